From an optimization exercise on the open Yosys and OpenROAD flow, aimed at small area; shortcuts taken in it are not production practice. Only simulation tests tie the RTL to the original design; equivalence was not proved. The runs stand in the order in which they began. Some may have run side by side, so a run need not build on the results above it, and the first need not be the original design. The series may have gaps, and a smaller design here may also do less where the tests do not look. Power figures rest on the tool's default switching activity, not on a simulated workload. The clock port is modelled as an ideal driver; clocking choices that lean on that would not hold on a real chip.

<file path="run.sh">
#!/bin/bash
# synth_recipe.tcl (not shown) runs the flow's synth.tcl, then flattens the netlist and writes it again
# the make line also repeats each setting of config.mk as NAME=value (left out here)
make -C /OpenROAD-flow-scripts/flow DESIGN_CONFIG=/design/flow/config.mk WORK_HOME=/design/flow/orfs CLKGATE_MAP_FILE= SYNTH_SCRIPT=/design/flow/synth_recipe.tcl finish
</file>
<file path="config.mk">
export PLATFORM = sky130hd
export DESIGN_NAME = aes_128_key_store
export DESIGN_NICKNAME = aes_128_key_store
export VERILOG_FILES = /design/flow/design.v
export SDC_FILE = /design/flow/constraint.sdc
export NUM_CORES = 4
export LEC_CHECK = 0
export CAP_MARGIN = 20
export CORE_MARGIN = 2
export CORE_UTILIZATION = 40
export SLEW_MARGIN = 20
</file>
<file path="constraint.sdc">
create_clock -name core_clock -period 5.0 [get_ports {clk}]
set_input_delay 1.0000 -clock core_clock [delete_from_list [all_inputs] [get_ports {clk}]]
set_output_delay 1.0000 -clock core_clock [all_outputs]
set_load 0.01 [all_outputs]
</file>
<file path="design.v">
package aes_128_key_pkg;
  localparam int KEY_WORD_W    = 64;
  localparam int NUM_ROUNDS    = 11;
  localparam int WORDS_PER_SET = 2 * NUM_ROUNDS;
  typedef logic [127:0]          round_key_t;
  typedef logic [KEY_WORD_W-1:0] key_word_t;
  typedef logic [4:0]            key_ptr_t;
  typedef enum logic {
    ST_EMPTY  = 1'b0,
    ST_ACTIVE = 1'b1
  } store_state_t;
  localparam key_ptr_t LAST_PTR = key_ptr_t'(WORDS_PER_SET - 1);
endpackage
module aes_128_key_bank (
  input  logic                        clk,
  input  logic                        we,
  input  aes_128_key_pkg::key_ptr_t   waddr,
  input  aes_128_key_pkg::key_word_t  wdata,
  input  logic [3:0]                  r,
  output aes_128_key_pkg::round_key_t rd
);
  aes_128_key_pkg::key_word_t mem [aes_128_key_pkg::WORDS_PER_SET];
  always_ff @(posedge clk) begin
    if (we) mem[waddr] <= wdata;
  end
  always_comb begin
    rd = '0;
    if (r < 4'(aes_128_key_pkg::NUM_ROUNDS)) rd = {mem[{r, 1'b1}], mem[{r, 1'b0}]};
  end
endmodule
module aes_128_key_store (
  input  logic         clk,
  input  logic         kill,
  input  logic         en_wr,
  input  logic [63:0]  key_round_wr,
  input  logic         switch_key,
  input  logic [3:0]   rd_round,
  output logic [127:0] rd_key,
  output logic         key_idx,
  output logic         key_valid,
  output logic         shadow_full,
  output logic         switch_err_pulse
);
  aes_128_key_pkg::store_state_t state_q, state_d;
  aes_128_key_pkg::key_ptr_t     wp_q;
  logic         full_q;
  logic         key_idx_q;
  logic         err_p1;
  aes_128_key_pkg::round_key_t   rd_key_p1;
  aes_128_key_pkg::round_key_t   rd0, rd1;
  logic         switch_ok, switch_rej;
  logic         we0, we1;
  aes_128_key_pkg::key_ptr_t     waddr;
  assign switch_ok  = switch_key && full_q && !en_wr;
  assign switch_rej = switch_key && !switch_ok;
  assign we0   = en_wr && !kill &&  key_idx_q;
  assign we1   = en_wr && !kill && !key_idx_q;
  assign waddr = full_q ? '0 : wp_q;
  aes_128_key_bank u_bank0 (
    .clk   (clk),
    .we    (we0),
    .waddr (waddr),
    .wdata (key_round_wr),
    .r     (rd_round),
    .rd    (rd0)
  );
  aes_128_key_bank u_bank1 (
    .clk   (clk),
    .we    (we1),
    .waddr (waddr),
    .wdata (key_round_wr),
    .r     (rd_round),
    .rd    (rd1)
  );
  always_ff @(posedge clk) begin
    if (kill) state_q <= aes_128_key_pkg::ST_EMPTY;
    else      state_q <= state_d;
  end
  always_comb begin
    state_d = state_q;
    if (switch_ok) state_d = aes_128_key_pkg::ST_ACTIVE;
  end
  always_ff @(posedge clk) begin
    if (kill) begin
      wp_q      <= '0;
      full_q    <= 1'b0;
      key_idx_q <= 1'b0;
      err_p1    <= 1'b0;
      rd_key_p1 <= '0;
    end else begin
      err_p1    <= switch_rej;
      rd_key_p1 <= (state_q == aes_128_key_pkg::ST_ACTIVE) ? (key_idx_q ? rd1 : rd0) : '0;
      if (en_wr) begin
        if (full_q) begin
          wp_q   <= aes_128_key_pkg::key_ptr_t'(1);
          full_q <= 1'b0;
        end else if (wp_q == aes_128_key_pkg::LAST_PTR) begin
          wp_q   <= '0;
          full_q <= 1'b1;
        end else begin
          wp_q <= wp_q + aes_128_key_pkg::key_ptr_t'(1);
        end
      end else if (switch_ok) begin
        wp_q      <= '0;
        full_q    <= 1'b0;
        key_idx_q <= ~key_idx_q;
      end
    end
  end
  assign rd_key           = rd_key_p1;
  assign key_idx          = key_idx_q;
  assign key_valid        = (state_q == aes_128_key_pkg::ST_ACTIVE);
  assign shadow_full      = full_q;
  assign switch_err_pulse = err_p1;
endmodule
</file>
==> results of run 1 <==
## state kept, by name (all words and copies together) (netlist names)
register and cells:
u_bank1.mem 1408, state_q 1, full_q 1, wp_q 5, err_p1 1, rd_key_p1 128
key_idx_q 1, u_bank0.mem 1408
## cells by family after synthesis
group / synth area share
simple gates: 0.01107
fa+ha+maj: 0.0002244
flops: 0.7832
buf+inv: 0.01773
xor+xnor: 0.0003142
mux: 0.1523
compound gates: 0.03520
## routing by layer
| layer | GRT usage | part of all wire |
|---|---|---|
| met1 | 0.2639 | 0.43 |
| met2 | 0.3191 | 0.50 |
| met3 | 0.02372 | 0.052 |
| met4 | 0.05007 | 0.024 |
| met5 | 0 | 0.00011 |
## layout by cell type, fill, tap and decap left out, types with 31 or more instances in the layout
master and instances:
edfxtp_1 2816, mux4_2 512, clkbuf_16 312, a211oi_1 258, mux2i_1 256, mux2_2 248, clkdlybuf4s50_1 184, buf_4 162
dfxtp_1 136, inv_1 129, nor2b_1 129, a22oi_1 128, o211ai_1 128, clkbuf_1 82, buf_12 66, clkinv_2 51
nor2_4 42, clkinv_1 33, clkbuf_8 31
## critical path, delay by kind of cell (launching register included)
kind / cells / cell delay [ns]
flops: 1 / 0.69
buf+inv: 2 / 1.12
## final timing paths
check             from             to  slack [ns]  depth (start not counted)
max          key_idx_q        key_idx        1.31                          2
min            wp_q[1]        wp_q[1]        0.60                          2
max reg2reg  key_idx_q  rd_key_p1[76]        2.00                          5
min reg2reg    wp_q[1]        wp_q[1]        0.60                          2
## where the power goes
part	total, mW	internal, mW	switching [mW]	leakage (nW)
Combinational	1.69	0.652	1.04	9.40
Sequential	27.1	27.1	0.0152	26.4
Clock	22.2	12.9	9.34	4.78
## final cells by class
type	instances	area share
Tap cell	3705	0.03585
Sequential cell	2953	0.6752
Multi-Input combinational cell	1775	0.1746
Timing Repair Buffer	431	0.03490
Antenna cell	4	0.00007741
Clock buffer	424	0.06596
Inverter	129	0.003745
Clock inverter	130	0.009676
## through the flow
| step | area, µm² | instances | hold WS (ns) | TNS (ns) | util |
|---|---|---|---|---|---|
| after global routing | 129300 | 9548 | 0.6574 | 0 | 0.4672 |
| after CTS | 129300 | 9547 | 0.6021 | 0 | 0.4672 |
| final | 129300 | 9551 | 0.6000 | 0 | 0.4672 |
| after detailed placement | 119500 | 8993 | 0.5954 | 0 | 0.4319 |
| after global placement | 119500 | 8993 | 0.5761 | 0 | 0.4319 |
| after floorplan | 111500 | 5150 | 0.5204 | -11.77 | - |
==> summary.md, run 1 <==
| Metric | Value |
|---|---|
| HPWL Detailed | `144.0 mm` |
| Synth top cells by count | `2,816 x edfxtp_1, 512 x mux4_2, 258 x a211oi_1` |
| CTS H-tree lvls | `5` |
| Minimum clock period | `~3.7 ns` |
| Skew final | `0.04480 ns` |
| Post-CTS Setup Inserts | `0` |
| Via count | `between 50,000 and 60,000` |
| Cell taking the most area after synthesis | `edfxtp_1` |
| Die width | `531.9 µm` |
| Total power | `just over 50 mW` |
| Post-CTS Hold Fix Bufs | `0` |
| Routed wire per std cell | `~29 µm` |
| Die Ht | `531.9 µm` |
| # rows | `between 150 and 200` |
| Crit path DAT | `2.69 ns` |
| Largest net degree at the start of global routing | `102` |
| Clk slew on worst S/H paths | `about 0.06 ns` |
| HP Class | `reg -> reg` |
| Mapped Area | `around 110,000 µm²` |
| PortBufs | `203` |
| Slew @ Worst Pin | `around 1.0 ns` |
| Syn-to-layout area delta | `15.99%` |
| Count leader, synth | `edfxtp_1` |
| Nature of the critical path endpoint | `output pin` |
| Achievable clock frequency | `270.8 MHz` |
| Vias per cell | `approximately 5.6` |
| DRC | `0` |
| Num CTS Buffers | `307` |
| Final estimated routing congestion in global placement | `0.7413` |
| Later-pin clock latency in the skew report | `0.87 ns` |
| Max_cap viols | `0` |
| Share of cells above drive strength 1 | `0.2564` |
| Sequential Area | `just under 90,000 µm²` |
| Area contributors post-synth | `edfxtp_1 76%, mux4_2 10%, mux2_2 2.5%` |
| Synth Register Bits | `roughly 3,000` |
| Area of the core | `276,700 µm²` |
| GRT Overall Usage | `0.1905` |
| Final ANT Viol Nets | `0` |
| Avg Cell Area, Syn | `21.65 µm²` |
| FILL cells | `22,910` |
| Die area | `282,900 µm²` |
| Worst rel slew slack | `0.3088` |
| First-pass GRT wire length | `393.5 mm` |
| Iteration count of the initial detailed-routing pass | `6` |
| WP data required | `4.00 ns` |
| CTS Buffer Depth | `4` |
| # setup viols final | `0` |
| CP max stage delay | `approximately 0.7 ns` |
| Clock sink count | `2,953` |
| Most used DFF post-synth | `edfxtp_1` |
| Worst Setup Path Type | `reg -> out` |
| WL final | `275.1 mm` |
| Tcrit/Tclk final | `0.7385` |
| Dpl ws | `0.8448 ns` |
| # IOs | `204` |
| Syn. warnings | `2` |
| Initial Utilization | `0.4028` |
| Root Buffer | `clkbuf_16` |
| Resize count post-CTS | `0` |
| Synthesized Nets | `5,224` |
| Pwr Density | `394.7 nW/µm²` |
| Initial drt markers | `~5,200` |
| Gr ovfl total | `0` |
| Synth unique cells | `38` |
| CP Cell Sequence | `buf_12 -> clkdlybuf4s50_1` |
| Initial antenna violation count | `5` |
| Max VDD drop | `around 0.00025 V` |
| Top-area cell type share of the netlist area | `0.7586` |
| Unrepaired setup endpoints after global routing | `no` |
| Final WS setup | `1.308 ns` |
| Leakage power | `40.61 nW` |
| Multi-input logic area | `approximately 23,000 µm²` |
| CTS tree | `built` |
| Seq/Total Area, Yosys | `0.7832` |
| Fin. Hold Viols | `0` |
| Vias in the first global route | `54,340` |
| Synth Instances | `5,150` |
| Crit start category | `flop` |
| Crit Path Max Fanout | `47` |
| Slowest CP cell | `dfxtp_4` |
| Nets | `between 5,000 and 6,000` |
| EDFF count, synth | `~2,800` |
| Fraction of registers with async set/reset | `0` |
| Status | `no timing/DRC/antenna violations` |
| Pins Over Slew Limit | `0` |
==> inputs of run 2 (changes only) <==
==> design.v (replaced) <==
package aes_128_key_pkg;
  localparam int KEY_WORD_W    = 64;
  localparam int NUM_ROUNDS    = 11;
  localparam int WORDS_PER_SET = 2 * NUM_ROUNDS;
  typedef logic [127:0]          round_key_t;
  typedef logic [KEY_WORD_W-1:0] key_word_t;
  typedef logic [4:0]            key_ptr_t;
  localparam key_ptr_t LAST_PTR = key_ptr_t'(WORDS_PER_SET - 1);
endpackage
module aes_128_key_bank (
  input  logic                        clk,
  input  logic                        shift,    
  input  aes_128_key_pkg::key_word_t  wdata,
  input  logic                        copy,     
  input  logic [10:0]                 sel,      
  output aes_128_key_pkg::round_key_t rd
);
  logic [63:0]  sh  [22];
  logic [127:0] act [11];
  always_ff @(posedge clk) begin
    if (shift) begin
      sh[0] <= wdata;
      for (int i = 1; i < 22; i++) sh[i] <= sh[i-1];
    end
  end
  always_ff @(posedge clk) begin
    if (copy) begin
      for (int r = 0; r < 11; r++)
        act[r] <= {sh[20-2*r], sh[21-2*r]};
    end
  end
  always_comb begin
    rd = '0;
    for (int r = 0; r < 11; r++)
      rd = rd | (act[r] & {128{sel[r]}});
  end
endmodule
module aes_128_key_store (
  input  logic         clk,
  input  logic         kill,
  input  logic         en_wr,
  input  logic [63:0]  key_round_wr,
  input  logic         switch_key,
  input  logic [3:0]   rd_round,
  output logic [127:0] rd_key,
  output logic         key_idx,
  output logic         key_valid,
  output logic         shadow_full,
  output logic         switch_err_pulse
);
  aes_128_key_pkg::key_ptr_t wp_q;
  logic        full_q;
  logic        key_idx_q;
  logic        valid_q;
  logic        err_q;
  logic        copy_q;
  logic [10:0] sel_q;
  logic        switch_ok;
  assign switch_ok = switch_key && full_q && !en_wr;
  aes_128_key_bank u_bank (
    .clk   (clk),
    .shift (en_wr && !kill),
    .wdata (key_round_wr),
    .copy  (copy_q),
    .sel   (sel_q),
    .rd    (rd_key)
  );
  always_ff @(posedge clk) begin
    if (kill) begin
      wp_q      <= '0;
      full_q    <= 1'b0;
      key_idx_q <= 1'b0;
      valid_q   <= 1'b0;
      err_q     <= 1'b0;
      copy_q    <= 1'b0;
      sel_q     <= '0;
    end else begin
      err_q  <= switch_key && !switch_ok;
      copy_q <= switch_ok;
      for (int r = 0; r < 11; r++)
        sel_q[r] <= valid_q && (rd_round == 4'(r));
      if (en_wr) begin
        if (full_q) begin
          wp_q   <= aes_128_key_pkg::key_ptr_t'(1);
          full_q <= 1'b0;
        end else if (wp_q == aes_128_key_pkg::LAST_PTR) begin
          wp_q   <= '0;
          full_q <= 1'b1;
        end else begin
          wp_q <= wp_q + aes_128_key_pkg::key_ptr_t'(1);
        end
      end else if (switch_ok) begin
        wp_q      <= '0;
        full_q    <= 1'b0;
        key_idx_q <= ~key_idx_q;
        valid_q   <= 1'b1;
      end
    end
  end
  assign key_idx          = key_idx_q;
  assign key_valid        = valid_q;
  assign shadow_full      = full_q;
  assign switch_err_pulse = err_q;
endmodule
==> run 2 against run 1 <==
Against the previous run: largest cell class unchanged; synthesized cell count is 26% lower; sequential share of layout area is 11 points higher; critical path depth is 2 higher; still clean on timing, DRC and antenna; worst setup slack worse by 0.70 ns; core utilization is 0.40 points higher; fmax is 16% lower; critical path type unchanged; flip-flop and latch count is 116 lower.
==> summary.md, run 2 <==
| Metric | Value |
|---|---|
| Clock sink count | `2,837` |
| HP Start | `u_bank.sh[21][32]` |
| CTS H-tree lvls | `5` |
| Reg-to-Reg Start | `copy_q` |
| Die Ht | `484.8 µm` |
| Fin. Hold Viols | `0` |
| Final ANT Viol Nets | `0` |
| Pins Over Slew Limit | `0` |
| Vias in the first global route | `approximately 41,000` |
| Synth Register Bits | `2,837` |
| Synth unique cells | `36` |
| Initial drt markers | `4,833` |
| Biggest regs | `u_bank.act: 1408 flops, u_bank.sh: 1408 flops, sel_q: 11 flops` |
| Syn-to-layout area delta | `17.16%` |
| Skew final | `0.08454 ns` |
| Achievable clock frequency | `227.8 MHz` |
| Nature of the critical path endpoint | `output pin` |
| Post-route non-filler standard cell count | `7,539` |
| Initial antenna violation count | `5` |
| Synth top cells by count | `2,816 x edfxtp_1, 255 x a221oi_1, 255 x a22o_1` |
| Post-CTS Setup Inserts | `0` |
| Via count | `40,100` |
| Crit path DAT | `3.39 ns` |
| First-pass GRT wire length | `approximately 260 mm` |
| DRC | `0` |
| Worst rel slew slack | `0.3600` |
| Share of cells above drive strength 1 | `0.1206` |
| Status | `no timing/DRC/antenna violations` |
| Later-pin clock latency in the skew report | `0.93 ns` |
| WL final | `179.4 mm` |
| Iteration count of the initial detailed-routing pass | `8` |
| EDFF count, synth | `2,816` |
| Max_cap viols | `0` |
| Synth Instances | `3,820` |
| HPWL Detailed | `roughly 99 mm` |
| Unrepaired setup endpoints after global routing | `no` |
| Leakage power | `34.22 nW` |
| Cell taking the most area after synthesis | `edfxtp_1` |
| WP data required | `roughly 4.0 ns` |
| HP Class | `reg -> reg` |
| Root Buffer | `clkbuf_16` |
| # rows | `176` |
| Crit start category | `flop` |
| CTS tree | `built` |
| Final Util | `0.4713` |
| Total power | `47.98 mW` |
| Crit Path Max Fanout | `37` |
| Max VDD drop | `0.0003411 V` |
| Area of the core | `229,900 µm²` |
| Slew @ Worst Pin | `between 0.9 and 1 ns` |
| Placed insts | `7,018` |
| CP startpoint | `sel_q[3]` |
| Initial Utilization | `0.4022` |
| Most frequent cells in the layout | `2,816 x edfxtp_1, 305 x clkbuf_16, 255 x a22o_1, 255 x a221oi_1, 203 x clkdlybuf4s50_1` |
| FILL cells | `18,620` |
| Area contributors post-synth | `edfxtp_1 91%, a221oi_1 2.4%, a22o_1 2.4%` |
| Sequential Area | `85,030 µm²` |
| GRT Overall Usage | `0.1491` |
| Routed wire per std cell | `23.80 µm` |
| Pwr Density | `about 440 nW/µm²` |
| Multi-input logic area | `6745 µm²` |
| Count leader, synth | `edfxtp_1` |
| Worst Setup Path Type | `reg -> out` |
| Resize count post-CTS | `0` |
| Avg Cell Area, Syn | `approximately 24 µm²` |
| Fraction of registers with async set/reset | `0` |
| # IOs | `204` |
| Most used DFF post-synth | `edfxtp_1` |
| Mapped Area | `92,470 µm²` |
| Minimum clock period | `between 4 and 5 ns` |
| Final estimated routing congestion in global placement | `0.7350` |
| Commonest non-fill, non-tap cell in the layout | `edfxtp_1` |
| Num CTS Buffers | `around 300` |
| Top-area cell type share of the netlist area | `0.9145` |
| # setup viols final | `0` |
| Gr ovfl total | `0` |
| Setup TNS | `0 ns` |
| Clk slew on worst S/H paths | `0.06 ns` |
| CTS Buffer Depth | `4` |
| Tcrit/Tclk final | `0.8779` |
| Nets | `4,367` |
| Syn. warnings | `4` |
| Seq/Total Area, Yosys | `0.9190` |
| Worst hold margin | `between 0.3 and 0.4 ns` |
| PortBufs | `203` |
| Vias per cell | `5.319` |
| Synthesized Nets | `3,894` |
| Die width | `484.8 µm` |
| Post-CTS Hold Fix Bufs | `0` |
| Largest net degree at the start of global routing | `142` |
| Die area | `235,000 µm²` |
## run 2: per-stage QoR
stage | area [µm²] | worst slack [ns]
4_1_cts | 108300 | 0.4470
5_1_grt | 108300 | 0.3743
2_1_floorplan | 92490 | -17.43
3_3_place_gp | 99150 | 1.227
6_report | 108300 | 0.6106
3_5_place_dp | 99170 | 1.192
## run 2: cell type report
type / count / area share
inverters: 2 / 0.00006929
diodes: 10 / 0.0002310
flip-flops and latches: 2837 / 0.7848
well taps: 3026 / 0.03495
clock buffers: 365 / 0.07253
clock inverters: 146 / 0.01186
repair buffers: 327 / 0.03331
multi-input cells: 826 / 0.06226
## run 2: worst paths after layout
kind	depth (start not counted)	slack (ns)	endpoint
hold / removal	0	0.38	u_bank.act[0][32]
setup reg to reg	3	2.77	u_bank.act[7][10]
setup / recovery	4	0.61	rd_key[56]
hold reg to reg	0	0.38	u_bank.act[0][32]
## run 2: where the power goes
group          internal [mW]  switching, mW
logic                  0.102          0.265
clock network           12.2           8.64
registers               26.6          0.235
## run 2: cells by family (layout without fill, tap and decap cells)
family                   count (synthesis)  count (layout)  synth area share
buffers and inverters                  157             840          0.008119
other                                    0              10                 0
AO/OA/AOI/OAI                          651             651           0.06309
flip-flops                            2837            2837            0.9190
XOR/XNOR                                 1               1        0.00009473
adder cells (fa/ha/maj)                  2               2         0.0002706
AND/OR/NAND/NOR                        172             172          0.009404
## run 2: critical path, cell delays in order, from the launching register on
cell and delay [ns]:
dfxtp_4 0.88, buf_4 0.47, a222oi_1 0.17, nand3_1 0.24, clkdlybuf4s50_1 0.58
## run 2: routing by layer
metal / vias to the layer above / global-route usage / part of all wire
li1: 17390 / - / -
met1: 21080 / 0.2137 / 0.44
met2: 1354 / 0.2313 / 0.47
met3: 274 / 0.03068 / 0.062
met4: 0 / 0.04389 / 0.023
met5: - / 0 / 0
==> inputs of run 3 (changes only) <==
--- a/config.mk
+++ b/config.mk
@@ -7,5 +7,6 @@
 export LEC_CHECK = 0
 export CAP_MARGIN = 20
 export CORE_MARGIN = 2
-export CORE_UTILIZATION = 40
+export CORE_UTILIZATION = 60
+export CTS_BUF_LIST = sky130_fd_sc_hd__clkbuf_4
 export SLEW_MARGIN = 20
==> run 3 against run 2 <==
Against the previous run: power shrank 6.3%; flip-flop and latch count is the same; hold slack lost 0.15 ns; count of clock-buffer cells in the layout up 615; worst setup slack got worse by 0.35 ns; final cell count fell by 4.5%; sequential share of layout area rose by 1.8 points; wire length shrank 1.5%; clock power decreased by 14%; register-to-register slack barely moved; critical endpoint is now rd_key[93]; largest cell class unchanged; largest power group unchanged.
==> summary.md, run 3 <==
| Metric | Value |
|---|---|
| Clk slew on worst S/H paths | `0.07 ns` |
| Achievable clock frequency | `roughly 210 MHz` |
| Crit Path Max Fanout | `48` |
| CP Cell Sequence | `buf_12 -> a222oi_1 -> nand3_1 -> clkdlybuf4s50_1` |
| Vias in the first global route | `44,170` |
| Top-area cell type share of the netlist area | `0.9145` |
| Tcrit/Tclk final | `0.9480` |
| CP max stage delay | `0.87 ns` |
| Main combinational cell family by area after synthesis | `compound AO/OA/AOI/OAI gates` |
| Num CTS Buffers | `~690` |
| Area share of and/or/nand/nor cells after synthesis | `0.009404` |
| Clock sink count | `2,837` |
| Cell taking the most area after synthesis | `edfxtp_1` |
| EDFF count, synth | `roughly 2,800` |
| Final WS setup | `0.2601 ns` |
| Synth top cells by count | `2,816 x edfxtp_1, 255 x a221oi_1, 255 x a22o_1` |
| Worst R2R Setup Slack | `between 2 and 3 ns` |
| Fin. Hold Viols | `0` |
| First-pass GRT wire length | `265.1 mm` |
| Slowest CP cell | `dfxtp_4` |
| Share of cells above drive strength 1 | `0.2203` |
| Crit-path leading delay family | `buffers and inverters` |
| Later-pin clock latency in the skew report | `1.34 ns` |
| Sequential Area | `around 85,000 µm²` |
| CTS tree | `built` |
| Routed wire per std cell | `24.56 µm` |
| Setup TNS | `0 ns` |
| Multi-input logic area | `~6700 µm²` |
| Placed insts | `6,011` |
| CTS H-tree lvls | `6` |
| Gr ovfl total | `0` |
| Initial drt markers | `around 4,600` |
| Synth unique cells | `36` |
| Initial antenna violation count | `3` |
| Post-route non-filler standard cell count | `7,199` |
| Die area | `157,300 µm²` |
| Initial Utilization | `0.6024` |
| CTS Buffer Depth | `4` |
| Iteration count of the initial detailed-routing pass | `8` |
| # setup viols final | `0` |
| Pint | `roughly 36 mW` |
| Nets | `4,733` |
| RR Endpoint | `u_bank.act[2][6]` |
| Via count | `42,330` |
| Most frequent cells in the layout | `2,816 x edfxtp_1, 980 x clkbuf_4, 255 x a22o_1, 255 x a221oi_1, 203 x clkdlybuf4s50_1` |
| Hold path cells | `1` |
| # rows | `144` |
| HP Class | `in -> reg` |
| # IOs | `between 200 and 250` |
| PortBufs | `203` |
| Fraction of registers with async set/reset | `0` |
| Post-CTS Hold Fix Bufs | `0` |
| Max_cap viols | `0` |
| Commonest non-fill, non-tap cell in the layout | `edfxtp_1` |
| Skew final | `0.06136 ns` |
| Worst Setup Path Type | `reg -> out` |
| Final Util | `0.6899` |
| Hold endpoint | `u_bank.sh[0][31]` |
| Switching portion of total power | `0.2031` |
| Mapped Area | `slightly above 90,000 µm²` |
| Synth Register Bits | `2,837` |
| Xor-xnor portion of the synthesized cell area | `0.00009472` |
| Unrepaired setup endpoints after global routing | `no` |
| Pwr Density | `approximately 420 nW/µm²` |
| Root Buffer | `clkbuf_4` |
| Largest net degree at the start of global routing | `roughly 160` |
| Critical path depth in cells | `4` |
| Synth Instances | `about 3,800` |
| Total power | `between 40 and 50 mW` |
| Die Ht | `396.6 µm` |
| Post-synthesis adder-cell area fraction | `0.0002706` |
| WL final | `176.8 mm` |
| Max VDD drop | `a little over 0.0003 V` |
| Syn. warnings | `4` |
| GRT Overall Usage | `0.2246` |
| Compound-gate portion of the synthesized area | `0.06309` |
| Worst rel slew slack | `0.3895` |
| HPWL Detailed | `between 90 and 100 mm` |
| Dpl ws | `1.360 ns` |
| Synthesized Nets | `3,894` |
| Final ANT Viol Nets | `0` |
| Biggest regs | `u_bank.act: 1408 flops, u_bank.sh: 1408 flops, sel_q: 11 flops` |
| Nature of the critical path endpoint | `output pin` |
| HP Start | `key_round_wr[31]` |
| WP data required | `~4.0 ns` |
| Most used DFF post-synth | `edfxtp_1` |
| FILL cells | `9,709` |
| Syn-to-layout area delta | `14.53%` |
| Combinational power share | `0.008` |
| Reg-to-Reg Start | `copy_q` |
| Vias per cell | `roughly 6` |
| Count leader, synth | `edfxtp_1` |
| Area contributors post-synth | `edfxtp_1 91%, a221oi_1 2.4%, a22o_1 2.4%` |
| Minimum clock period | `about 4.7 ns` |
| Seq/Total Area, Yosys | `0.9190` |
| Post-synthesis mux area share | `0` |
| Crit path DAT | `3.74 ns` |
| Seq pwr share | `0.596` |
| Slew @ Worst Pin | `roughly 0.92 ns` |
| Crit start category | `flop` |
| DRC | `0` |
| Die width | `approximately 400 µm` |
| Sw Pwr | `9.135 mW` |
| Leakage power | `roughly 35 nW` |
| Pins Over Slew Limit | `0` |
| Status | `no timing/DRC/antenna violations` |
| WP buf/inv | `2` |
| Area of the core | `153,500 µm²` |
| Avg Cell Area, Syn | `24.21 µm²` |
| Final estimated routing congestion in global placement | `between 0.7 and 0.8` |
| Clk pwr share | `0.397` |
| Reg2Reg Depth | `2` |
## run 3: what timing repair did
| item | CTS | global route |
|---|---|---|
| setup buffers | 3 | 0 |
| resized for setup | 0 | 0 |
| endpoints found under the setup margin | 27 | 0 |
## run 3: worst register-to-register path: stages, from the launching register on
cell	delay, ns
dfxtp_4	0.75
buf_12	0.38
buf_4	0.72
## run 3: per-layer routing
metal	up-vias	track usage	share of wire
met5	-	0	0
met4	0	0.07740	0.020
met3	244	0.05371	0.066
met2	1642	0.3466	0.48
met1	21900	0.3207	0.43
li1	18550	-	-
## run 3: metrics by stage
step                      hold WS (ns)  area [µm²]
after floorplan                 0.4003       92490
after global placement          0.4008       97600
after detailed placement        0.4045       97600
after CTS                      0.05310      105900
after global routing           0.08572      105900
final                           0.2298      105900
## run 3: cell families after synthesis
| logic type | count (synthesis) |
|---|---|
| flip-flops | 2837 |
| AO/OA/AOI/OAI | 651 |
| AND/OR/NAND/NOR | 172 |
| buffers and inverters | 157 |
| adder cells (fa/ha/maj) | 2 |
| XOR/XNOR | 1 |
## run 3: area by class of cell
type,count,share of cell area
multi-input cells,826,0.06369
inverters,2,0.00007088
flip-flops and latches,2837,0.8028
clock inverters,194,0.008140
diodes,11,0.0002599
clock buffers,980,0.06947
well taps,2044,0.02415
repair buffers,305,0.03138
## run 3: worst max-delay path by stage
stage / end / slack [ns] / start
after floorplan: u_bank.sh[0][0] / -17.43 / en_wr
after global placement: rd_key[51] / 1.38 / sel_q[8]
after CTS: rd_key[110] / 0.06 / sel_q[0]
final: rd_key[93] / 0.26 / sel_q[9]
after global routing: rd_key[110] / 0.02 / sel_q[0]
after detailed placement: rd_key[115] / 1.36 / sel_q[8]
## run 3: power groups by stage
stage	clock network, mW	logic [mW]	registers, mW
floorplan	0	0.166	27.5
global placement	0	0.340	27.3
detailed placement	0	0.357	27.3
CTS	18.5	0.354	26.8
global route	19.7	0.378	26.8
finish	17.8	0.345	26.8
==> inputs of run 4 (changes only) <==
--- a/config.mk
+++ b/config.mk
@@ -8,5 +8,6 @@
 export CAP_MARGIN = 20
 export CORE_MARGIN = 2
 export CORE_UTILIZATION = 60
-export CTS_BUF_LIST = sky130_fd_sc_hd__clkbuf_4
+export CTS_BUF_LIST = sky130_fd_sc_hd__clkbuf_8
+export CTS_CLUSTER_SIZE = 30
 export SLEW_MARGIN = 20
==> run 4 against run 3 <==
Against the previous run: still clean; core utilization down 0.29 points; area after synthesis unchanged; worst setup slack gained 0.12 ns; synthesized cell count did not move.
==> summary.md, run 4 <==
| Metric | Value |
|---|---|
| Vias per cell | `6.011` |
| Top-area cell type share of the netlist area | `0.9145` |
| Cell taking the most area after synthesis | `edfxtp_1` |
| Most frequent cells in the layout | `2,816 x edfxtp_1, 441 x clkbuf_8, 255 x a22o_1, 255 x a221oi_1, 203 x clkdlybuf4s50_1` |
| Commonest non-fill, non-tap cell in the layout | `edfxtp_1` |
| Syn-to-layout area delta | `14.05%` |
| Post-CTS Setup Inserts | `0` |
| Achievable clock frequency | `216.2 MHz` |
| Hold endpoint | `u_bank.act[0][63]` |
| Via count | `40,700` |
| Max VDD drop | `around 0.00026 V` |
| Avg Cell Area, Syn | `24.21 µm²` |
| CTS tree | `built` |
| Pwr Density | `423.1 nW/µm²` |
| Final WS setup | `around 0.38 ns` |
| RR Endpoint | `u_bank.act[1][86]` |
| Initial Utilization | `0.6024` |
| WL final | `173.2 mm` |
| HPWL Detailed | `~94 mm` |
| Slew @ Worst Pin | `roughly 1.1 ns` |
| WP data required | `4.00 ns` |
| Clk slew on worst S/H paths | `0.06 ns` |
| Dpl ws | `1.360 ns` |
| HP Start | `u_bank.sh[21][63]` |
| First-pass GRT wire length | `258.5 mm` |
| Synthesized Nets | `slightly below 4,000` |
| # setup viols final | `0` |
| Synth top cells by count | `2,816 x edfxtp_1, 255 x a221oi_1, 255 x a22o_1` |
| Clock sink count | `2,837` |
| Status | `no timing/DRC/antenna violations` |
| Vias in the first global route | `42,060` |
| Initial drt markers | `4,288` |
| Num CTS Buffers | `438` |
| Largest net degree at the start of global routing | `156` |
| Reg2Reg Depth | `2` |
| Share of cells above drive strength 1 | `0.1374` |
| Area of the core | `153,500 µm²` |
| Crit Path Max Fanout | `50` |
| Worst R2R Setup Slack | `2.73 ns` |
| Resize count post-CTS | `0` |
| Mapped Area | `92,470 µm²` |
| PortBufs | `203` |
| Gr ovfl total | `0` |
| Synth unique cells | `36` |
| CTS Buffer Depth | `4` |
| Area contributors post-synth | `edfxtp_1 91%, a221oi_1 2.4%, a22o_1 2.4%` |
| Syn. warnings | `4` |
| Die Ht | `396.6 µm` |
| HP Class | `reg -> reg` |
| EDFF count, synth | `2,816` |
| Pins Over Slew Limit | `0` |
| Reg-to-Reg Start | `copy_q` |
| Final ANT Viol Nets | `0` |
| Max_cap viols | `0` |
| Final estimated routing congestion in global placement | `0.7893` |
| DRC | `0` |
| Final Util | `0.6870` |
| FILL cells | `around 9,500` |
| Synth Instances | `3,820` |
| Crit path DAT | `approximately 3.6 ns` |
| GRT Overall Usage | `0.2190` |
| Nature of the critical path endpoint | `output pin` |
| Initial antenna violation count | `2` |
| Fraction of registers with async set/reset | `0` |
| # rows | `around 140` |
| # IOs | `204` |
| Most used DFF post-synth | `edfxtp_1` |
| Die area | `~160,000 µm²` |
| Crit start category | `flop` |
| Nets | `4,481` |
| Fin. Hold Viols | `0` |
| Routed wire per std cell | `25.58 µm` |
| Later-pin clock latency in the skew report | `between 0.9 and 1 ns` |
| Worst Setup Path Type | `reg -> out` |
| Unrepaired setup endpoints after global routing | `no` |
| Post-CTS Hold Fix Bufs | `0` |
| Iteration count of the initial detailed-routing pass | `6` |
| Hold path cells | `0` |
| Seq/Total Area, Yosys | `0.9190` |
| Synth Register Bits | `2,837` |
| Leakage power | `~34 nW` |
| Worst rel slew slack | `0.2839` |
| Biggest regs | `u_bank.act: 1408 flops, u_bank.sh: 1408 flops, sel_q: 11 flops` |
| Setup TNS | `0 ns` |
| Minimum clock period | `roughly 4.6 ns` |
| Tcrit/Tclk final | `0.9250` |
| CTS H-tree lvls | `5` |
| Skew final | `a little over 0.06 ns` |
| Root Buffer | `clkbuf_8` |
| Die width | `396.6 µm` |
| Count leader, synth | `edfxtp_1` |
run 4: cell counts after synthesis:
No cell type changed its count.
run 4: worst max path at each step:
stage | start | to | slack (ns) | cells after the start
2_1_floorplan | en_wr | u_bank.sh[0][0] | -17.43 | 1
3_3_place_gp | sel_q[8] | rd_key[51] | 1.38 | 5
3_5_place_dp | sel_q[8] | rd_key[115] | 1.36 | 5
4_1_cts | sel_q[8] | rd_key[51] | 0.23 | 5
5_1_grt | sel_q[8] | rd_key[51] | 0.21 | 5
6_report | sel_q[8] | rd_key[115] | 0.38 | 5
run 4: final cells by class:
cell class              instances  area [µm²]  share of cell area
diodes                          2       5.005          0.00004746
multi-input cells             826        6745             0.06396
repair buffers                302        3263             0.03094
inverters                       2       7.507          0.00007119
well taps                    2044        2557             0.02425
clock inverters               316        1784             0.01692
clock buffers                 441        6070             0.05755
flip-flops and latches       2837       85030              0.8063
run 4: critical path: stages, from the launching register on:
cell and delay (ns):
dfxtp_4 1.02, buf_4 0.48, a22o_1 0.20, a221oi_1 0.07, nand3_1 0.24, clkdlybuf4s50_1 0.56
run 4: stage by stage:
stage	cells	instance area (µm²)	total power, mW	hold slack, ns
after global routing	6769	105500	46.16	0.3928
after global placement	6011	97600	27.60	0.4008
after floorplan	3820	92490	27.70	0.4003
after detailed placement	6011	97600	27.64	0.4045
final	6770	105500	44.62	0.3871
after CTS	6768	105500	45.13	0.3812
run 4: power breakdown:
group	internal (mW)	total (mW)	switching (mW)	leakage, nW
combinational	0.0902	0.344	0.254	3.56
sequential	26.6	26.8	0.237	26.0
clock	9.10	17.5	8.37	4.51
run 4: per-layer routing:
metal  vias up  wire (µm)  track usage
li1      17660          -            -
met1     21330      76210       0.3217
met2      1414      83710       0.3437
met3       290       9680      0.03756
met4         0       3601      0.06729
met5         -          0            0
run 4: kinds of logic (layout without fill, tap and decap cells):
family | after synthesis | count (layout) | synth area share
flops | 2837 | 2837 | 0.9190
compound gates | 651 | 651 | 0.06309
simple gates | 172 | 172 | 0.009404
buf+inv | 157 | 1061 | 0.008119
fa+ha+maj | 2 | 2 | 0.0002706
xor+xnor | 1 | 1 | 0.00009473
other cells | 0 | 2 | 0
==> inputs of run 5 (changes only) <==
--- a/config.mk
+++ b/config.mk
@@ -8,6 +8,7 @@
 export CAP_MARGIN = 20
 export CORE_MARGIN = 2
 export CORE_UTILIZATION = 60
-export CTS_BUF_LIST = sky130_fd_sc_hd__clkbuf_8
+export CTS_BUF_LIST = sky130_fd_sc_hd__clkbuf_16
+export CTS_CLUSTER_DIAMETER = 80
 export CTS_CLUSTER_SIZE = 30
 export SLEW_MARGIN = 20
==> run 5 against run 4 <==
Against the previous run: die area unchanged; power down 12%; area after synthesis did not move; register-to-register slack improved by 0.03 ns; clock skew decreased by 0.042 ns; final cell count is 8.2% lower; flip-flop and latch count did not move; count of clock-buffer cells in the layout down 313; largest power group unchanged; critical endpoint unchanged; fmax is 4.9% higher; hold slack better by 0.027 ns; cell area is 3.7% lower.
==> summary.md, run 5 <==
| Metric | Value |
|---|---|
| Status | `no timing/DRC/antenna violations` |
| Leakage power | `between 30 and 40 nW` |
| Max VDD drop | `0.0003875 V` |
| Die width | `396.6 µm` |
| Slowest CP cell | `dfxtp_4` |
| Worst R2R Setup Slack | `roughly 2.8 ns` |
| Most frequent cells in the layout | `2,816 x edfxtp_1, 255 x a22o_1, 255 x a221oi_1` |
| Max_cap viols | `0` |
| Tcrit/Tclk final | `0.8820` |
| Post-synthesis mux area share | `0` |
| Synth unique cells | `36` |
| Num CTS Buffers | `119` |
| Initial drt markers | `approximately 4,600` |
| Worst Setup Path Type | `reg -> out` |
| Mapped Area | `92,470 µm²` |
| Synth Instances | `3,820` |
| Share of cells above drive strength 1 | `0.07364` |
| # rows | `between 100 and 150` |
| Final ANT Viol Nets | `0` |
| Crit Path Max Fanout | `50` |
| WP data required | `4.00 ns` |
| Iteration count of the initial detailed-routing pass | `6` |
| Area share of and/or/nand/nor cells after synthesis | `0.009404` |
| Later-pin clock latency in the skew report | `between 0.7 and 0.8 ns` |
| Synthesized Nets | `3,894` |
| Crit-path leading delay family | `flip-flops` |
| Hold path cells | `0` |
| Xor-xnor portion of the synthesized cell area | `0.00009472` |
| Area of the core | `153,500 µm²` |
| Seq/Total Area, Yosys | `0.9190` |
| Count leader, synth | `edfxtp_1` |
| Post-CTS Setup Inserts | `0` |
| Pwr Density | `approximately 390 nW/µm²` |
| Via count | `38,720` |
| Most used DFF post-synth | `edfxtp_1` |
| Combinational power share | `0.009` |
| Nets | `4,162` |
| Biggest regs | `u_bank.act: 1408 flops, u_bank.sh: 1408 flops, sel_q: 11 flops` |
| Fin. Hold Viols | `0` |
| Main combinational cell family by area after synthesis | `compound AO/OA/AOI/OAI gates` |
| Die area | `157,300 µm²` |
| Vias in the first global route | `38,700` |
| Clk pwr share | `0.308` |
| Nature of the critical path endpoint | `output pin` |
| Initial antenna violation count | `1` |
| Clock sink count | `2,837` |
| Unrepaired setup endpoints after global routing | `no` |
| CTS tree | `built` |
| Seq pwr share | `0.683` |
| CP Cell Sequence | `buf_4 -> a22o_1 -> a221oi_1 -> nand3_1 -> clkdlybuf4s50_1` |
| Crit path DAT | `3.41 ns` |
| Switching portion of total power | `0.1919` |
| Syn. warnings | `4` |
| Gr ovfl total | `0` |
| Worst rel slew slack | `0.2699` |
| Skew final | `0.02006 ns` |
| HP Class | `reg -> reg` |
| Cell taking the most area after synthesis | `edfxtp_1` |
| Area contributors post-synth | `edfxtp_1 91%, a221oi_1 2.4%, a22o_1 2.4%` |
| Top-area cell type share of the netlist area | `0.9145` |
| Achievable clock frequency | `226.8 MHz` |
| # IOs | `204` |
| Syn-to-layout area delta | `9.791%` |
| Commonest non-fill, non-tap cell in the layout | `edfxtp_1` |
| Avg Cell Area, Syn | `approximately 24 µm²` |
| Root Buffer | `clkbuf_16` |
| Reg2Reg Depth | `2` |
| Largest net degree at the start of global routing | `156` |
| DRC | `0` |
| Ant. Diodes | `0` |
| Resize count post-CTS | `0` |
| First-pass GRT wire length | `247.4 mm` |
| Hold endpoint | `u_bank.act[0][32]` |
| Sw Pwr | `between 7 and 8 mW` |
| CP max stage delay | `1.04 ns` |
| HPWL Detailed | `around 94 mm` |
| Final Util | `0.6614` |
| Synth Register Bits | `2,837` |
| Vias per cell | `6.233` |
| Post-CTS Hold Fix Bufs | `0` |
| Routed wire per std cell | `26.80 µm` |
| Clk slew on worst S/H paths | `approximately 0.11 ns` |
| Fraction of registers with async set/reset | `0` |
| Pint | `31.64 mW` |
| CTS Buffer Depth | `3` |
| Initial Utilization | `0.6024` |
| Minimum clock period | `4.410 ns` |
| WP buf/inv | `2` |
| RR Endpoint | `u_bank.act[7][70]` |
| Total power | `between 30 and 40 mW` |
| Die Ht | `396.6 µm` |
| Reg-to-Reg Start | `copy_q` |
| Crit start category | `flop` |
| Setup TNS | `0 ns` |
| Dpl ws | `around 1.4 ns` |
| Compound-gate portion of the synthesized area | `0.06309` |
| PortBufs | `203` |
| CTS H-tree lvls | `3` |
| WL final | `166.5 mm` |
| GRT Overall Usage | `0.2093` |
| # setup viols final | `0` |
| Synth top cells by count | `2,816 x edfxtp_1, 255 x a221oi_1, 255 x a22o_1` |
| Final WS setup | `0.5900 ns` |
| Slew @ Worst Pin | `about 1.1 ns` |
| EDFF count, synth | `2,816` |
| Pins Over Slew Limit | `0` |
| Post-synthesis adder-cell area fraction | `0.0002706` |
| Final estimated routing congestion in global placement | `0.7893` |
| HP Start | `u_bank.sh[21][32]` |
==> run 5: kinds of logic after synthesis <==
| group | Yosys count |
|---|---|
| flip-flops | 2837 |
| adder cells (fa/ha/maj) | 2 |
| AO/OA/AOI/OAI | 651 |
| XOR/XNOR | 1 |
| buffers and inverters | 157 |
| AND/OR/NAND/NOR | 172 |
==> run 5: stage by stage <==
stage	instances	hold slack, ns	instance area (µm²)
2_1_floorplan	3820	0.4003	92490
3_3_place_gp	6011	0.4008	97600
3_5_place_dp	6011	0.4045	97600
4_1_cts	6213	0.4109	101500
5_1_grt	6213	0.4253	101500
6_report	6213	0.4143	101500
==> run 5: routing by layer <==
metal,share of wire,up-vias,global-route usage
met5,0,-,0
met1,0.45,20600,0.3178
li1,-,16810,-
met4,0.016,0,0.03687
met3,0.051,160,0.02612
met2,0.49,1150,0.3380
==> run 5: final cells by class <==
| type | instances | area (µm²) |
|---|---|---|
| clock buffer | 128 | 3203 |
| clock inverter | 74 | 720.7 |
| fill | 9753 | 51980 |
| inverter | 2 | 7.507 |
| multi-input combinational | 826 | 6745 |
| sequential | 2837 | 85030 |
| tap | 2044 | 2557 |
| timing repair buffer | 302 | 3263 |
==> run 5: worst reg2reg max path: stages (launching register included) <==
cell and delay, ns:
dfxtp_4 0.75, buf_12 0.38, buf_4 0.71
==> run 5: worst max path at each step <==
stage | start | end | slack [ns] | cells past startpoint
finish | sel_q[8] | rd_key[115] | 0.59 | 5
global route | sel_q[8] | rd_key[51] | 0.45 | 5
detailed placement | sel_q[8] | rd_key[115] | 1.36 | 5
floorplan | en_wr | u_bank.sh[0][0] | -17.43 | 1
global placement | sel_q[8] | rd_key[51] | 1.38 | 5
CTS | sel_q[8] | rd_key[115] | 0.48 | 5
==> run 5: power groups by stage <==
stage               combinational [mW]  clock, mW  sequential [mW]
floorplan                        0.166          0             27.5
CTS                              0.354       12.4             26.8
global placement                 0.340          0             27.3
detailed placement               0.357          0             27.3
finish                           0.344       12.1             26.8
global route                     0.378       13.2             26.8
==> inputs of run 6 (changes only) <==
--- a/design.v
+++ b/design.v
@@ -10,24 +10,22 @@
 module aes_128_key_bank (
   input  logic                        clk,
   input  logic                        shift,    
+  input  logic                        keep,     
   input  aes_128_key_pkg::key_word_t  wdata,
   input  logic                        copy,     
+  input  logic                        hold,     
   input  logic [10:0]                 sel,      
   output aes_128_key_pkg::round_key_t rd
 );
   logic [63:0]  sh  [22];
   logic [127:0] act [11];
   always_ff @(posedge clk) begin
-    if (shift) begin
-      sh[0] <= wdata;
-      for (int i = 1; i < 22; i++) sh[i] <= sh[i-1];
-    end
+    sh[0] <= (sh[0] & {64{keep}}) | (wdata & {64{shift}});
+    for (int i = 1; i < 22; i++) sh[i] <= (sh[i] & {64{keep}}) | (sh[i-1] & {64{shift}});
   end
   always_ff @(posedge clk) begin
-    if (copy) begin
-      for (int r = 0; r < 11; r++)
-        act[r] <= {sh[20-2*r], sh[21-2*r]};
-    end
+    for (int r = 0; r < 11; r++)
+      act[r] <= (act[r] & {128{hold}}) | ({sh[20-2*r], sh[21-2*r]} & {128{copy}});
   end
   always_comb begin
     rd = '0;
@@ -54,14 +52,17 @@
   logic        valid_q;
   logic        err_q;
   logic        copy_q;
+  logic        hold_q;
   logic [10:0] sel_q;
   logic        switch_ok;
   assign switch_ok = switch_key && full_q && !en_wr;
   aes_128_key_bank u_bank (
     .clk   (clk),
     .shift (en_wr && !kill),
+    .keep  (!en_wr),
     .wdata (key_round_wr),
     .copy  (copy_q),
+    .hold  (hold_q),
     .sel   (sel_q),
     .rd    (rd_key)
   );
@@ -73,10 +74,12 @@
       valid_q   <= 1'b0;
       err_q     <= 1'b0;
       copy_q    <= 1'b0;
+      hold_q    <= 1'b0;
       sel_q     <= '0;
     end else begin
       err_q  <= switch_key && !switch_ok;
       copy_q <= switch_ok;
+      hold_q <= !switch_ok;
       for (int r = 0; r < 11; r++)
         sel_q[r] <= valid_q && (rd_round == 4'(r));
       if (en_wr) begin
--- a/config.mk
+++ b/config.mk
@@ -12,3 +12,4 @@
 export CTS_CLUSTER_DIAMETER = 80
 export CTS_CLUSTER_SIZE = 30
 export SLEW_MARGIN = 20
+export SYNTH_HIERARCHICAL = 1
==> run 6 against run 5 <==
Against the previous run: still clean on timing, DRC and antenna; sequential share of layout area decreased by 26 points; die area about the same; core utilization decreased by 1.9 points; synthesized cell count is 90% higher; final cell count rose by 46%; cell area fell by 2.9%; critical endpoint is now rd_key[76]; largest cell class unchanged.
==> summary.md, run 6 <==
| Metric | Value |
|---|---|
| Initial drt markers | `about 6,000` |
| # rows | `144` |
| Minimum clock period | `4.397 ns` |
| Post-synthesis mux area share | `0` |
| Nets | `roughly 7,000` |
| Clk slew on worst S/H paths | `~0.11 ns` |
| Nature of the critical path endpoint | `output pin` |
| Commonest non-fill, non-tap cell in the layout | `a22o_1` |
| Crit Path Max Fanout | `47` |
| Root Buffer | `clkbuf_16` |
| Worst R2R Setup Slack | `2.94 ns` |
| Most used DFF post-synth | `dfxtp_1` |
| Resize count post-CTS | `0` |
| Vias in the first global route | `about 58,000` |
| Die area | `157,300 µm²` |
| Synth unique cells | `36` |
| CTS H-tree lvls | `3` |
| Max VDD drop | `0.0003092 V` |
| WL final | `219.1 mm` |
| Slew @ Worst Pin | `approximately 1.1 ns` |
| Post-synthesis adder-cell area fraction | `0.0002705` |
| Gr ovfl total | `0` |
| Combinational power share | `0.024` |
| # IOs | `204` |
| Mapped Area | `about 90,000 µm²` |
| WP data required | `around 4.0 ns` |
| Routed wire per std cell | `between 20 and 25 µm` |
| Main combinational cell family by area after synthesis | `compound AO/OA/AOI/OAI gates` |
| GRT Overall Usage | `0.2664` |
| Unrepaired setup endpoints after global routing | `no` |
| Synth Instances | `around 7,300` |
| Area of the core | `153,500 µm²` |
| Vias per cell | `6.793` |
| CTS tree | `built` |
| Seq/Total Area, Yosys | `0.6141` |
| Clock sink count | `2,838` |
| Compound-gate portion of the synthesized area | `0.3319` |
| EDFF count, synth | `0` |
| Top-area cell type share of the netlist area | `0.6141` |
| Area contributors post-synth | `dfxtp_1 61%, a22o_1 29%, buf_2 3.4%` |
| Iteration count of the initial detailed-routing pass | `8` |
| Die Ht | `396.7 µm` |
| Pint | `27.66 mW` |
| Share of cells above drive strength 1 | `0.05238` |
| Sw Pwr | `7.983 mW` |
| Skew final | `0.03009 ns` |
| Cell taking the most area after synthesis | `dfxtp_1` |
| Avg Cell Area, Syn | `roughly 13 µm²` |
| Max_cap viols | `0` |
| Via count | `just over 60,000` |
| Post-CTS Hold Fix Bufs | `0` |
| Final estimated routing congestion in global placement | `0.7702` |
| FILL cells | `11,920` |
| Worst Setup Path Type | `reg -> out` |
| Post-CTS Setup Inserts | `0` |
| Clk pwr share | `0.334` |
| Biggest regs | `u_bank.act: 1408 flops, u_bank.sh: 1408 flops, sel_q: 11 flops` |
| Pins Over Slew Limit | `0` |
| DRC | `0` |
| Final ANT Viol Nets | `0` |
| Synth Register Bits | `approximately 2,800` |
| Syn. warnings | `10` |
| Num CTS Buffers | `118` |
| Synthesized Nets | `7,338` |
| Initial Utilization | `0.6027` |
| Seq pwr share | `0.642` |
| Count leader, synth | `a22o_1` |
| Fin. Hold Viols | `0` |
| Post-route non-filler standard cell count | `9,051` |
| First-pass GRT wire length | `343.3 mm` |
| Die width | `396.7 µm` |
| Crit path DAT | `around 3.4 ns` |
| PortBufs | `203` |
| # setup viols final | `0` |
| Tcrit/Tclk final | `0.8795` |
| Later-pin clock latency in the skew report | `a little under 0.8 ns` |
| Leakage power | `37.24 nW` |
| CTS Buffer Depth | `3` |
| Most frequent cells in the layout | `3,071 x a22o_1, 2,825 x dfxtp_1, 220 x a221oi_1` |
| Placed insts | `roughly 8,900` |
| Area share of and/or/nand/nor cells after synthesis | `0.009602` |
| Worst rel slew slack | `0.2660` |
| Fraction of registers with async set/reset | `0` |
| Switching portion of total power | `0.2240` |
| Crit start category | `flop` |
| Initial antenna violation count | `13` |
| HP Class | `reg -> reg` |
| Largest net degree at the start of global routing | `201` |
| Achievable clock frequency | `227.4 MHz` |
| Syn-to-layout area delta | `6.545%` |
| Synth top cells by count | `3,071 x a22o_1, 2,838 x dfxtp_1, 625 x buf_2` |
| Xor-xnor portion of the synthesized cell area | `0.00009467` |
| Setup TNS | `0 ns` |
| Pwr Density | `361.6 nW/µm²` |
| Status | `no timing/DRC/antenna violations` |
| HPWL Detailed | `124.6 mm` |
-- run 6: cell count changes in the layout (fill, tap and decap cells not counted), sizes merged, moves of 7 or more --
| cell | change |
|---|---|
| buf | +30 |
| edfxtp | -2816 |
| dfxtp | +2817 |
| a22o | +2816 |
| clkbuf | -7 |
-- run 6: final timing paths --
| path | startpoint | end | cells after the start |
|---|---|---|---|
| hold reg to reg | u_bank.sh[21][1] | u_bank.act[0][1] | 1 |
| setup reg to reg | hold_q | u_bank.act[3][51] | 3 |
| setup / recovery | sel_q[4] | rd_key[76] | 5 |
| hold / removal | u_bank.sh[21][1] | u_bank.act[0][1] | 1 |
-- run 6: cell type report --
cell class / count / area, µm² / area share
Clock inverter: 72 / 669.4 / 0.006791
Timing Repair Buffer: 332 / 3789 / 0.03844
Multi-Input combinational cell: 3639 / 31640 / 0.3210
Tap cell: 2044 / 2557 / 0.02595
Inverter: 4 / 22.52 / 0.0002285
Antenna cell: 1 / 2.502 / 0.00002539
Sequential cell: 2838 / 56860 / 0.5769
Clock buffer: 121 / 3028 / 0.03072
-- run 6: cell families after synthesis --
kind of cell | Yosys count
AND/OR/NAND/NOR | 171
adder cells (fa/ha/maj) | 2
buffers and inverters | 787
XOR/XNOR | 1
AO/OA/AOI/OAI | 3465
flip-flops | 2838
-- run 6: metal layers --
metal	wire (µm)	share of wire	GRT usage
met5	115	0.00052	0
met4	4488	0.020	0.05568
met3	12490	0.057	0.04084
met2	96190	0.44	0.3973
met1	105900	0.48	0.4072
-- run 6: metrics by stage --
stage | power, mW | utilization | hold slack [ns] | cell area (µm²) | setup slack [ns]
3_3_place_gp | 24.24 | 0.6180 | 0.4510 | 94870 | 1.513
4_1_cts | 35.90 | 0.6421 | 0.4782 | 98570 | 0.5815
2_1_floorplan | 23.97 | - | 0.4388 | 92510 | 2.826
3_5_place_dp | 24.25 | 0.6180 | 0.4539 | 94870 | 1.443
6_report | 35.64 | 0.6421 | 0.4761 | 98570 | 0.6027
5_1_grt | 36.77 | 0.6421 | 0.4903 | 98570 | 0.5272
-- run 6: power by group through the flow --
stage / clock network, mW / registers, mW / logic, mW
finish: 11.9 / 22.9 / 0.858
CTS: 12.2 / 22.9 / 0.860
detailed placement: 0 / 23.4 / 0.858
global placement: 0 / 23.4 / 0.850
global route: 12.9 / 22.9 / 0.930
floorplan: 0 / 23.3 / 0.641
-- run 6: worst max-delay path: stages (launching register included) --
cell and delay (ns):
dfxtp_4 0.88, buf_12 0.40, a22o_1 0.21, a221oi_1 0.08, nand3_1 0.34, clkdlybuf4s50_1 0.61
-- run 6: per-module statistics from Yosys, one instance, submodules excluded --
module	flip-flops and latches	cells	cell area, µm²
aes_128_key_bank	2816	7183	91720
aes_128_key_store	22	81	797.0
==> inputs of run 7 (changes only) <==
==> flow/run.sh (new file) <==
#!/bin/bash
set -e
cp standard.sh standard_copy.sh.txt 2>/dev/null || true
export BUFFER_PORTS_ARGS="-buffer_cell sky130_fd_sc_hd__buf_1"
export CTS_ARGS="-sink_clustering_enable -repair_clock_nets -sink_clustering_size 30 -sink_clustering_max_diameter 80 -buf_list sky130_fd_sc_hd__clkbuf_16 -dont_use_dummy_load"
bash standard.sh > standard.log 2>&1
==> standard.sh (new file) <==
#!/bin/bash
# synth_recipe.tcl (not shown) runs the flow's synth.tcl, then flattens the netlist and writes it again
# the make line also repeats each setting of config.mk as NAME=value (left out here)
make -C /OpenROAD-flow-scripts/flow DESIGN_CONFIG=/design/flow/config.mk WORK_HOME=/design/flow/orfs CLKGATE_MAP_FILE= SYNTH_SCRIPT=/design/flow/synth_recipe.tcl "${@:-finish}"
removed: run.sh
==> run 7 against run 6 <==
Against the previous run: cell area is 2.0% lower; die area stayed put; core utilization is 1.3 points lower; count of clock-buffer cells in the layout stayed put; still clean on timing, DRC and antenna; largest cell class unchanged; largest power group unchanged.
==> summary.md, run 7 <==
| Metric | Value |
|---|---|
| Slowest CP cell | `dfxtp_4` |
| Leakage power | `36.42 nW` |
| Avg Cell Area, Syn | `~13 µm²` |
| Critical path depth in cells | `5` |
| Share of cells above drive strength 1 | `0.04384` |
| Crit-path leading delay family | `flip-flops` |
| Root Buffer | `clkbuf_16` |
| Pins Over Slew Limit | `0` |
| Vias in the first global route | `roughly 60,000` |
| Area of the core | `153,500 µm²` |
| Combinational power share | `0.024` |
| Clk slew on worst S/H paths | `0.11 ns` |
| Unrepaired setup endpoints after global routing | `no` |
| Synth unique cells | `36` |
| Seq/Total Area, Yosys | `0.6141` |
| Worst Setup Path Type | `reg -> out` |
| Pwr Density | `358.5 nW/µm²` |
| Nets | `7,011` |
| Fin. Hold Viols | `0` |
| Commonest non-fill, non-tap cell in the layout | `a22o_1` |
| GRT Overall Usage | `0.2687` |
| Minimum clock period | `4.150 ns` |
| Achievable clock frequency | `240.9 MHz` |
| Later-pin clock latency in the skew report | `just under 0.8 ns` |
| Setup TNS | `0 ns` |
| FILL cells | `between 10,000 and 15,000` |
| Worst rel slew slack | `0.2191` |
| Synth top cells by count | `3,071 x a22o_1, 2,838 x dfxtp_1, 625 x buf_2` |
| Top-area cell type share of the netlist area | `0.6141` |
| CTS Buffer Depth | `3` |
| Crit path DAT | `approximately 3.2 ns` |
| Mapped Area | `between 90,000 and 100,000 µm²` |
| Syn. warnings | `10` |
| Nature of the critical path endpoint | `output pin` |
| Post-CTS Setup Inserts | `0` |
| Iteration count of the initial detailed-routing pass | `6` |
| Dpl ws | `around 1.6 ns` |
| Via count | `61,420` |
| Area contributors post-synth | `dfxtp_1 61%, a22o_1 29%, buf_2 3.4%` |
| Resize count post-CTS | `0` |
| Biggest regs | `u_bank.act: 1408 flops, u_bank.sh: 1408 flops, sel_q: 11 flops` |
| HPWL Detailed | `126.4 mm` |
| Final WS setup | `0.8496 ns` |
| Die Ht | `just under 400 µm` |
| HP Class | `in -> reg` |
| Reg2Reg Depth | `3` |
| Seq pwr share | `0.660` |
| Max VDD drop | `0.0003217 V` |
| CTS H-tree lvls | `3` |
| WP buf/inv | `2` |
| CP startpoint | `sel_q[5]` |
| EDFF count, synth | `0` |
| Fraction of registers with async set/reset | `0` |
| Initial antenna violation count | `11` |
| Initial Utilization | `0.6027` |
| Synth Instances | `7,264` |
| Crit Path Max Fanout | `45` |
| Crit start category | `flop` |
| PortBufs | `203` |
| Skew final | `0.05319 ns` |
| # setup viols final | `0` |
| CTS tree | `built` |
| Reg-to-Reg Start | `copy_q` |
| Initial drt markers | `between 5,000 and 6,000` |
| Pint | `27.24 mW` |
| Synth Register Bits | `2,838` |
| Last element of the critical path | `rd_key[99]` |
| First-pass GRT wire length | `346.2 mm` |
| Ant. Diodes | `0` |
| Die width | `396.7 µm` |
| Final estimated routing congestion in global placement | `0.7549` |
| Routed wire per std cell | `24.55 µm` |
| Tcrit/Tclk final | `0.8301` |
| Clock sink count | `2,838` |
| Die area | `157,300 µm²` |
| Synthesized Nets | `7,338` |
| # rows | `144` |
| CP Cell Sequence | `buf_4 -> a22o_1 -> a221oi_1 -> nand3_1 -> buf_1` |
| RR Endpoint | `u_bank.act[8][127]` |
| WP data required | `4.00 ns` |
| Worst R2R Setup Slack | `2.87 ns` |
| CP max stage delay | `1.04 ns` |
| Max_cap viols | `0` |
| Count leader, synth | `a22o_1` |
| Status | `no timing/DRC/antenna violations` |
| Gr ovfl total | `0` |
| Largest net degree at the start of global routing | `190` |
| WL final | `220.5 mm` |
| Clk pwr share | `0.316` |
| Switching portion of total power | `0.2136` |
| Post-CTS Hold Fix Bufs | `0` |
| Final ANT Viol Nets | `0` |
| Sw Pwr | `7.400 mW` |
| Most used DFF post-synth | `dfxtp_1` |
| Cell taking the most area after synthesis | `dfxtp_1` |
| Syn-to-layout area delta | `4.440%` |
| # IOs | `204` |
| Num CTS Buffers | `121` |
| Slew @ Worst Pin | `1.171 ns` |
| Vias per cell | `just under 7` |
| Most frequent cells in the layout | `3,071 x a22o_1, 2,825 x dfxtp_1, 220 x a221oi_1` |
| DRC | `0` |
==> run 7: worst min-delay path by stage <==
stage | start | end | slack (ns) | cells after the start
after floorplan | u_bank.act[9][127] | u_bank.act[9][127] | 0.44 | 1
after detailed placement | u_bank.sh[21][24] | u_bank.act[0][24] | 0.45 | 1
final | key_round_wr[57] | u_bank.sh[0][57] | 0.42 | 2
after global routing | key_round_wr[57] | u_bank.sh[0][57] | 0.39 | 2
after CTS | key_round_wr[57] | u_bank.sh[0][57] | 0.38 | 2
after global placement | u_bank.sh[21][49] | u_bank.act[0][49] | 0.45 | 1
==> run 7: cell families (layout without fill, tap and decap cells) <==
kind of cell | after synthesis | in the layout | share of synthesized area
xor+xnor | 1 | 1 | 0.00009469
buf+inv | 787 | 458 | 0.04400
simple gates | 171 | 171 | 0.009602
fa+ha+maj | 2 | 2 | 0.0002704
compound gates | 3465 | 3465 | 0.3319
flops | 2838 | 2838 | 0.6141
==> run 7: layout make-up <==
class / instances / area (µm²) / share of cell area
Sequential cell: 2838 / 56860 / 0.5885
Clock buffer: 121 / 3028 / 0.03134
Timing Repair Buffer: 333 / 2514 / 0.02602
Inverter: 4 / 22.52 / 0.0002331
Multi-Input combinational cell: 3639 / 31640 / 0.3274
Tap cell: 2044 / 2557 / 0.02647
==> run 7: routing by layer <==
metal / global-route usage / up-vias / share of wire
li1: - / 28270 / -
met3: 0.03436 / 234 / 0.049
met1: 0.4114 / 31430 / 0.49
met5: 0 / - / 0.00047
met4: 0.05697 / 14 / 0.020
met2: 0.4049 / 1474 / 0.44
==> run 7: per-stage QoR <==
stage          power (mW)  instances  hold WS [ns]    util  cell area (µm²)
2_1_floorplan       23.97       7264        0.4388       -            92510
3_3_place_gp        24.22       8858        0.4487  0.6097            93590
3_5_place_dp        24.23       8858        0.4540  0.6097            93590
4_1_cts             34.92       8979        0.3818  0.6294            96620
5_1_grt             35.77       8979        0.3873  0.6294            96620
6_report            34.64       8979        0.4236  0.6294            96620
==> run 7: power by group through the flow <==
stage / Sequential (mW) / Combinational (mW) / Clock [mW]
5_1_grt: 22.9 / 0.908 / 12.0
2_1_floorplan: 23.3 / 0.641 / 0
4_1_cts: 22.9 / 0.838 / 11.2
6_report: 22.9 / 0.838 / 10.9
3_3_place_gp: 23.4 / 0.827 / 0
3_5_place_dp: 23.4 / 0.837 / 0
==> run 7: Yosys stat by module (local to each module, per instance) <==
module,flip-flops and latches,area (µm²)
aes_128_key_bank,2816,91720
aes_128_key_store,22,797.0
==> inputs of run 8 (changes only) <==
--- a/design.v
+++ b/design.v
@@ -27,11 +27,31 @@
     for (int r = 0; r < 11; r++)
       act[r] <= (act[r] & {128{hold}}) | ({sh[20-2*r], sh[21-2*r]} & {128{copy}});
   end
-  always_comb begin
-    rd = '0;
-    for (int r = 0; r < 11; r++)
-      rd = rd | (act[r] & {128{sel[r]}});
-  end
+  logic [127:0] gn0, gn1, gn2;
+  aes_128_key_rd3 u_rd0 (.s(sel[2:0]), .d0(act[0]), .d1(act[1]), .d2(act[2]),  .yn(gn0));
+  aes_128_key_rd3 u_rd1 (.s(sel[5:3]), .d0(act[3]), .d1(act[4]), .d2(act[5]),  .yn(gn1));
+  aes_128_key_rd3 u_rd2 (.s(sel[8:6]), .d0(act[6]), .d1(act[7]), .d2(act[8]),  .yn(gn2));
+  aes_128_key_rd2 u_rd3 (.s(sel[10:9]), .d0(act[9]), .d1(act[10]), .gn0(gn0), .gn1(gn1), .gn2(gn2), .y(rd));
+endmodule
+module aes_128_key_rd3 (
+  input  logic [2:0]   s,
+  input  logic [127:0] d0,
+  input  logic [127:0] d1,
+  input  logic [127:0] d2,
+  output logic [127:0] yn
+);
+  assign yn = ~((d0 & {128{s[0]}}) | (d1 & {128{s[1]}}) | (d2 & {128{s[2]}}));
+endmodule
+module aes_128_key_rd2 (
+  input  logic [1:0]   s,
+  input  logic [127:0] d0,
+  input  logic [127:0] d1,
+  input  logic [127:0] gn0,
+  input  logic [127:0] gn1,
+  input  logic [127:0] gn2,
+  output logic [127:0] y
+);
+  assign y = ~(gn0 & gn1 & gn2 & ~((d0 & {128{s[0]}}) | (d1 & {128{s[1]}})));
 endmodule
 module aes_128_key_store (
   input  logic         clk,
==> flow/run.sh (replaced) <==
#!/bin/bash
set -e
export BUFFER_PORTS_ARGS="-buffer_cell sky130_fd_sc_hd__buf_1"
export CTS_ARGS="-sink_clustering_enable -repair_clock_nets -sink_clustering_size 30 -sink_clustering_max_diameter 80 -buf_list sky130_fd_sc_hd__clkbuf_16 -dont_use_dummy_load"
bash standard.sh > standard.log 2>&1
==> run 8 against run 7 <==
Against the previous run: critical path type unchanged; via count shrank 1.3%; worst setup slack got worse by 0.013 ns; count of clock-buffer cells in the layout fell by 3; largest cell class unchanged; still clean on timing, DRC and antenna; hold slack lost 0.00097 ns; largest power group unchanged; global-route usage down 1.0 points.
==> summary.md, run 8 <==
| Metric | Value |
|---|---|
| HPWL Detailed | `121.2 mm` |
| CTS tree | `built` |
| Initial drt markers | `6,691` |
| Largest net degree at the start of global routing | `215` |
| Share of cells above drive strength 1 | `0.04292` |
| Nature of the critical path endpoint | `output pin` |
| Synth Instances | `7,137` |
| Mapped Area | `93,450 µm²` |
| Worst R2R Setup Slack | `2.81 ns` |
| HP Class | `in -> reg` |
| Final WS setup | `0.8366 ns` |
| Syn. warnings | `12` |
| Top-area cell type share of the netlist area | `0.6080` |
| GRT Overall Usage | `0.2587` |
| Synth unique cells | `34` |
| Commonest non-fill, non-tap cell in the layout | `dfxtp_1` |
| Minimum clock period | `between 4 and 5 ns` |
| Worst Setup Path Type | `reg -> out` |
| First-pass GRT wire length | `336.8 mm` |
| Setup TNS | `0 ns` |
| Leakage power | `between 30 and 40 nW` |
| Pwr Density | `approximately 360 nW/µm²` |
| Vias in the first global route | `56,960` |
| Die area | `approximately 160,000 µm²` |
| Gr ovfl total | `0` |
| CTS Buffer Depth | `3` |
| Most used DFF post-synth | `dfxtp_1` |
| Final estimated routing congestion in global placement | `approximately 0.76` |
| Count leader, synth | `dfxtp_1` |
| Clk slew on worst S/H paths | `0.11 ns` |
| Area contributors post-synth | `dfxtp_1 61%, a22o_1 26%, a222oi_1 4.1%` |
| Unrepaired setup endpoints after global routing | `no` |
| Cell taking the most area after synthesis | `dfxtp_1` |
| Crit Path Max Fanout | `48` |
| # IOs | `204` |
| Slew @ Worst Pin | `1.145 ns` |
| Achievable clock frequency | `240.2 MHz` |
| Crit path DAT | `3.16 ns` |
| # rows | `144` |
| Post-CTS Setup Inserts | `0` |
| CP max stage delay | `0.97 ns` |
| DRC | `0` |
| Iteration count of the initial detailed-routing pass | `9` |
| Root Buffer | `clkbuf_16` |
| Placed insts | `just under 9,000` |
| Routed wire per std cell | `24.07 µm` |
| Clock sink count | `2,838` |
| Max_cap viols | `0` |
| Synthesized Nets | `7,211` |
| Initial antenna violation count | `11` |
| Max VDD drop | `~0.00032 V` |
| EDFF count, synth | `0` |
| Final Util | `0.6195` |
| Vias per cell | `6.831` |
| Dpl ws | `about 1.4 ns` |
| Resize count post-CTS | `0` |
| Initial Utilization | `0.6052` |
| Post-route non-filler standard cell count | `8,871` |
| Syn-to-layout area delta | `2.366%` |
| Nets | `about 6,900` |
| Fin. Hold Viols | `0` |
| Via count | `60,600` |
| # setup viols final | `0` |
| Crit-path leading delay family | `flip-flops` |
| Skew final | `0.05214 ns` |
| Fraction of registers with async set/reset | `0` |
| CTS H-tree lvls | `3` |
| Later-pin clock latency in the skew report | `between 0.7 and 0.8 ns` |
| Slowest CP cell | `dfxtp_4` |
| WP data required | `4.00 ns` |
| Final ANT Viol Nets | `0` |
| Worst rel slew slack | `0.2349` |
| Num CTS Buffers | `118` |
| Area of the core | `around 150,000 µm²` |
| Crit start category | `flop` |
| WP buf/inv | `2` |
| Status | `no timing/DRC/antenna violations` |
| Biggest regs | `u_bank.act: 1408 flops, u_bank.sh: 1408 flops, sel_q: 11 flops` |
| Die width | `398.7 µm` |
| Seq/Total Area, Yosys | `0.6080` |
| Pins Over Slew Limit | `0` |
| WL final | `213.5 mm` |
| Avg Cell Area, Syn | `13.09 µm²` |
| Die Ht | `398.7 µm` |
| PortBufs | `203` |
| Synth top cells by count | `2,838 x dfxtp_1, 2,816 x a22o_1, 410 x buf_2` |
| Synth Register Bits | `between 2,000 and 3,000` |
| Most frequent cells in the layout | `2,825 x dfxtp_1, 2,816 x a22o_1, 384 x a222oi_1` |
| Post-CTS Hold Fix Bufs | `0` |
| CP Cell Sequence | `buf_4 -> a222oi_1 -> nand4_1 -> buf_1` |
| Tcrit/Tclk final | `0.8327` |
[run 8: layer usage]
| layer | share of wire | up-vias | global-route usage |
|---|---|---|---|
| met3 | 0.050 | 249 | 0.03645 |
| met5 | 0.00049 | - | 0 |
| met4 | 0.023 | 18 | 0.05876 |
| li1 | - | 28050 | - |
| met2 | 0.44 | 1311 | 0.3840 |
| met1 | 0.49 | 30970 | 0.3974 |
[run 8: report_power, final]
group / total (mW) / internal, mW / switching [mW] / leakage (nW)
logic: 0.850 / 0.228 / 0.622 / 11.2
clock network: 10.8 / 4.22 / 6.58 / 1.45
registers: 22.9 / 22.7 / 0.143 / 22.9
total: 34.5 / 27.2 / 7.35 / 35.5
[run 8: area by class of cell]
type,instances,area (µm²)
Tap cell,2044,2557
Timing Repair Buffer,354,2609
Sequential cell,2838,56860
Inverter,4,22.52
Fill cell,12160,58750
Clock buffer,118,2953
Antenna cell,1,2.502
Multi-Input combinational cell,3512,30650
[run 8: cell families after synthesis]
| logic type | synth area share |
|---|---|
| compound gates | 0.3164 |
| xor+xnor | 0.00009374 |
| fa+ha+maj | 0.0002677 |
| buf+inv | 0.06409 |
| flops | 0.6080 |
| simple gates | 0.01121 |
[run 8: modules after synthesis, one instance, submodules excluded]
| module | flip-flops and latches | area [µm²] | cells inside |
|---|---|---|---|
| aes_128_key_rd2 | 0 | 2046 | 284 |
| aes_128_key_store | 22 | 800.8 | 83 |
| aes_128_key_rd3 | 0 | 1667 | 170 |
| aes_128_key_bank | 2816 | 85600 | 6260 |
[run 8: worst paths after layout]
check | start | cells after the start | to
setup / recovery | sel_q[2] | 4 | rd_key[59]
hold / removal | key_round_wr[42] | 2 | u_bank.sh[0][42]
setup reg to reg | hold_q | 2 | u_bank.act[9][99]
hold reg to reg | u_bank.sh[21][17] | 1 | u_bank.act[0][17]
[run 8: stage by stage]
stage,cell area [µm²],power [mW],hold WS (ns)
floorplan,93450,24.11,0.4388
global placement,92710,24.23,0.4506
detailed placement,92710,24.24,0.4485
CTS,95660,34.83,0.3744
global route,95660,35.70,0.3926
finish,95660,34.52,0.4226
==> inputs of run 9 (changes only) <==
--- a/config.mk
+++ b/config.mk
@@ -5,11 +5,11 @@
 export SDC_FILE = /design/flow/constraint.sdc
 export NUM_CORES = 4
 export LEC_CHECK = 0
-export CAP_MARGIN = 20
+export CAP_MARGIN = 0
 export CORE_MARGIN = 2
-export CORE_UTILIZATION = 60
+export CORE_UTILIZATION = 70
 export CTS_BUF_LIST = sky130_fd_sc_hd__clkbuf_16
 export CTS_CLUSTER_DIAMETER = 80
 export CTS_CLUSTER_SIZE = 30
-export SLEW_MARGIN = 20
+export SLEW_MARGIN = 0
 export SYNTH_HIERARCHICAL = 1
==> run 9 against run 8 <==
Against the previous run: still clean; core utilization grew 9.3 points; area after synthesis is the same; via count grew 0.75%; flip-flop and latch count is the same; sequential power is essentially flat; wire length shrank 2.8%; synthesized cell count is the same; highest routed layer unchanged.
==> summary.md, run 9 <==
| Metric | Value |
|---|---|
| Status | `no timing/DRC/antenna violations` |
| Root Buffer | `clkbuf_16` |
| Slowest CP cell | `dfxtp_4` |
| Initial antenna violation count | `6` |
| WP buf/inv | `2` |
| Final estimated routing congestion in global placement | `roughly 0.77` |
| HP Class | `in -> reg` |
| DRC | `0` |
| Switching portion of total power | `0.2116` |
| WP data required | `4.00 ns` |
| Post-CTS Hold Fix Bufs | `0` |
| Clk slew on worst S/H paths | `0.11 ns` |
| Mapped Area | `93,450 µm²` |
| Die width | `369.4 µm` |
| Resize count post-CTS | `0` |
| CTS Buffer Depth | `3` |
| Seq/Total Area, Yosys | `0.6080` |
| Clock sink count | `2,838` |
| Final ANT Viol Nets | `0` |
| Slew @ Worst Pin | `1.229 ns` |
| Most frequent cells in the layout | `2,825 x dfxtp_1, 2,816 x a22o_1, 384 x a222oi_1` |
| Crit start category | `flop` |
| Skew final | `between 0.05 and 0.06 ns` |
| Die area | `136,400 µm²` |
| Cell taking the most area after synthesis | `dfxtp_1` |
| Gr ovfl total | `0` |
| Seq pwr share | `0.670` |
| Later-pin clock latency in the skew report | `between 0.7 and 0.8 ns` |
| # IOs | `204` |
| Sw Pwr | `7.225 mW` |
| Setup TNS | `0 ns` |
| WL final | `207.4 mm` |
| Iteration count of the initial detailed-routing pass | `7` |
| Biggest regs | `u_bank.act: 1408 flops, u_bank.sh: 1408 flops, sel_q: 11 flops` |
| Pins Over Slew Limit | `0` |
| Routed wire per std cell | `about 24 µm` |
| CTS tree | `built` |
| Synth top cells by count | `2,838 x dfxtp_1, 2,816 x a22o_1, 410 x buf_2` |
| # setup viols final | `0` |
| Nets | `slightly below 7,000` |
| Count leader, synth | `dfxtp_1` |
| Commonest non-fill, non-tap cell in the layout | `dfxtp_1` |
| Post-CTS Setup Inserts | `0` |
| Nature of the critical path endpoint | `output pin` |
| Max_cap viols | `0` |
| Avg Cell Area, Syn | `13.09 µm²` |
| Leakage power | `around 35 nW` |
| Die Ht | `between 300 and 400 µm` |
| Worst Setup Path Type | `reg -> out` |
| Synthesized Nets | `around 7,200` |
| Vias per cell | `7.139` |
| Share of cells above drive strength 1 | `0.03671` |
| Area contributors post-synth | `dfxtp_1 61%, a22o_1 26%, a222oi_1 4.1%` |
| Worst R2R Setup Slack | `approximately 2.7 ns` |
| Synth Register Bits | `2,838` |
| Num CTS Buffers | `111` |
| Synth Instances | `slightly above 7,000` |
| Minimum clock period | `4.048 ns` |
| Area of the core | `133,000 µm²` |
| Largest net degree at the start of global routing | `between 200 and 250` |
| # rows | `134` |
| Syn-to-layout area delta | `1.380%` |
| Worst rel slew slack | `0.1808` |
| EDFF count, synth | `0` |
| Tcrit/Tclk final | `0.8096` |
| Fin. Hold Viols | `0` |
| CP Cell Sequence | `buf_4 -> a222oi_1 -> nand4_1 -> buf_1` |
| Initial Utilization | `0.7029` |
| CTS H-tree lvls | `3` |
| Pwr Density | `between 300 and 400 nW/µm²` |
| CP max stage delay | `roughly 1.1 ns` |
| Most used DFF post-synth | `dfxtp_1` |
| First-pass GRT wire length | `327.8 mm` |
| Total power | `34.14 mW` |
| PortBufs | `203` |
| Unrepaired setup endpoints after global routing | `no` |
| Initial drt markers | `7,720` |
| Via count | `61,050` |
| Combinational power share | `0.024` |
| Vias in the first global route | `57,120` |
| Fraction of registers with async set/reset | `0` |
| Syn. warnings | `12` |
| Max VDD drop | `between 0.0003 and 0.0004 V` |
| Pint | `26.91 mW` |
| Top-area cell type share of the netlist area | `0.6080` |
| Clk pwr share | `0.306` |
| HPWL Detailed | `116.7 mm` |
| Achievable clock frequency | `approximately 250 MHz` |
| Crit path DAT | `3.05 ns` |
| Synth unique cells | `34` |
| FILL cells | `about 9,500` |
| GRT Overall Usage | `0.2903` |
| Crit Path Max Fanout | `54` |
| Crit-path leading delay family | `flip-flops` |
## run 9: worst paths after layout
check | from | to | cells past startpoint
max | sel_q[8] | rd_key[11] | 4
min | key_round_wr[41] | u_bank.sh[0][41] | 2
max reg2reg | copy_q | u_bank.act[9][98] | 2
min reg2reg | u_bank.sh[9][61] | u_bank.act[6][61] | 1
## run 9: per-module statistics from Yosys (local to each module, per instance)
module | copies in the design | flip-flops and latches | area, µm²
aes_128_key_rd3 | 3 | 0 | 1667
aes_128_key_rd2 | 1 | 0 | 2046
aes_128_key_store | 1 | 22 | 800.8
aes_128_key_bank | 1 | 2816 | 85600
## run 9: area by class of cell
cell class | instances | area, µm² | area share
sequential | 2838 | 56860 | 0.6002
clock buffer | 111 | 2778 | 0.02932
multi-input combinational | 3512 | 30650 | 0.3236
timing repair buffer | 317 | 2206 | 0.02328
tap | 1768 | 2212 | 0.02335
inverter | 4 | 22.52 | 0.0002377
antenna | 2 | 5.005 | 0.00005283
## run 9: per-stage QoR
| step | hold WS, ns | setup slack (ns) | instances | instance area (µm²) | util |
|---|---|---|---|---|---|
| after floorplan | 0.4388 | 2.821 | 7137 | 93450 | - |
| after global placement | 0.4474 | 1.703 | 8439 | 91960 | 0.6916 |
| after detailed placement | 0.4534 | 1.645 | 8439 | 91960 | 0.6916 |
| after CTS | 0.3822 | 0.9374 | 8550 | 94730 | 0.7125 |
| after global routing | 0.4065 | 0.8885 | 8550 | 94730 | 0.7125 |
| final | 0.4293 | 0.9518 | 8552 | 94740 | 0.7126 |
## run 9: per-layer routing
layer	part of all wire	global-route usage	routed length, µm
met1	0.47	0.4404	97610
met2	0.45	0.4453	93960
met3	0.057	0.03377	11730
met4	0.020	0.06452	4115
met5	0.00014	0	29
## run 9: worst register-to-register path: stages, from the launching register on
cell and delay (ns):
dfxtp_4 0.93, buf_12 0.66, a22o_1 0.68
## run 9: power groups by stage
stage          sequential (mW)  clock (mW)  combinational [mW]
2_1_floorplan             23.3           0               0.782
3_3_place_gp              23.4           0               0.799
3_5_place_dp              23.4           0               0.808
4_1_cts                   22.9        10.7               0.810
5_1_grt                   22.9        11.4               0.884
6_report                  22.9        10.5               0.816
## run 9: kinds of logic (layout without fill, tap and decap cells)
| group | Yosys count | after routing | share of synthesized area |
|---|---|---|---|
| flops | 2838 | 2838 | 0.6080 |
| xor+xnor | 1 | 1 | 0.00009374 |
| fa+ha+maj | 2 | 2 | 0.0002677 |
| compound gates | 3337 | 3337 | 0.3164 |
| buf+inv | 787 | 432 | 0.06409 |
| simple gates | 172 | 172 | 0.01121 |
| other cells | 0 | 2 | 0 |
==> inputs of run 10 (changes only) <==
--- a/config.mk
+++ b/config.mk
@@ -7,9 +7,10 @@
 export LEC_CHECK = 0
 export CAP_MARGIN = 0
 export CORE_MARGIN = 2
-export CORE_UTILIZATION = 70
+export CORE_UTILIZATION = 80
 export CTS_BUF_LIST = sky130_fd_sc_hd__clkbuf_16
 export CTS_CLUSTER_DIAMETER = 80
 export CTS_CLUSTER_SIZE = 30
+export GPL_TIMING_DRIVEN = 0
 export SLEW_MARGIN = 0
 export SYNTH_HIERARCHICAL = 1
==> run 10 against run 9 <==
Against the previous run: clock skew decreased by 0.012 ns; count of clock-buffer cells in the layout decreased by 6; power increased by 1.9%; hold slack got worse by 0.0088 ns; via count increased by 15%; flip-flop and latch count unchanged; final cell count increased by 5.2%; first-iteration DRC count increased by 52%; largest cell class unchanged; clock power about the same; critical endpoint is now rd_key[56].
==> summary.md, run 10 <==
| Metric | Value |
|---|---|
| Unrepaired setup endpoints after global routing | `no` |
| Post-route non-filler standard cell count | `8,997` |
| Iteration count of the initial detailed-routing pass | `10` |
| Most frequent cells in the layout | `2,838 x dfxtp_1, 2,816 x a22o_1, 410 x buf_2` |
| # IOs | `204` |
| Final estimated routing congestion in global placement | `1.047` |
| GRT Overall Usage | `0.4958` |
| Synth unique cells | `34` |
| Clock sink count | `2,838` |
| Die area | `119,600 µm²` |
| # setup viols final | `0` |
| Cell taking the most area after synthesis | `dfxtp_1` |
| # rows | `125` |
| EDFF count, synth | `0` |
| Biggest regs | `u_bank.act: 1408 flops, u_bank.sh: 1408 flops, sel_q: 11 flops` |
| Minimum clock period | `4.280 ns` |
| Synth top cells by count | `2,838 x dfxtp_1, 2,816 x a22o_1, 410 x buf_2` |
| Setup TNS | `0 ns` |
| Most used DFF post-synth | `dfxtp_1` |
| Avg Cell Area, Syn | `13.09 µm²` |
| Crit path DAT | `around 3.3 ns` |
| CP Cell Sequence | `buf_2 -> buf_2 -> a222oi_1 -> nand4_1 -> buf_1` |
| Syn-to-layout area delta | `5.743%` |
| Nature of the critical path endpoint | `output pin` |
| Num CTS Buffers | `~110` |
| Commonest non-fill, non-tap cell in the layout | `dfxtp_1` |
| Fin area | `98,820 µm²` |
| HP Start | `key_round_wr[52]` |
| Initial antenna violation count | `17` |
| Worst rel slew slack | `0.3182` |
| Placed inst area | `between 90,000 and 100,000 µm²` |
| Pwr Density | `351.9 nW/µm²` |
| Final WS setup | `0.7203 ns` |
| Slew @ Worst Pin | `1.023 ns` |
| Post-CTS Hold Fix Bufs | `0` |
| Resize count post-CTS | `0` |
| Crit start category | `flop` |
| Synth Instances | `between 7,000 and 8,000` |
| Dpl ws | `~1.2 ns` |
| CTS tree | `built` |
| Largest net degree at the start of global routing | `31` |
| Crit Path Max Fanout | `10` |
| Final Util | `0.8515` |
| PortBufs | `roughly 200` |
| Pins Over Slew Limit | `0` |
| Total power | `34.77 mW` |
| Placed insts | `8,864` |
| CP startpoint | `sel_q[2]` |
| CTS Buffer Depth | `3` |
| Worst Setup Path Type | `reg -> out` |
| Vias in the first global route | `68,540` |
| Max VDD drop | `0.0004088 V` |
| Initial drt markers | `11,720` |
| HPWL Detailed | `226.9 mm` |
| Area contributors post-synth | `dfxtp_1 61%, a22o_1 26%, a222oi_1 4.1%` |
| Fraction of registers with async set/reset | `0` |
| Nets | `approximately 7,500` |
| Worst hold margin | `~0.42 ns` |
| Achievable clock frequency | `233.7 MHz` |
| Via count | `~70,000` |
| WP data required | `4.00 ns` |
| Share of cells above drive strength 1 | `0.1191` |
| Root Buffer | `clkbuf_16` |
| Seq/Total Area, Yosys | `0.6080` |
| Initial Utilization | `0.8053` |
| DRC | `0` |
| Die Ht | `~350 µm` |
| Mapped Area | `a little over 90,000 µm²` |
| Post-CTS Setup Inserts | `0` |
| Skew final | `0.03845 ns` |
| Area of the core | `between 100,000 and 150,000 µm²` |
| Later-pin clock latency in the skew report | `about 0.78 ns` |
| Count leader, synth | `dfxtp_1` |
| Syn. warnings | `12` |
| CP max stage delay | `0.72 ns` |
| Top-area cell type share of the netlist area | `0.6080` |
| FILL cells | `6,274` |
| HP Class | `in -> reg` |
| Routed wire per std cell | `34.28 µm` |
| Status | `no timing/DRC/antenna violations` |
| Gr ovfl total | `0` |
| Final ANT Viol Nets | `0` |
| Vias per cell | `7.784` |
| Synth Register Bits | `roughly 2,800` |
| Die width | `345.8 µm` |
| Slowest CP cell | `a222oi_1` |
| First-pass GRT wire length | `~440 mm` |
| Synthesized Nets | `7,211` |
| Clk slew on worst S/H paths | `0.12 ns` |
| Reg-to-Reg Start | `hold_q` |
| Fin. Hold Viols | `0` |
| CTS H-tree lvls | `3` |
| Leakage power | `38.56 nW` |
| Most used cell, CP | `buf_2` |
| Max_cap viols | `0` |
| WL final | `308.4 mm` |
| Tcrit/Tclk final | `0.8559` |
## run 10: path summary, 6_finish.rpt
| kind | endpoint | slack [ns] | cells after the start |
|---|---|---|---|
| setup / recovery | rd_key[56] | 0.72 | 5 |
| hold / removal | u_bank.sh[0][52] | 0.42 | 2 |
| setup reg to reg | u_bank.act[10][30] | 2.64 | 5 |
| hold reg to reg | u_bank.act[0][55] | 0.47 | 1 |
## run 10: cell families after synthesis
group,Yosys count,share of synthesized area
fa+ha+maj,2,0.0002677
flops,2838,0.6080
xor+xnor,1,0.00009374
simple gates,172,0.01121
compound gates,3337,0.3164
buf+inv,787,0.06409
## run 10: final cells by class
class	instances	area (µm²)	area share
antenna	28	70.07	0.0007091
buffer	783	5974	0.06046
clock buffer	105	2628	0.02659
inverter	4	15.01	0.0001519
multi-input combinational	3512	30650	0.3101
sequential	2838	56810	0.5750
tap	1524	1907	0.01930
timing repair buffer	203	762.0	0.007711
## run 10: power breakdown
| group | leakage [nW] | total, mW | switching, mW | internal, mW |
|---|---|---|---|---|
| Combinational | 14.4 | 1.43 | 1.04 | 0.382 |
| Sequential | 22.9 | 22.9 | 0.146 | 22.7 |
| Clock | 1.29 | 10.5 | 6.67 | 3.79 |
## run 10: critical path, delay by kind of cell (launching register included)
kind                   cells  cell delay [ns]
buffers and inverters      3             0.94
AOI/OAI and AO/OA          1             0.72
DFF                        1             0.33
and+or+nand+nor            1             0.51
## run 10: per-module statistics from Yosys, one instance, submodules excluded
module	cells	area, µm²	times used
aes_128_key_bank	6260	85600	1
aes_128_key_rd2	284	2046	1
aes_128_key_store	83	800.8	1
aes_128_key_rd3	170	1667	3
## run 10: metal layers
layer | share of wire | wire length, µm | track usage
met5 | 0.0017 | 534 | 0.01120
met4 | 0.071 | 21810 | 0.3131
met3 | 0.14 | 43090 | 0.1865
met2 | 0.44 | 134600 | 0.7540
met1 | 0.35 | 108300 | 0.5937
==> inputs of run 11 (changes only) <==
--- a/design.v
+++ b/design.v
@@ -15,23 +15,26 @@
   input  logic                        copy,     
   input  logic                        hold,     
   input  logic [10:0]                 sel,      
+  input  logic                        par,      
+  input  logic                        rdpar,    
   output aes_128_key_pkg::round_key_t rd
 );
   logic [63:0]  sh  [22];
   logic [127:0] act [11];
   always_ff @(posedge clk) begin
-    sh[0] <= (sh[0] & {64{keep}}) | (wdata & {64{shift}});
-    for (int i = 1; i < 22; i++) sh[i] <= (sh[i] & {64{keep}}) | (sh[i-1] & {64{shift}});
+    sh[0] <= ~((sh[0] & {64{keep}}) | ((wdata ^ {64{par}}) & {64{shift}}));
+    for (int i = 1; i < 22; i++) sh[i] <= ~((sh[i] & {64{keep}}) | (sh[i-1] & {64{shift}}));
   end
   always_ff @(posedge clk) begin
     for (int r = 0; r < 11; r++)
-      act[r] <= (act[r] & {128{hold}}) | ({sh[20-2*r], sh[21-2*r]} & {128{copy}});
+      act[r] <= ~((act[r] & {128{hold}}) | ({sh[20-2*r], sh[21-2*r]} & {128{copy}}));
   end
-  logic [127:0] gn0, gn1, gn2;
+  logic [127:0] gn0, gn1, gn2, rdn;
   aes_128_key_rd3 u_rd0 (.s(sel[2:0]), .d0(act[0]), .d1(act[1]), .d2(act[2]),  .yn(gn0));
   aes_128_key_rd3 u_rd1 (.s(sel[5:3]), .d0(act[3]), .d1(act[4]), .d2(act[5]),  .yn(gn1));
   aes_128_key_rd3 u_rd2 (.s(sel[8:6]), .d0(act[6]), .d1(act[7]), .d2(act[8]),  .yn(gn2));
-  aes_128_key_rd2 u_rd3 (.s(sel[10:9]), .d0(act[9]), .d1(act[10]), .gn0(gn0), .gn1(gn1), .gn2(gn2), .y(rd));
+  aes_128_key_rd2 u_rd3 (.s(sel[10:9]), .d0(act[9]), .d1(act[10]), .gn0(gn0), .gn1(gn1), .gn2(gn2), .y(rdn));
+  aes_128_key_fix u_fix (.p(rdpar), .d(rdn), .y(rd));
 endmodule
 module aes_128_key_rd3 (
   input  logic [2:0]   s,
@@ -52,6 +55,13 @@
   output logic [127:0] y
 );
   assign y = ~(gn0 & gn1 & gn2 & ~((d0 & {128{s[0]}}) | (d1 & {128{s[1]}})));
+endmodule
+module aes_128_key_fix (
+  input  logic         p,
+  input  logic [127:0] d,
+  output logic [127:0] y
+);
+  assign y = d ^ {128{p}};
 endmodule
 module aes_128_key_store (
   input  logic         clk,
@@ -74,6 +84,7 @@
   logic        copy_q;
   logic        hold_q;
   logic [10:0] sel_q;
+  logic        par_q;
   logic        switch_ok;
   assign switch_ok = switch_key && full_q && !en_wr;
   aes_128_key_bank u_bank (
@@ -84,6 +95,8 @@
     .copy  (copy_q),
     .hold  (hold_q),
     .sel   (sel_q),
+    .par   (par_q),
+    .rdpar (par_q && (|sel_q)),
     .rd    (rd_key)
   );
   always_ff @(posedge clk) begin
@@ -96,8 +109,10 @@
       copy_q    <= 1'b0;
       hold_q    <= 1'b0;
       sel_q     <= '0;
+      par_q     <= 1'b0;
     end else begin
       err_q  <= switch_key && !switch_ok;
+      par_q  <= !par_q;
       copy_q <= switch_ok;
       hold_q <= !switch_ok;
       for (int r = 0; r < 11; r++)
--- a/config.mk
+++ b/config.mk
@@ -7,10 +7,9 @@
 export LEC_CHECK = 0
 export CAP_MARGIN = 0
 export CORE_MARGIN = 2
-export CORE_UTILIZATION = 80
+export CORE_UTILIZATION = 76
 export CTS_BUF_LIST = sky130_fd_sc_hd__clkbuf_16
 export CTS_CLUSTER_DIAMETER = 80
 export CTS_CLUSTER_SIZE = 30
-export GPL_TIMING_DRIVEN = 0
 export SLEW_MARGIN = 0
 export SYNTH_HIERARCHICAL = 1
==> run 11 against run 10 <==
Against the previous run: largest cell class unchanged; clock power decreased by 4%; area after synthesis decreased by 1.4%; register-to-register slack got worse by 0.07 ns; critical endpoint is now rd_key[94]; cell area decreased by 6.5%.
==> summary.md, run 11 <==
| Metric | Value |
|---|---|
| Post-CTS Setup Inserts | `0` |
| Final ANT Viol Nets | `0` |
| Syn. warnings | `12` |
| Nature of the critical path endpoint | `output pin` |
| Resize count post-CTS | `0` |
| Status | `no timing/DRC/antenna violations` |
| Slowest CP cell | `dfxtp_4` |
| Avg Cell Area, Syn | `12.53 µm²` |
| Post-CTS Hold Fix Bufs | `0` |
| Worst Setup Path Type | `reg -> out` |
| Initial Utilization | `0.7673` |
| Initial drt markers | `9,436` |
| Syn-to-layout area delta | `0.2511%` |
| Commonest non-fill, non-tap cell in the layout | `a22oi_1` |
| GRT Overall Usage | `0.3153` |
| First-pass GRT wire length | `325.3 mm` |
| Later-pin clock latency in the skew report | `0.74 ns` |
| Combinational power share | `0.058` |
| Crit path DAT | `about 3.4 ns` |
| Share of cells above drive strength 1 | `0.03346` |
| Synth unique cells | `36` |
| Hold endpoint | `u_bank.act[0][29]` |
| Tcrit/Tclk final | `0.8799` |
| Seq pwr share | `0.681` |
| Hold path cells | `1` |
| Worst rel slew slack | `0.2074` |
| Pint | `29.82 mW` |
| Most frequent cells in the layout | `2,937 x a22oi_1, 2,825 x dfxtp_1, 384 x a222oi_1` |
| WP buf/inv | `2` |
| CP Cell Sequence | `nor4_1 -> a31oi_4 -> buf_4 -> xor2_1 -> buf_1` |
| Fin area | `92,410 µm²` |
| CTS H-tree lvls | `3` |
| CP max stage delay | `1.04 ns` |
| Clk slew on worst S/H paths | `approximately 0.11 ns` |
| Most used DFF post-synth | `dfxtp_1` |
| HP Class | `reg -> reg` |
| Initial antenna violation count | `4` |
| Placed insts | `8,470` |
| Synth Instances | `~7,400` |
| HP Start | `u_bank.sh[21][29]` |
| Achievable clock frequency | `227.3 MHz` |
| Area of the core | `between 100,000 and 150,000 µm²` |
| Num CTS Buffers | `105` |
| RR Endpoint | `u_bank.sh[0][36]` |
| # setup viols final | `0` |
| Synthesized Nets | `between 7,000 and 8,000` |
| Post-route non-filler standard cell count | `8,577` |
| Vias in the first global route | `58,440` |
| # IOs | `204` |
| Mapped Area | `92,180 µm²` |
| Synth Register Bits | `2,839` |
| Worst R2R Setup Slack | `2.57 ns` |
| Crit-path leading delay family | `flip-flops` |
| Seq/Total Area, Yosys | `0.6166` |
| Synth top cells by count | `2,937 x a22oi_1, 2,839 x dfxtp_1, 396 x buf_2` |
| EDFF count, synth | `0` |
| Crit Path Max Fanout | `60` |
| Root Buffer | `clkbuf_16` |
| Largest net degree at the start of global routing | `~230` |
| Top-area cell type share of the netlist area | `0.6166` |
| Fraction of registers with async set/reset | `0` |
| Count leader, synth | `a22oi_1` |
| Skew final | `0.02740 ns` |
| CTS tree | `built` |
| Leakage power | `34.92 nW` |
| Final estimated routing congestion in global placement | `0.7813` |
| # rows | `between 100 and 150` |
| Total power | `38.86 mW` |
| Setup TNS | `0 ns` |
| Switching portion of total power | `0.2326` |
| Die Ht | `352.3 µm` |
| Nets | `7,039` |
| Vias per cell | `roughly 7.3` |
| Cell taking the most area after synthesis | `dfxtp_1` |
| Routed wire per std cell | `24.09 µm` |
| DRC | `0` |
| HPWL Detailed | `approximately 120 mm` |
| Unrepaired setup endpoints after global routing | `no` |
| Pins Over Slew Limit | `0` |
| Worst hold margin | `0.4432 ns` |
| Gr ovfl total | `0` |
| Die area | `124,100 µm²` |
| WL final | `206.6 mm` |
| WP data required | `4.00 ns` |
| Minimum clock period | `4.400 ns` |
| Area contributors post-synth | `dfxtp_1 62%, a22oi_1 24%, buf_6 4.4%` |
| CTS Buffer Depth | `3` |
| Fin. Hold Viols | `0` |
| Clock sink count | `between 2,000 and 3,000` |
| Slew @ Worst Pin | `1.189 ns` |
| Max_cap viols | `0` |
| Crit start category | `flop` |
| Die width | `352.3 µm` |
| Max VDD drop | `about 0.00035 V` |
| PortBufs | `203` |
| Reg2Reg Depth | `4` |
| Sw Pwr | `9.037 mW` |
| Pwr Density | `420.5 nW/µm²` |
| Biggest regs | `u_bank.act: 1408 flops, u_bank.sh: 1408 flops, sel_q: 11 flops` |
| Reg-to-Reg Start | `par_q` |
| Placed inst area | `89,770 µm²` |
| Clk pwr share | `0.261` |
| Via count | `62,930` |
| Iteration count of the initial detailed-routing pass | `10` |
==> run 11: changes by cell type after synthesis, moves of 14 or more <==
cell     change
a22o_1    -2816
a22oi_1   +2816
xor2_1     +192
buf_6       +54
buf_4       -46
buf_2       -14
==> run 11: logic make-up (layout without fill, tap and decap cells) <==
family          after synthesis  in the layout  share of synthesized area
other cells                   0              2                          0
xor+xnor                    193            193                    0.01834
buf+inv                     809            415                    0.07063
flops                      2839           2839                     0.6166
fa+ha+maj                     2              2                  0.0002714
simple gates                176            176                    0.01159
compound gates             3338           3338                     0.2826
==> run 11: modules after synthesis (local to each module, per instance) <==
module | area, µm² | flops+latches
aes_128_key_fix | 1393 | 0
aes_128_key_store | 852.1 | 23
aes_128_key_rd3 | 1667 | 0
aes_128_key_bank | 82890 | 2816
aes_128_key_rd2 | 2046 | 0
==> run 11: power groups by stage <==
stage	Sequential (mW)	Combinational (mW)	Clock (mW)
floorplan	26.4	2.09	0
global placement	26.8	2.13	0
detailed placement	26.9	2.26	0
CTS	26.4	2.26	10.3
global route	26.7	2.54	11.0
finish	26.5	2.26	10.1
==> run 11: how the worst max path moves through the flow <==
| stage | startpoint | endpoint | depth (start not counted) |
|---|---|---|---|
| detailed placement | sel_q[1] | rd_key[36] | 5 |
| global placement | sel_q[3] | rd_key[38] | 5 |
| finish | sel_q[0] | rd_key[94] | 5 |
| global route | sel_q[1] | rd_key[30] | 5 |
| CTS | sel_q[1] | rd_key[36] | 5 |
| floorplan | sel_q[4] | rd_key[106] | 5 |
==> run 11: layout make-up <==
type                            count  area [µm²]
Multi-Input combinational cell   3709       28850
Clock buffer                      105        2628
Fill cell                        8086       27720
Antenna cell                        2       5.005
Tap cell                         1612        2017
Inverter                            5       26.28
Sequential cell                  2839       56890
Timing Repair Buffer              305        1991
==> run 11: per-layer routing <==
| layer | vias up | wire (µm) | track usage |
|---|---|---|---|
| met5 | - | 23 | 0 |
| met4 | 4 | 3884 | 0.06949 |
| met3 | 237 | 12920 | 0.03777 |
| met2 | 2005 | 98110 | 0.4992 |
| met1 | 32160 | 91670 | 0.4670 |
| li1 | 28520 | - | - |
==> run 11: metrics by stage <==
| stage | utilization | setup slack, ns |
|---|---|---|
| floorplan | - | 2.649 |
| global placement | 0.7473 | 1.522 |
| detailed placement | 0.7473 | 1.420 |
| CTS | 0.7692 | 0.6007 |
| global route | 0.7692 | 0.5015 |
| finish | 0.7692 | 0.6004 |
==> inputs of run 12 (changes only) <==
--- a/config.mk
+++ b/config.mk
@@ -7,7 +7,7 @@
 export LEC_CHECK = 0
 export CAP_MARGIN = 0
 export CORE_MARGIN = 2
-export CORE_UTILIZATION = 76
+export CORE_UTILIZATION = 70
 export CTS_BUF_LIST = sky130_fd_sc_hd__clkbuf_16
 export CTS_CLUSTER_DIAMETER = 80
 export CTS_CLUSTER_SIZE = 30
==> run 12 against run 11 <==
Against the previous run: flip-flop and latch count is the same; synthesized cell count is the same; non-clock buffer count shrank 3; global-route usage shrank 2.4 points; clock skew grew 0.0052 ns; still clean on timing, DRC and antenna; combinational power is essentially flat; critical path depth is the same; critical path type unchanged; cell area grew 0.53%; hold slack lost 0.021 ns; clock power is essentially flat.
==> summary.md, run 12 <==
| Metric | Value |
|---|---|
| Cell taking the most area after synthesis | `dfxtp_1` |
| Initial drt markers | `8,655` |
| Synth unique cells | `36` |
| Critical path depth in cells | `5` |
| Minimum clock period | `between 4 and 5 ns` |
| First-pass GRT wire length | `325.1 mm` |
| # IOs | `204` |
| Crit-path leading delay family | `buffers and inverters` |
| Skew final | `0.03258 ns` |
| Most used DFF post-synth | `dfxtp_1` |
| # setup viols final | `0` |
| Reg-to-Reg Start | `par_q` |
| Syn-to-layout area delta | `0.7819%` |
| Crit path DAT | `about 3.2 ns` |
| Max VDD drop | `0.0003569 V` |
| Fin area | `a little over 90,000 µm²` |
| Die Ht | `366.9 µm` |
| Clk slew on worst S/H paths | `0.11 ns` |
| Die width | `366.9 µm` |
| Synthesized Nets | `between 7,000 and 8,000` |
| EDFF count, synth | `0` |
| DRC | `0` |
| Area contributors post-synth | `dfxtp_1 62%, a22oi_1 24%, buf_6 4.4%` |
| Tcrit/Tclk final | `0.8479` |
| Nature of the critical path endpoint | `output pin` |
| Root Buffer | `clkbuf_16` |
| Initial antenna violation count | `5` |
| Crit start category | `flop` |
| Count leader, synth | `a22oi_1` |
| Mapped Area | `92,180 µm²` |
| Hold endpoint | `u_bank.act[0][24]` |
| Largest net degree at the start of global routing | `214` |
| Hold path cells | `1` |
| Synth Register Bits | `2,839` |
| Synth top cells by count | `2,937 x a22oi_1, 2,839 x dfxtp_1, 396 x buf_2` |
| Worst rel slew slack | `0.2269` |
| Share of cells above drive strength 1 | `0.03346` |
| PortBufs | `203` |
| CTS Buffer Depth | `3` |
| Pwr Density | `419.5 nW/µm²` |
| Later-pin clock latency in the skew report | `0.74 ns` |
| Pins Over Slew Limit | `0` |
| Die area | `about 130,000 µm²` |
| Biggest regs | `u_bank.act: 1408 flops, u_bank.sh: 1408 flops, sel_q: 11 flops` |
| Most frequent cells in the layout | `2,937 x a22oi_1, 2,825 x dfxtp_1, 384 x a222oi_1` |
| Vias in the first global route | `57,720` |
| HPWL Detailed | `around 120 mm` |
| Syn. warnings | `12` |
| WL final | `around 200 mm` |
| GRT Overall Usage | `0.2915` |
| CTS H-tree lvls | `3` |
| CTS tree | `built` |
| WP buf/inv | `2` |
| Initial Utilization | `0.7029` |
| Max_cap viols | `0` |
| Resize count post-CTS | `0` |
| Top-area cell type share of the netlist area | `0.6166` |
| Gr ovfl total | `0` |
| HP Start | `u_bank.sh[21][24]` |
| Iteration count of the initial detailed-routing pass | `9` |
| Reg2Reg Depth | `4` |
| Achievable clock frequency | `between 200 and 250 MHz` |
| Nets | `7,039` |
| Worst Setup Path Type | `reg -> out` |
| Seq/Total Area, Yosys | `0.6166` |
| CP Cell Sequence | `buf_4 -> a222oi_1 -> nand4_1 -> xor2_1 -> buf_1` |
| Area of the core | `131,100 µm²` |
| Synth Instances | `7,357` |
| Num CTS Buffers | `108` |
| CP max stage delay | `0.82 ns` |
| Fin. Hold Viols | `0` |
| Fraction of registers with async set/reset | `0` |
| Slowest CP cell | `dfxtp_4` |
| Setup TNS | `0 ns` |
| Crit Path Max Fanout | `35` |
| Final ANT Viol Nets | `0` |
| Vias per cell | `7.162` |
| Leakage power | `35.01 nW` |
| Post-CTS Setup Inserts | `0` |
| # rows | `133` |
| Routed wire per std cell | `roughly 24 µm` |
| HP Class | `reg -> reg` |
| Placed inst area | `90,180 µm²` |
| Commonest non-fill, non-tap cell in the layout | `a22oi_1` |
| RR Endpoint | `u_bank.sh[0][40]` |
| Post-CTS Hold Fix Bufs | `0` |
| Slew @ Worst Pin | `1.160 ns` |
| Avg Cell Area, Syn | `12.53 µm²` |
| Final estimated routing congestion in global placement | `about 0.79` |
| Via count | `62,480` |
| Clock sink count | `roughly 2,800` |
| Status | `no timing/DRC/antenna violations` |
| Unrepaired setup endpoints after global routing | `no` |
| Worst R2R Setup Slack | `between 2 and 2.5 ns` |
| WP data required | `4.00 ns` |
[run 12: cell type report]
class,instances,area (µm²)
Fill cell,9789,38230
Timing Repair Buffer,302,2218
Antenna cell,5,12.51
Tap cell,1755,2196
Multi-Input combinational cell,3709,28850
Sequential cell,2839,56890
Inverter,5,26.28
Clock buffer,108,2703
[run 12: how the worst max path moves through the flow]
stage,startpoint,end
global placement,sel_q[8],rd_key[29]
floorplan,sel_q[4],rd_key[106]
detailed placement,sel_q[8],rd_key[29]
CTS,sel_q[8],rd_key[29]
global route,sel_q[8],rd_key[29]
finish,sel_q[8],rd_key[29]
[run 12: stage by stage]
stage | setup slack, ns | power (mW) | instances | hold slack [ns] | utilization
global placement | 1.624 | 28.96 | 8610 | 0.4218 | 0.6877
floorplan | 2.649 | 28.52 | 7357 | 0.3947 | -
CTS | 0.7602 | 39.15 | 8718 | 0.4251 | 0.7083
global route | 0.6693 | 40.51 | 8722 | 0.4381 | 0.7084
detailed placement | 1.601 | 29.16 | 8610 | 0.4264 | 0.6877
finish | 0.7607 | 38.97 | 8723 | 0.4220 | 0.7084
[run 12: metal layers]
layer | track usage | routed length (µm)
met1 | 0.4330 | 94160
met2 | 0.4473 | 94400
met3 | 0.04057 | 12090
met4 | 0.07866 | 5304
met5 | 0 | 0
[run 12: where the power goes]
part	total (mW)	switching [mW]	internal, mW
Sequential	26.4	1.59	24.8
Combinational	2.26	1.06	1.19
Clock	10.3	6.40	3.89
Total	39.0	9.05	29.9
[run 12: cells by family after synthesis]
kind of cell             Yosys count  share of synthesized area
AO/OA/AOI/OAI                   3338                     0.2826
flip-flops                      2839                     0.6166
buffers and inverters            809                    0.07063
XOR/XNOR                         193                    0.01834
AND/OR/NAND/NOR                  176                    0.01159
adder cells (fa/ha/maj)            2                  0.0002714
[run 12: Yosys stat by module (local to each module, per instance)]
module,cell area (µm²),copies in the design
aes_128_key_fix,1393,1
aes_128_key_rd3,1667,3
aes_128_key_bank,82890,1
aes_128_key_store,852.1,1
aes_128_key_rd2,2046,1
==> inputs of run 13 (changes only) <==
==> flow/run.sh (replaced) <==
#!/bin/bash
set -e
export BUFFER_PORTS_ARGS="-buffer_cell sky130_fd_sc_hd__buf_1"
export CTS_ARGS="-sink_clustering_enable -repair_clock_nets -sink_clustering_size 34 -sink_clustering_max_diameter 50 -buf_list sky130_fd_sc_hd__clkbuf_16 -dont_use_dummy_load"
bash standard.sh > standard.log 2>&1
--- a/config.mk
+++ b/config.mk
@@ -7,9 +7,9 @@
 export LEC_CHECK = 0
 export CAP_MARGIN = 0
 export CORE_MARGIN = 2
-export CORE_UTILIZATION = 70
+export CORE_UTILIZATION = 76
 export CTS_BUF_LIST = sky130_fd_sc_hd__clkbuf_16
-export CTS_CLUSTER_DIAMETER = 80
-export CTS_CLUSTER_SIZE = 30
+export CTS_CLUSTER_DIAMETER = 50
+export CTS_CLUSTER_SIZE = 34
 export SLEW_MARGIN = 0
 export SYNTH_HIERARCHICAL = 1
==> run 13 against run 12 <==
Against the previous run: final cell count is 1.0% lower; largest power group unchanged; count of clock-buffer cells in the layout is 54 higher; via count is 2.0% higher; hold slack worse by 0.029 ns; non-clock buffer count is 3 higher; highest routed layer is now met5; combinational power hardly changed; flip-flop and latch count stayed put; critical path depth stayed put; sequential power hardly changed; fmax is 4.6% lower.
==> summary.md, run 13 <==
| Metric | Value |
|---|---|
| Status | `no timing/DRC/antenna violations` |
| Syn-to-layout area delta | `1.804%` |
| Placed insts | `8,470` |
| Reg-to-Reg Start | `par_q` |
| Synth Register Bits | `2,839` |
| Syn. warnings | `12` |
| Crit path DAT | `3.44 ns` |
| # setup viols final | `0` |
| Area contributors post-synth | `dfxtp_1 62%, a22oi_1 24%, buf_6 4.4%` |
| Max VDD drop | `0.0004447 V` |
| Worst Setup Path Type | `reg -> out` |
| HP Start | `u_bank.sh[21][27]` |
| Final estimated routing congestion in global placement | `0.7813` |
| Final ANT Viol Nets | `0` |
| Die width | `~350 µm` |
| Num CTS Buffers | `162` |
| Minimum clock period | `4.441 ns` |
| Routed wire per std cell | `24.17 µm` |
| PortBufs | `203` |
| Resize count post-CTS | `0` |
| Post-CTS Hold Fix Bufs | `0` |
| Clock sink count | `2,839` |
| EDFF count, synth | `0` |
| Vias in the first global route | `59,300` |
| WL final | `~210 mm` |
| Total power | `a little over 40 mW` |
| Placed inst area | `89,770 µm²` |
| Synthesized Nets | `approximately 7,400` |
| Largest net degree at the start of global routing | `228` |
| Cell taking the most area after synthesis | `dfxtp_1` |
| Crit start category | `flop` |
| GRT Overall Usage | `0.3199` |
| Leakage power | `35.62 nW` |
| Unrepaired setup endpoints after global routing | `no` |
| Synth unique cells | `36` |
| Vias per cell | `7.376` |
| Post-route non-filler standard cell count | `~8,600` |
| Synth Instances | `7,357` |
| Die area | `124,100 µm²` |
| Most frequent cells in the layout | `2,937 x a22oi_1, 2,825 x dfxtp_1, 384 x a222oi_1` |
| Initial antenna violation count | `6` |
| # rows | `127` |
| Count leader, synth | `a22oi_1` |
| Crit Path Max Fanout | `60` |
| HPWL Detailed | `118.1 mm` |
| Multi-input logic area | `approximately 29,000 µm²` |
| Clk slew on worst S/H paths | `0.09 ns` |
| # IOs | `204` |
| Achievable clock frequency | `about 230 MHz` |
| Iteration count of the initial detailed-routing pass | `10` |
| CTS Buffer Depth | `3` |
| Met3 wire length | `14.43 mm` |
| Seq/Total Area, Yosys | `0.6166` |
| HP Class | `reg -> reg` |
| DRC | `0` |
| Later-pin clock latency in the skew report | `0.82 ns` |
| DR top layer | `met5` |
| Die Ht | `352.3 µm` |
| Tcrit/Tclk final | `0.8883` |
| WP data required | `4.00 ns` |
| Nets | `7,096` |
| Fin area | `between 90,000 and 100,000 µm²` |
| Slew @ Worst Pin | `about 1.2 ns` |
| Biggest regs | `u_bank.act: 1408 flops, u_bank.sh: 1408 flops, sel_q: 11 flops` |
| FILL cells | `7,882` |
| Most used DFF post-synth | `dfxtp_1` |
| Commonest non-fill, non-tap cell in the layout | `a22oi_1` |
| Pins Over Slew Limit | `0` |
| Skew final | `0.05363 ns` |
| Post-CTS Setup Inserts | `0` |
| Fin. Hold Viols | `0` |
| Area of the core | `approximately 120,000 µm²` |
| Share of cells above drive strength 1 | `0.04131` |
| Initial Utilization | `0.7673` |
| Avg Cell Area, Syn | `12.53 µm²` |
| Via count | `63,700` |
| Gr ovfl total | `0` |
| First-pass GRT wire length | `328.3 mm` |
| Root Buffer | `clkbuf_16` |
| Worst rel slew slack | `0.1935` |
| Pwr Density | `439.6 nW/µm²` |
| WL met1 | `between 90 and 100 mm` |
| Sequential Area | `approximately 57,000 µm²` |
| Initial drt markers | `9,432` |
| Mapped Area | `92,180 µm²` |
| Nature of the critical path endpoint | `output pin` |
| CP startpoint | `sel_q[0]` |
| Synth top cells by count | `2,937 x a22oi_1, 2,839 x dfxtp_1, 396 x buf_2` |
| CTS H-tree lvls | `4` |
| Setup TNS | `0 ns` |
| Top-area cell type share of the netlist area | `0.6166` |
| Max_cap viols | `0` |
| Wire length on met2 | `between 90 and 100 mm` |
| CTS tree | `built` |
| Fraction of registers with async set/reset | `0` |
==> run 13: layer usage <==
layer  GRT usage  vias to the layer above
li1            -                    28660
met2      0.5062                     2196
met5           0                        -
met1      0.4653                    32590
met4     0.08256                        2
met3     0.04383                      246
==> run 13: logic make-up (layout without fill, tap and decap cells) <==
group	Yosys count	in the layout	synth area share
and+or+nand+nor	176	176	0.01159
adders and majority gates	2	2	0.0002714
xor gates and xnor gates	193	193	0.01834
buffers and inverters	809	472	0.07063
other	0	4	0
DFF	2839	2839	0.6166
AOI/OAI and AO/OA	3338	3338	0.2826
==> run 13: worst max-delay path: stages (launching register included) <==
cell,delay [ns]
dfxtp_4,1.02
nor4_1,0.20
a31oi_4,0.25
buf_4,0.63
xor2_1,0.22
buf_1,0.20
==> run 13: modules after synthesis, one instance, submodules excluded <==
module             area [µm²]  flip-flops and latches  copies in the design
aes_128_key_bank        82890                    2816                     1
aes_128_key_fix          1393                       0                     1
aes_128_key_rd2          2046                       0                     1
aes_128_key_rd3          1667                       0                     3
aes_128_key_store       852.1                      23                     1
==> run 13: worst paths after layout <==
check        cells past startpoint                 to  slack (ns)
min                              1  u_bank.act[0][27]        0.39
max                              5         rd_key[36]        0.56
min reg2reg                      1  u_bank.act[0][27]        0.39
max reg2reg                      4   u_bank.sh[0][36]        2.52
==> run 13: per-stage QoR <==
stage	worst slack [ns]	hold slack, ns	utilization
after CTS	0.5386	0.3959	0.7811
after floorplan	2.649	0.3947	-
after global routing	0.4466	0.4151	0.7811
final	0.5585	0.3926	0.7811
after global placement	1.522	0.4226	0.7473
after detailed placement	1.420	0.4267	0.7473
==> run 13: layout make-up <==
type                       count  area share
tap                         1612     0.02149
sequential                  2839      0.6062
multi-input combinational   3709      0.3075
inverter                       5   0.0002800
timing repair buffer         305     0.02121
clock buffer                 162     0.04320
antenna                        4   0.0001067
==> run 13: report_power, final <==
group          internal, mW  switching (mW)  total, mW
Clock                  5.75            6.75       12.5
Combinational          1.18            1.08       2.26
Sequential             24.9            1.63       26.5
Total                  31.8            9.47       41.3
==> inputs of run 14 (changes only) <==
==> flow/run.sh (replaced) <==
#!/bin/bash
set -e
export BUFFER_PORTS_ARGS="-buffer_cell sky130_fd_sc_hd__buf_1"
export CTS_ARGS="-sink_clustering_enable -repair_clock_nets -sink_clustering_size 30 -sink_clustering_max_diameter 80 -buf_list sky130_fd_sc_hd__clkbuf_16 -dont_use_dummy_load"
bash standard.sh > standard.log 2>&1
--- a/config.mk
+++ b/config.mk
@@ -7,9 +7,9 @@
 export LEC_CHECK = 0
 export CAP_MARGIN = 0
 export CORE_MARGIN = 2
-export CORE_UTILIZATION = 76
+export CORE_UTILIZATION = 84
 export CTS_BUF_LIST = sky130_fd_sc_hd__clkbuf_16
-export CTS_CLUSTER_DIAMETER = 50
-export CTS_CLUSTER_SIZE = 34
+export CTS_CLUSTER_DIAMETER = 80
+export CTS_CLUSTER_SIZE = 30
 export SLEW_MARGIN = 0
 export SYNTH_HIERARCHICAL = 1
==> run 14 against run 13 <==
Against the previous run: still clean; clock power down 19%; register-to-register slack better by 0.07 ns; cell area down 1.8%; flip-flop and latch count stayed put; synthesized cell count did not move; die area down 9.4%; global-route usage grew 3.2 points; count of clock-buffer cells in the layout fell by 58.
==> summary.md, run 14 <==
| Metric | Value |
|---|---|
| Status | `no timing/DRC/antenna violations` |
| Worst R2R Setup Slack | `2.59 ns` |
| Synth Register Bits | `between 2,000 and 3,000` |
| CTS tree | `built` |
| Synthesized Nets | `7,431` |
| Max VDD drop | `0.0003617 V` |
| Worst hold margin | `0.4416 ns` |
| Cell taking the most area after synthesis | `dfxtp_1` |
| Nets | `7,036` |
| Post-synthesis mux area share | `0` |
| Synth unique cells | `36` |
| DRC | `0` |
| Tcrit/Tclk final | `0.8967` |
| Post-synthesis adder-cell area fraction | `0.0002715` |
| Resize count post-CTS | `0` |
| PortBufs | `203` |
| Syn. warnings | `12` |
| Dpl ws | `between 1 and 1.5 ns` |
| Fin. Hold Viols | `0` |
| FILL cells | `around 6,000` |
| Top-area cell type share of the netlist area | `0.6166` |
| Largest net degree at the start of global routing | `237` |
| Via count | `around 64,000` |
| # setup viols final | `0` |
| Main combinational cell family by area after synthesis | `compound AO/OA/AOI/OAI gates` |
| Placed insts | `8,270` |
| Most used DFF post-synth | `dfxtp_1` |
| Area contributors post-synth | `dfxtp_1 62%, a22oi_1 24%, buf_6 4.4%` |
| CTS H-tree lvls | `3` |
| HPWL Detailed | `about 120 mm` |
| Share of cells above drive strength 1 | `0.03305` |
| Pwr Density | `between 400 and 500 nW/µm²` |
| EDFF count, synth | `0` |
| Seq/Total Area, Yosys | `0.6166` |
| Crit start category | `flop` |
| Compound-gate portion of the synthesized area | `0.2826` |
| Achievable clock frequency | `223.0 MHz` |
| # IOs | `204` |
| Nature of the critical path endpoint | `output pin` |
| Vias in the first global route | `59,510` |
| Crit Path Max Fanout | `52` |
| Final ANT Viol Nets | `0` |
| Synth top cells by count | `2,937 x a22oi_1, 2,839 x dfxtp_1, 396 x buf_2` |
| Skew final | `~0.045 ns` |
| Die Ht | `between 300 and 400 µm` |
| RR Endpoint | `u_bank.sh[0][33]` |
| Gr ovfl total | `0` |
| Iteration count of the initial detailed-routing pass | `10` |
| Biggest regs | `u_bank.act: 1408 flops, u_bank.sh: 1408 flops, sel_q: 11 flops` |
| HP Class | `reg -> reg` |
| Sw Pwr | `9.088 mW` |
| Initial Utilization | `0.8468` |
| Avg Cell Area, Syn | `12.53 µm²` |
| Root Buffer | `clkbuf_16` |
| Area share of and/or/nand/nor cells after synthesis | `0.01159` |
| Hold path cells | `1` |
| Routed wire per std cell | `24.85 µm` |
| Leakage power | `34.91 nW` |
| Syn-to-layout area delta | `0.01768%` |
| Crit path DAT | `3.48 ns` |
| First-pass GRT wire length | `325.6 mm` |
| GRT Overall Usage | `0.3517` |
| Later-pin clock latency in the skew report | `roughly 0.74 ns` |
| Initial antenna violation count | `1` |
| Unrepaired setup endpoints after global routing | `no` |
| Final WS setup | `0.5167 ns` |
| Count leader, synth | `a22oi_1` |
| Hold endpoint | `u_bank.act[0][19]` |
| Switching portion of total power | `0.2337` |
| Slew @ Worst Pin | `between 1 and 1.5 ns` |
| Seq pwr share | `0.682` |
| # rows | `121` |
| Xor-xnor portion of the synthesized cell area | `0.01834` |
| Clk pwr share | `0.259` |
| WL final | `208.2 mm` |
| WP data required | `4.00 ns` |
| Initial drt markers | `10,490` |
| Setup TNS | `0 ns` |
| Worst rel slew slack | `0.2414` |
| Pins Over Slew Limit | `0` |
| Fraction of registers with async set/reset | `0` |
| Combinational power share | `0.059` |
| Minimum clock period | `4.483 ns` |
| Mapped Area | `92,180 µm²` |
| Most frequent cells in the layout | `2,937 x a22oi_1, 2,825 x dfxtp_1, 384 x a222oi_1` |
| Num CTS Buffers | `104` |
| Vias per cell | `between 7 and 8` |
| Synth Instances | `~7,400` |
| Commonest non-fill, non-tap cell in the layout | `a22oi_1` |
| Reg-to-Reg Start | `par_q` |
| Post-CTS Setup Inserts | `0` |
| Die width | `335.3 µm` |
| Post-route non-filler standard cell count | `8,375` |
| Max_cap viols | `0` |
| Die area | `112,400 µm²` |
| Clk slew on worst S/H paths | `0.11 ns` |
| Area of the core | `108,900 µm²` |
| Pint | `approximately 30 mW` |
| Final estimated routing congestion in global placement | `approximately 0.8` |
| Clock sink count | `2,839` |
| Worst Setup Path Type | `reg -> out` |
| HP Start | `u_bank.sh[21][19]` |
| Post-CTS Hold Fix Bufs | `0` |
| CTS Buffer Depth | `3` |
| Reg2Reg Depth | `3` |
==> run 14: cell counts after synthesis <==
No cell type changed its count.
==> run 14: modules after synthesis (local to each module, per instance) <==
module,flops+latches,times used
aes_128_key_bank,2816,1
aes_128_key_rd2,0,1
aes_128_key_rd3,0,3
aes_128_key_fix,0,1
aes_128_key_store,23,1
==> run 14: kinds of logic after synthesis <==
| family | Yosys count |
|---|---|
| XOR/XNOR | 193 |
| adder cells (fa/ha/maj) | 2 |
| flip-flops | 2839 |
| AO/OA/AOI/OAI | 3338 |
| AND/OR/NAND/NOR | 176 |
| buffers and inverters | 809 |
==> run 14: area by class of cell <==
class                           count  area (µm²)  share of cell area
Timing Repair Buffer              303        2051             0.02224
Multi-Input combinational cell   3709       28850              0.3130
Clock buffer                      104        2603             0.02823
Tap cell                         1414        1769             0.01919
Inverter                            5       26.28           0.0002850
Sequential cell                  2839       56890              0.6170
Antenna cell                        1       2.502          0.00002714
==> run 14: how the worst max path moves through the flow <==
stage              from          end  slack [ns]  cells after the start
2_1_floorplan  sel_q[4]  rd_key[106]        2.65                      5
3_5_place_dp   sel_q[0]   rd_key[90]        1.33                      5
5_1_grt        sel_q[0]  rd_key[103]        0.42                      5
4_1_cts        sel_q[0]   rd_key[99]        0.54                      5
6_report       sel_q[0]   rd_key[99]        0.52                      5
3_3_place_gp   sel_q[0]   rd_key[85]        1.43                      5
==> run 14: stage by stage <==
| stage | instance area [µm²] | util | total power [mW] |
|---|---|---|---|
| global route | 92190 | 0.8469 | 40.21 |
| detailed placement | 89590 | 0.8230 | 29.21 |
| CTS | 92190 | 0.8469 | 38.86 |
| global placement | 89590 | 0.8230 | 28.94 |
| finish | 92190 | 0.8469 | 38.88 |
| floorplan | 92180 | - | 28.52 |
==> run 14: power groups by stage <==
stage	combinational [mW]	clock [mW]	sequential (mW)
after CTS	2.28	10.1	26.5
after floorplan	2.09	0	26.4
after global routing	2.55	10.9	26.8
after detailed placement	2.27	0	26.9
after global placement	2.12	0	26.8
final	2.28	10.1	26.5
==> run 14: worst max-delay path, stage by stage (launching register included) <==
cell and delay [ns]:
dfxtp_4 0.92, nor4_1 0.19, a31oi_4 0.47, buf_4 0.67, xor2_1 0.23, buf_1 0.18
==> run 14: metal layers <==
layer,vias to the layer above,GRT usage,wire length (µm),part of all wire
li1,28500,-,-,-
met1,32400,0.5024,86590,0.42
met2,2811,0.5611,99670,0.48
met3,337,0.05203,16530,0.079
met4,0,0.1002,5369,0.026
met5,-,0,0,0
==> inputs of run 15 (changes only) <==
==> flow/run.sh (replaced) <==
#!/bin/bash
set -e
export BUFFER_PORTS_ARGS="-buffer_cell sky130_fd_sc_hd__buf_1"
export CTS_ARGS="-sink_clustering_enable -repair_clock_nets -sink_clustering_size 30 -sink_clustering_max_diameter 150 -buf_list sky130_fd_sc_hd__clkbuf_16 -dont_use_dummy_load"
bash standard.sh > standard.log 2>&1
--- a/config.mk
+++ b/config.mk
@@ -7,9 +7,9 @@
 export LEC_CHECK = 0
 export CAP_MARGIN = 0
 export CORE_MARGIN = 2
-export CORE_UTILIZATION = 84
+export CORE_UTILIZATION = 76
 export CTS_BUF_LIST = sky130_fd_sc_hd__clkbuf_16
-export CTS_CLUSTER_DIAMETER = 80
+export CTS_CLUSTER_DIAMETER = 150
 export CTS_CLUSTER_SIZE = 30
 export SLEW_MARGIN = 0
 export SYNTH_HIERARCHICAL = 1
==> run 15 against run 14 <==
Against the previous run: hold slack lost 0.0085 ns; die area grew 10%; critical path type unchanged; count of clock-buffer cells in the layout did not move; non-clock buffer count rose by 2; global-route usage decreased by 3.7 points; clock power hardly changed; sequential share of layout area down 0.13 points; flip-flop and latch count stayed put.
==> summary.md, run 15 <==
| Metric | Value |
|---|---|
| Area of the core | `120,100 µm²` |
| Synth unique cells | `36` |
| # setup viols final | `0` |
| Largest net degree at the start of global routing | `228` |
| Status | `no timing/DRC/antenna violations` |
| Synth Register Bits | `2,839` |
| Hold path cells | `1` |
| FILL cells | `just over 8,000` |
| Skew final | `0.03390 ns` |
| Worst R2R Setup Slack | `2.59 ns` |
| Count leader, synth | `a22oi_1` |
| Root Buffer | `clkbuf_16` |
| Worst hold margin | `~0.43 ns` |
| Fraction of registers with async set/reset | `0` |
| Initial drt markers | `9,380` |
| Crit path DAT | `3.38 ns` |
| Sw Pwr | `9.026 mW` |
| HP Class | `reg -> reg` |
| First-pass GRT wire length | `325.5 mm` |
| Die area | `124,100 µm²` |
| Max_cap viols | `0` |
| Tcrit/Tclk final | `0.8754` |
| Crit Path Max Fanout | `60` |
| CTS tree | `built` |
| Area contributors post-synth | `dfxtp_1 62%, a22oi_1 24%, buf_6 4.4%` |
| CTS Buffer Depth | `3` |
| Minimum clock period | `4.377 ns` |
| Pins Over Slew Limit | `0` |
| Clk pwr share | `0.260` |
| Synthesized Nets | `7,431` |
| Syn. warnings | `12` |
| Pwr Density | `420.1 nW/µm²` |
| Clock sink count | `between 2,000 and 3,000` |
| Gr ovfl total | `0` |
| Num CTS Buffers | `104` |
| RR Endpoint | `u_bank.sh[0][36]` |
| Achievable clock frequency | `roughly 230 MHz` |
| Initial Utilization | `0.7673` |
| Via count | `63,150` |
| Nets | `7,038` |
| Final ANT Viol Nets | `0` |
| Synth top cells by count | `2,937 x a22oi_1, 2,839 x dfxtp_1, 396 x buf_2` |
| Vias in the first global route | `58,570` |
| Vias per cell | `7.363` |
| HPWL Detailed | `118.1 mm` |
| # IOs | `about 200` |
| Max VDD drop | `about 0.00035 V` |
| HP Start | `u_bank.sh[21][12]` |
| Routed wire per std cell | `24.04 µm` |
| Post-CTS Hold Fix Bufs | `0` |
| Biggest regs | `u_bank.act: 1408 flops, u_bank.sh: 1408 flops, sel_q: 11 flops` |
| Commonest non-fill, non-tap cell in the layout | `a22oi_1` |
| Pint | `29.78 mW` |
| Die width | `352.3 µm` |
| Seq pwr share | `0.682` |
| Most used DFF post-synth | `dfxtp_1` |
| Most frequent cells in the layout | `2,937 x a22oi_1, 2,825 x dfxtp_1, 384 x a222oi_1` |
| WL final | `206.2 mm` |
| Final estimated routing congestion in global placement | `0.7813` |
| Switching portion of total power | `0.2326` |
| Crit start category | `flop` |
| CTS H-tree lvls | `3` |
| Leakage power | `between 30 and 40 nW` |
| Die Ht | `352.3 µm` |
| Worst Setup Path Type | `reg -> out` |
| Setup TNS | `0 ns` |
| Post-CTS Setup Inserts | `0` |
| EDFF count, synth | `0` |
| PortBufs | `203` |
| Initial antenna violation count | `5` |
| WP data required | `4.00 ns` |
| Nature of the critical path endpoint | `output pin` |
| Mapped Area | `92,180 µm²` |
| Syn-to-layout area delta | `0.2267%` |
| Fin. Hold Viols | `0` |
| Iteration count of the initial detailed-routing pass | `13` |
| Hold endpoint | `u_bank.act[0][12]` |
| Reg2Reg Depth | `4` |
| Synth Instances | `7,357` |
| GRT Overall Usage | `0.3152` |
| Slew @ Worst Pin | `between 1 and 1.5 ns` |
| # rows | `about 130` |
| Seq/Total Area, Yosys | `0.6166` |
| Reg-to-Reg Start | `par_q` |
| Share of cells above drive strength 1 | `0.03332` |
| DRC | `0` |
| Unrepaired setup endpoints after global routing | `no` |
| Later-pin clock latency in the skew report | `between 0.7 and 0.8 ns` |
| Avg Cell Area, Syn | `12.53 µm²` |
| Combinational power share | `0.058` |
| Cell taking the most area after synthesis | `dfxtp_1` |
| Worst rel slew slack | `0.2390` |
| Resize count post-CTS | `0` |
| Clk slew on worst S/H paths | `0.11 ns` |
| Top-area cell type share of the netlist area | `0.6166` |
-- run 15: cell counts after synthesis --
No cell type changed its count.
-- run 15: worst max-delay path, stage by stage (launching register included) --
cell and delay (ns):
dfxtp_4 1.02, nor4_1 0.20, a31oi_4 0.25, buf_4 0.63
xor2_1 0.22, buf_1 0.20
-- run 15: cell type report --
| cell class | instances | area, µm² | area share |
|---|---|---|---|
| sequential | 2839 | 56890 | 0.6158 |
| multi-input combinational | 3709 | 28850 | 0.3123 |
| clock buffer | 104 | 2603 | 0.02817 |
| tap | 1612 | 2017 | 0.02183 |
| timing repair buffer | 305 | 1991 | 0.02155 |
| inverter | 5 | 26.28 | 0.0002844 |
| antenna | 3 | 7.507 | 0.00008126 |
-- run 15: cell families after synthesis --
group,Yosys count,share of synthesized area
fa+ha+maj,2,0.0002714
compound gates,3338,0.2826
xor+xnor,193,0.01834
simple gates,176,0.01159
flops,2839,0.6166
buf+inv,809,0.07063
-- run 15: how the worst max path moves through the flow --
| stage | from | endpoint | slack, ns | cells after the start |
|---|---|---|---|---|
| floorplan | sel_q[4] | rd_key[106] | 2.65 | 5 |
| global placement | sel_q[3] | rd_key[38] | 1.52 | 5 |
| detailed placement | sel_q[1] | rd_key[36] | 1.42 | 5 |
| CTS | sel_q[1] | rd_key[36] | 0.63 | 5 |
| global route | sel_q[3] | rd_key[30] | 0.51 | 5 |
| finish | sel_q[0] | rd_key[36] | 0.62 | 5 |
-- run 15: through the flow --
stage	total power [mW]	area [µm²]	utilization	setup slack, ns	instances
after floorplan	28.52	92180	-	2.649	7357
after global placement	28.96	89770	0.7473	1.522	8470
after detailed placement	29.18	89770	0.7473	1.420	8470
after CTS	38.90	92380	0.7690	0.6251	8574
after global routing	40.24	92380	0.7690	0.5130	8576
final	38.81	92380	0.7690	0.6231	8577
-- run 15: metal layers --
layer / global-route usage / vias to the layer above / part of all wire
li1: - / 28540 / -
met4: 0.06906 / 4 / 0.019
met2: 0.4983 / 2088 / 0.47
met3: 0.03731 / 233 / 0.062
met1: 0.4677 / 32290 / 0.45
met5: 0 / - / 0.00011
-- run 15: Yosys stat by module (local to each module, per instance) --
module / cells / flops+latches / cell area (µm²)
aes_128_key_bank: 6331 / 2816 / 82890
aes_128_key_rd2: 284 / 0 / 2046
aes_128_key_fix: 142 / 0 / 1393
aes_128_key_store: 90 / 23 / 852.1
aes_128_key_rd3: 170 / 0 / 1667
-- run 15: power by group through the flow --
stage                     Clock, mW  Sequential (mW)  Combinational [mW]
after CTS                      10.2             26.4                2.26
final                          10.1             26.5                2.25
after detailed placement          0             26.9                2.26
after global placement            0             26.8                2.13
after global routing           11.0             26.7                2.54
after floorplan                   0             26.4                2.09

re-timing with driven ports:
In the flow no input, the clock included, has a driving cell. The finished layouts below were timed again as built, in two steps. Step 1 assumes that a clkbuf_16 drives the clock port and a buf_2 every other input. Step 2 moves the port delays by t, midway between the first and last clock arrival at a register: inputs arrive t later, outputs are due t later. That takes back most of the time a late clock gives input paths. Three values: ideal, step 1, step 2; two values: the first two.
run | shift t [ns] | setup WS [ns] | hold WS [ns] | worst register clock-pin slew, ns | worst slew at a driven data input, ns
run 1 | 0.934 | 1.308 / 1.216 / 0.801 | 0.600 / 0.600 / 0.600 | 0.07 / 0.07 | 0.08
run 2 | 0.974 | 0.611 / 0.529 / 1.242 | 0.376 / 0.376 / 0.376 | 0.07 / 0.07 | 0.12
run 3 | 1.379 | 0.260 / 0.186 / 1.390 | 0.230 / 0.190 / 0.390 | 0.08 / 0.08 | 0.09
run 4 | 1.039 | 0.375 / 0.300 / 1.339 | 0.387 / 0.387 / 0.387 | 0.07 / 0.07 | 0.09
run 5 | 0.842 | 0.590 / 0.503 / 1.345 | 0.414 / 0.414 / 0.414 | 0.11 / 0.11 | 0.09
run 6 | 0.846 | 0.603 / 0.521 / 1.367 | 0.476 / 0.476 / 0.476 | 0.11 / 0.11 | 0.26
run 7 | 0.843 | 0.850 / 0.761 / 1.496 | 0.424 / 0.373 / 0.465 | 0.11 / 0.11 | 0.22
run 8 | 0.832 | 0.837 / 0.751 / 1.351 | 0.423 / 0.360 / 0.461 | 0.11 / 0.11 | 0.21
run 9 | 0.823 | 0.952 / 0.866 / 1.584 | 0.429 / 0.365 / 0.451 | 0.12 / 0.12 | 0.20
run 10 | 0.845 | 0.720 / 0.636 / 0.996 | 0.421 / 0.358 / 0.471 | 0.12 / 0.12 | 0.04
run 11 | 0.804 | 0.600 / 0.522 / 1.326 | 0.443 / 0.443 / 0.443 | 0.11 / 0.11 | 0.18
run 12 | 0.816 | 0.761 / 0.680 / 1.496 | 0.422 / 0.422 / 0.422 | 0.11 / 0.11 | 0.16
run 13 | 0.877 | 0.559 / 0.477 / 1.353 | 0.393 / 0.393 / 0.393 | 0.10 / 0.10 | 0.19
run 14 | 0.796 | 0.517 / 0.437 / 1.233 | 0.442 / 0.442 / 0.442 | 0.11 / 0.11 | 0.14
run 15 | 0.803 | 0.623 / 0.542 / 1.345 | 0.433 / 0.433 / 0.433 | 0.11 / 0.11 | 0.19
After both steps every run listed still meets setup and hold. The setup slack of run 1, which loses most, moves by -0.092 ns with the drivers and by -0.507 ns with both steps.
